This is an optimization exercise on Yosys and OpenROAD, whose aim is small area, a short achievable clock period and few clock cycles, not a production implementation. Only simulation tests tie the RTL to the original design; equivalence was not proved. Order is by start time. A run may have started before the one above it ended, and the first run may already hold edits. The series may have gaps, and a smaller design here may also do less where the tests do not look. Power is estimated from default activity; no workload was simulated.

$ cat flow/run.sh
#!/bin/bash
# synth_recipe.tcl (not shown) runs the flow's synth.tcl, then flattens the netlist and writes it again
# the make line also repeats each setting of config.mk as NAME=value (left out here)
make -C /OpenROAD-flow-scripts/flow DESIGN_CONFIG=/design/flow/config.mk WORK_HOME=/design/flow/orfs CLKGATE_MAP_FILE= SYNTH_SCRIPT=/design/flow/synth_recipe.tcl finish
$ cat flow/config.mk
export PLATFORM = sky130hd
export DESIGN_NAME = exec_core
export DESIGN_NICKNAME = exec_core
export VERILOG_FILES = /design/flow/design.v
export SDC_FILE = /design/flow/constraint.sdc
export NUM_CORES = 4
export LEC_CHECK = 0
export CAP_MARGIN = 20
export CORE_MARGIN = 2
export CORE_UTILIZATION = 40
export SLEW_MARGIN = 20
$ cat flow/constraint.sdc
create_clock -name core_clock -period 90.0 [get_ports {clk}]
set_input_delay 18.0000 -clock core_clock [delete_from_list [all_inputs] [get_ports {clk}]]
set_output_delay 18.0000 -clock core_clock [all_outputs]
set_load 0.01 [all_outputs]
$ cat flow/design.v
`timescale 1ns/1ps
`default_nettype none
module register_file (
    input  wire        clk,
    input  wire        rst,
    input  wire [4:0]  ra1,
    input  wire [4:0]  ra2,
    output wire [31:0] rd1,
    output wire [31:0] rd2,
    input  wire        we,       
    input  wire [4:0]  wa,
    input  wire [31:0] wd
);
    logic [31:1][31:0] regs;
    logic [31:1]       vld;
    logic [31:0]       v;
    always_ff @(posedge clk) begin
        if (rst) begin
            vld <= '0;
        end else if (we) begin
            vld[wa] <= 1'b1;
        end
    end
    for (genvar i = 1; i < 32; i++) begin : g_reg
        always_ff @(posedge clk) begin
            if (we && wa == 5'(i)) begin
                regs[i] <= wd;
            end
        end
    end
    assign v   = {vld, 1'b0};
    assign rd1 = v[ra1] ? regs[ra1] : '0;
    assign rd2 = v[ra2] ? regs[ra2] : '0;
endmodule
`default_nettype wire
`timescale 1ns/1ps
`default_nettype none
module mul_div_unit #(
    parameter int DK = 4               
) (
    input  wire        clk,
    input  wire        rst,
    input  wire        run,           
    input  wire [2:0]  op,            
    input  wire [31:0] a,
    input  wire [31:0] b,
    output logic       last,          
    output logic [31:0] result
);
    localparam int DW = 32 + DK - 1;   
    logic        busy;      
    logic [5:0]  cnt;
    logic [63:0] st;
    logic        a_sg, b_sg, swap;
    logic [32:0] a33, b33, mx, my;
    logic [1:0]  na, nb, nc, mc;
    logic [42:0] yext;
    logic [14:0] w;
    logic signed [14:0] cv;
    logic signed [47:0] prod;
    logic [63:0] acc, pm;
    logic [31:0] mul_res;
    logic        mul_last;
    function automatic logic [1:0] nchunks(input logic [32:0] v);
        if (&v[32:13] || !(|v[32:13]))      nchunks = 2'd1;
        else if (&v[32:27] || !(|v[32:27])) nchunks = 2'd2;
        else                                nchunks = 2'd3;
    endfunction
    assign a_sg = (op[1:0] != 2'b11);        
    assign b_sg = !op[1];                    
    assign a33  = {a_sg & a[31], a};
    assign b33  = {b_sg & b[31], b};
    assign na   = nchunks(a33);
    assign nb   = nchunks(b33);
    assign swap = (na < nb);
    assign mx   = swap ? b33 : a33;
    assign my   = swap ? a33 : b33;
    assign nc   = swap ? na : nb;
    assign mc   = busy ? cnt[1:0] : (nc - 2'd1);    
    assign yext = {{9{my[32]}}, my, 1'b0};
    always_comb begin
        case (mc)
            2'd0:    w = yext[14:0];
            2'd1:    w = yext[28:14];
            default: w = yext[42:28];
        endcase
    end
    assign cv   = $signed({w[14], w[14:1]}) + $signed({14'd0, w[0]});
    assign prod = $signed(mx) * cv;
    assign acc  = busy ? {st[49:0], 14'd0} : 64'd0;
    assign pm   = acc + {{16{prod[47]}}, prod};
    assign mul_res  = (op[1:0] == 2'b00) ? pm[31:0] : pm[63:32];
    assign mul_last = (mc == 2'd0);
    logic        d_sg, an, bn, bz;
    logic [31:0] ua, ub;
    logic [5:0]  la, lb, diff, p, t;
    logic [DW-1:0] dsh;
    logic [31:0] r [DK+1];
    logic [DK-1:0] qb;
    logic [31:0] qn, rq, dv;
    logic        d_last, d_quo, d_neg;
    logic [31:0] div_res;
    function automatic logic [5:0] bitlen(input logic [31:0] v);
        bitlen = 6'd0;
        for (int i = 0; i < 32; i++) begin
            if (v[i]) bitlen = 6'(i + 1);
        end
    endfunction
    assign d_sg = !op[0];                    
    assign an   = d_sg & a[31];
    assign bn   = d_sg & b[31];
    assign ua   = (a ^ {32{an}}) + 32'(an);
    assign ub   = (b ^ {32{bn}}) + 32'(bn);
    assign bz   = (b == 32'd0);
    assign la   = bitlen(ua);
    assign lb   = bitlen(ub);
    assign diff = (bz || la < lb) ? 6'd0 : (la - lb);
    assign p    = diff | 6'(DK - 1);
    assign t    = busy ? cnt : p;            
    assign dsh  = DW'(ub) << t;
    assign r[0] = busy ? st[31:0] : ua;
    for (genvar j = 0; j < DK; j++) begin : g_row
        logic [DW-1:0] dj;
        logic [32:0]   df;
        assign dj    = dsh >> j;
        assign df    = {1'b0, r[j]} - {1'b0, dj[31:0]};
        assign qb[DK-1-j] = !(|dj[DW-1:32]) && !df[32];
        assign r[j+1] = qb[DK-1-j] ? df[31:0] : r[j];
    end
    assign qn     = {(busy ? st[63-DK:32] : {(32-DK){1'b0}}), qb};
    assign d_last = (t < 6'(DK));
    assign d_quo  = !op[1];                  
    assign d_neg  = d_quo ? (d_sg & (a[31] ^ b[31])) : an;
    assign rq     = d_quo ? qn : r[DK];
    assign dv     = (rq ^ {32{d_neg}}) + 32'(d_neg);
    assign div_res = (d_quo && bz) ? 32'hffff_ffff : dv;
    assign last   = op[2] ? d_last : mul_last;
    assign result = op[2] ? div_res : mul_res;
    always_ff @(posedge clk) begin
        if (rst) begin
            busy <= 1'b0;
        end else begin
            busy <= run && !last;
        end
    end
    always_ff @(posedge clk) begin
        if (run) begin
            if (op[2]) begin
                cnt <= t - 6'(DK);
                st  <= {qn, r[DK]};
            end else begin
                cnt <= {4'd0, mc - 2'd1};
                st  <= {14'd0, pm[49:0]};
            end
        end
    end
endmodule
`default_nettype wire
`timescale 1ns/1ps
`default_nettype none
module exec_core (
    input  wire         clk,
    input  wire         rst,
    input  wire         issue_valid,
    input  wire  [32:0] issue,         
    output logic        issue_credit,
    output logic [38:0] commit         
);
    logic [31:0] e_q, b_q;
    logic        e_v, b_v;
    logic        skip;       
    logic        xc;         
    logic [3:0]  op;
    logic [4:0]  rs1, rs2, rd;
    logic        we;
    logic [11:0] imm;
    assign op  = e_q[31:28];
    assign rs1 = e_q[27:23];
    assign rs2 = e_q[22:18];
    assign rd  = e_q[17:13];
    assign we  = e_q[12];
    assign imm = e_q[11:0];
    logic [31:0] a, b, res;
    logic        wr_en;
    register_file rf_i (
        .clk(clk), .rst(rst), .ra1(rs1), .ra2(rs2), .rd1(a), .rd2(b),
        .we(wr_en), .wa(rd), .wd(res)
    );
    logic        is_md, is_beq, inv, eq, lt;
    logic [31:0] y, sum, alu_res;
    assign is_md  = op[3];
    assign is_beq = (op == 4'd7);
    assign inv    = (op == 4'd1) || (op == 4'd5) || (op == 4'd7);   
    assign y      = (op == 4'd6) ? {{20{imm[11]}}, imm} : b;
    assign sum    = a + (y ^ {32{inv}}) + 32'(inv);
    assign eq     = (sum == 32'd0);
    assign lt     = (a[31] != b[31]) ? a[31] : sum[31];
    always_comb begin
        case (op[2:0])
            3'd2:    alu_res = a & b;
            3'd3:    alu_res = a | b;
            3'd4:    alu_res = a ^ b;
            3'd5:    alu_res = {31'd0, lt};
            3'd7:    alu_res = 32'd0;
            default: alu_res = sum;           
        endcase
    end
    logic        md_run, md_last;
    logic [31:0] md_res;
    assign md_run = e_v && is_md && !skip;
    mul_div_unit md_i (
        .clk(clk), .rst(rst), .run(md_run), .op(op[2:0]), .a(a), .b(b),
        .last(md_last), .result(md_res)
    );
    logic e_done, e_exec, e_free;
    assign e_done = e_v && (skip || !is_md || md_last);
    assign e_exec = e_done && !skip;
    assign e_free = !e_v || e_done;
    assign res    = is_md ? md_res : alu_res;
    assign wr_en  = e_exec && we && !is_beq && (rd != 5'd0);
    always_ff @(posedge clk) begin
        if (rst) begin
            commit[38] <= 1'b0;
        end else begin
            commit[38] <= e_exec;
        end
    end
    always_ff @(posedge clk) begin
        if (e_exec) begin
            commit[37:33] <= rd;
            commit[32]    <= we && !is_beq;
            commit[31:0]  <= (rd == 5'd0) ? 32'd0 : res;
        end
    end
    always_ff @(posedge clk) begin
        if (rst) begin
            skip <= 1'b0;
        end else if (e_done) begin
            skip <= !skip && is_beq && eq;
        end
    end
    always_ff @(posedge clk) begin
        if (rst) begin
            e_v <= 1'b0;
            b_v <= 1'b0;
        end else if (e_free) begin
            e_v <= b_v || issue_valid;
            b_v <= b_v && issue_valid;
        end else if (issue_valid) begin
            b_v <= 1'b1;
        end
    end
    always_ff @(posedge clk) begin
        if (e_free) begin
            e_q <= b_v ? b_q : issue[31:0];
        end
        if (issue_valid) begin
            b_q <= issue[31:0];
        end
    end
    always_ff @(posedge clk) begin
        xc           <= rst;
        issue_credit <= !rst && (e_done || xc);
    end
endmodule
`default_nettype wire
==> flow_summary.json, run 1 <==
{
  "outcome": "no timing/DRC/antenna violations",
  "netlist_instances": 9863,
  "r2r_slack_ns": 51.18,
  "antenna_found_initial": 23,
  "final_common_cell": "nand2_1",
  "grt_usage_pct": 31.4,
  "finalClockSkew_ns": 0.0956,
  "clkTransAtPathRegs_ns": 0.06,
  "hpwlAfterDp_um": 281000,
  "fmax_mhz": 25.8,
  "gp_congestion": 1.00,
  "slew_viol_final": 0,
  "tns_ns": 0,
  "worstRegToRegCells": 139,
  "hold_depth": 2,
  "worstPathArrival_ns": 39.15,
  "routed_wl_um": 403000,
  "cts_resized": 0,
  "nNetsFinal": 10695,
  "finalHoldViolCount": 0,
  "slowest_stage": "nor3_2",
  "wl_per_cell_um": 30.8,
  "seq_area_um2": 35600,
  "area_delta_synth_final_pct": 9.71,
  "dr_wl_met3_um": 43300,
  "async_reset_ff_share_pct": 0,
  "slowest_delay_ns": 0.86,
  "worstPathRequired_ns": 90.33,
  "synth_cell_types": 132,
  "syn-num-nets": 10781,
  "vias": 83261,
  "die_w_um": 500,
  "route.detailed.drc": 0,
  "cts_tree": "done",
  "cts-root-buf": "clkbuf_16",
  "insertion_delay_ns": 0.87,
  "drt_iter0_markers": 11231,
  "cts_buffer_depth": 3,
  "place_area_um2": 103000,
  "min_period_over_period_pct": 43.1,
  "final_cell_mix": "1356 x nand2_1, 1160 x edfxtp_1, 712 x inv_1",
  "startpoint_type": "register",
  "dieArea_um2": 250000,
  "syn_avg_cell_area_um2": 9.97,
  "nFillCells": 23053,
  "ant_nets": 0,
  "viasPerCell": 6.36,
  "cts_buffers": 133,
  "clock_sinks": 1198,
  "max_cap_violations": 0,
  "multi_input_area_um2": 57900,
  "worstMarginPinSlew_ns": 1.36,
  "cp_max_fo": 59,
  "io_buffers": 74,
  "setup_violations": 0,
  "syn_area_um2": 98300,
  "top_layer": "met5",
  "worstReg2RegStart": "e_q[18]",
  "grt_setup_unrepaired": "false",
  "post_cts_buffers": 0,
  "slew_headroom_pct": 8.94,
  "grt_overflow": 0,
  "htreeDepth": 4,
  "finalCriticalPeriod_ns": 38.82,
  "grt_max_degree": 122,
  "ys_ff_latch": 1198,
  "stdcell_area_um2": 108000,
  "initial_utilization_pct": 40.3,
  "synth_edf_count": 1160,
  "wl_met2_um": 182000,
  "ys.flop_type": "edfxtp_1",
  "grt_pass1_vias": 80232,
  "grt_pass1_wl_um": 572000,
  "crit_type": "register to register",
  "r2r_end": "rf_i.regs[404]",
  "fp.coreArea_um2": 244000,
  "ys_seq_area_share_pct": 36.2,
  "synth_warnings": 4,
  "die_h_um": 500,
  "drive_above_1_share_pct": 11.2,
  "crit_path_end_kind": "register",
  "rows": 181,
  "hold_path.class": "register to register",
  "wirelength_met1_um": 150000,
  "holdBufCountCts": 0,
  "dr.pass1.iters": 7,
  "holdPathEnd": "issue_credit",
  "min_from": "xc",
  "cpMostUsedCell": "a21oi_1",
  "pin_count": 76
}
## per-stage QoR
stage	utilization (%)	hold WS (ns)	worst slack, ns	std cells
after floorplan	-	0.413	59.29	9863
after global placement	42.4	0.432	52.08	12841
after detailed placement	42.4	0.437	52.01	12842
after CTS	44.2	0.451	51.71	13082
after global routing	44.2	0.486	48.69	13084
final	44.2	0.445	51.18	13094
## sequential cells by signal, summed over array words and instances, names as in the netlist
| register | count |
|---|---|
| skip | 1 |
| b_q | 32 |
| e_q | 32 |
| rf_i.regs | 992 |
| issue_credit | 1 |
| md_i.cnt | 6 |
| rf_i.vld | 31 |
| xc | 1 |
| b_v | 1 |
| md_i.st | 60 |
| commit | 39 |
| e_v | 1 |
| md_i.busy | 1 |
## worst max-delay path, delay by kind of cell (launching register included)
kind | cells | cell delay, ns
AOI/OAI and AO/OA | 79 | 17.70
and+or+nand+nor | 25 | 8.92
buffers and inverters | 17 | 4.61
adders and majority gates | 11 | 3.77
xor gates and xnor gates | 4 | 1.81
muxes | 3 | 0.97
DFF | 1 | 0.34
## metal layers
| layer | vias to the layer above | track usage (%) |
|---|---|---|
| met4 | 18 | 18.5 |
| met2 | 5018 | 49.4 |
| met3 | 1175 | 6.94 |
| met5 | - | 0 |
| met1 | 41595 | 39.8 |
| li1 | 35455 | - |
## cell usage after synthesis, types with 111 or more instances
cell      instances  area [um2]
a21oi_1         519        2600
and2_1          125         782
buf_2           128         641
clkbuf_1        333        1250
edfxtp_1       1160       34800
fa_1            463        9270
ha_1            419        5240
inv_1           712        2670
mux2_2          125        1410
mux2i_1         332        3320
mux4_2          246        5540
nand2_1        1365        5120
nand3_1         341        1710
nand4_1         111         694
nor2_1          742        2790
nor3_1          185         926
o21ai_0         391        1960
xnor2_1         308        2700
## worst max-delay path by stage
stage                        from              to  slack, ns  cells past startpoint
after floorplan           e_q[18]  rf_i.regs[122]      59.29                    150
after global placement    e_q[18]  rf_i.regs[148]      52.08                    139
after detailed placement  e_q[18]  rf_i.regs[148]      52.01                    139
after CTS                 e_q[18]  rf_i.regs[308]      51.71                    139
after global routing      e_q[18]  rf_i.regs[500]      48.69                    139
final                     e_q[18]  rf_i.regs[404]      51.18                    139
## cells by family (layout without fill, tap and decap cells)
| group | after synthesis | count (layout) | share of synthesized area (%) |
|---|---|---|---|
| buffers and inverters | 1337 | 1356 | 5.69 |
| other | 0 | 10 | 0 |
| flip-flops | 1198 | 1198 | 36.2 |
| AO/OA/AOI/OAI | 1886 | 1886 | 12.7 |
| XOR/XNOR | 408 | 408 | 3.70 |
| AND/OR/NAND/NOR | 3442 | 3442 | 16.4 |
| adder cells (fa/ha/maj) | 882 | 882 | 14.8 |
| multiplexers | 710 | 710 | 10.5 |
## cell type report
class / instances / area share [%]
inverter: 731 / 2.55
tap: 3202 / 3.72
sequential: 1198 / 33.0
clock inverter: 75 / 0.834
multi-input combinational: 7328 / 53.7
clock buffer: 165 / 3.22
timing repair buffer: 385 / 2.93
antenna: 10 / 0.0232
Testbench counts, summed over its fixed seeds: cycles 14,770.
Power of run 1 is left out: the tool's default activity adds up to more than one toggle a clock period on the data nets, which glitch-free logic cannot reach.
==> inputs of run 2 (changes only) <==
--- a/flow/design.v
+++ b/flow/design.v
@@ -5,15 +5,15 @@
     input  wire        rst,
     input  wire [4:0]  ra1,
     input  wire [4:0]  ra2,
-    output wire [31:0] rd1,
-    output wire [31:0] rd2,
+    output logic [31:0] rd1,
+    output logic [31:0] rd2,
     input  wire        we,       
     input  wire [4:0]  wa,
     input  wire [31:0] wd
 );
-    logic [31:1][31:0] regs;
+    logic [31:1][31:0] regs_n;   
     logic [31:1]       vld;
-    logic [31:0]       v;
+    logic [31:1]       s1, s2;
     always_ff @(posedge clk) begin
         if (rst) begin
             vld <= '0;
@@ -24,20 +24,25 @@
     for (genvar i = 1; i < 32; i++) begin : g_reg
         always_ff @(posedge clk) begin
             if (we && wa == 5'(i)) begin
-                regs[i] <= wd;
+                regs_n[i] <= ~wd;
             end
         end
+        assign s1[i] = vld[i] && (ra1 == 5'(i));
+        assign s2[i] = vld[i] && (ra2 == 5'(i));
+    end
+    always_comb begin
+        rd1 = '0;
+        rd2 = '0;
+        for (int i = 1; i < 32; i++) begin
+            rd1 = rd1 | ({32{s1[i]}} & ~regs_n[i]);
+            rd2 = rd2 | ({32{s2[i]}} & ~regs_n[i]);
+        end
     end
-    assign v   = {vld, 1'b0};
-    assign rd1 = v[ra1] ? regs[ra1] : '0;
-    assign rd2 = v[ra2] ? regs[ra2] : '0;
 endmodule
 `default_nettype wire
 `timescale 1ns/1ps
 `default_nettype none
-module mul_div_unit #(
-    parameter int DK = 4               
-) (
+module mul_div_unit (
     input  wire        clk,
     input  wire        rst,
     input  wire        run,           
@@ -47,18 +52,18 @@
     output logic       last,          
     output logic [31:0] result
 );
+    localparam int DK = 2;             
     localparam int DW = 32 + DK - 1;   
-    logic        busy;      
-    logic [5:0]  cnt;
-    logic [63:0] st;
+    logic          busy;      
+    logic [5:0]    cnt;
+    logic [63:0]   st;
+    logic [DW-1:0] dreg;
     logic        a_sg, b_sg, swap;
     logic [32:0] a33, b33, mx, my;
     logic [1:0]  na, nb, nc, mc;
     logic [42:0] yext;
     logic [14:0] w;
-    logic signed [14:0] cv;
-    logic signed [47:0] prod;
-    logic [63:0] acc, pm;
+    logic [63:0] pm;
     logic [31:0] mul_res;
     logic        mul_last;
     function automatic logic [1:0] nchunks(input logic [32:0] v);
@@ -85,55 +90,63 @@
             default: w = yext[42:28];
         endcase
     end
-    assign cv   = $signed({w[14], w[14:1]}) + $signed({14'd0, w[0]});
-    assign prod = $signed(mx) * cv;
-    assign acc  = busy ? {st[49:0], 14'd0} : 64'd0;
-    assign pm   = acc + {{16{prod[47]}}, prod};
+    mul_core mul_i (.x(mx), .w(w), .acc(st[49:0]), .acc_en(busy), .p(pm));
     assign mul_res  = (op[1:0] == 2'b00) ? pm[31:0] : pm[63:32];
     assign mul_last = (mc == 2'd0);
-    logic        d_sg, an, bn, bz;
-    logic [31:0] ua, ub;
-    logic [5:0]  la, lb, diff, p, t;
+    logic          d_sg, an, bn, bz, sd, one, qbit, setup;
+    logic [33:0]   a34, b34, r34;
+    logic [34:0]   t35;
+    logic [31:0]   ua, ub, q1, r1;
+    logic [5:0]    la, lb, diff, p;
     logic [DW-1:0] dsh;
-    logic [31:0] r [DK+1];
+    logic [31:0]   r [DK+1];
     logic [DK-1:0] qb;
-    logic [31:0] qn, rq, dv;
-    logic        d_last, d_quo, d_neg;
-    logic [31:0] div_res;
+    logic [31:0]   qn, rq, rn;
+    logic          d_last, d_quo, d_neg;
+    logic [31:0]   div_res;
     function automatic logic [5:0] bitlen(input logic [31:0] v);
         bitlen = 6'd0;
         for (int i = 0; i < 32; i++) begin
             if (v[i]) bitlen = 6'(i + 1);
         end
     endfunction
-    assign d_sg = !op[0];                    
-    assign an   = d_sg & a[31];
-    assign bn   = d_sg & b[31];
-    assign ua   = (a ^ {32{an}}) + 32'(an);
-    assign ub   = (b ^ {32{bn}}) + 32'(bn);
-    assign bz   = (b == 32'd0);
-    assign la   = bitlen(ua);
-    assign lb   = bitlen(ub);
-    assign diff = (bz || la < lb) ? 6'd0 : (la - lb);
-    assign p    = diff | 6'(DK - 1);
-    assign t    = busy ? cnt : p;            
-    assign dsh  = DW'(ub) << t;
-    assign r[0] = busy ? st[31:0] : ua;
+    assign d_sg  = !op[0];                   
+    assign an    = d_sg & a[31];
+    assign bn    = d_sg & b[31];
+    assign sd    = an ^ bn;                  
+    assign bz    = (b == 32'd0);
+    assign d_quo = !op[1];                   
+    assign a34  = {{2{an}}, a};
+    assign b34  = {{2{bn}}, b};
+    assign r34  = sd ? (a34 + b34) : (a34 - b34);
+    assign t35  = sd ? ({a34[33], a34} + {b34, 1'b0}) : ({a34[33], a34} - {b34, 1'b0});
+    assign one  = bz || (an ? (!t35[34] && (t35 != 35'd0)) : t35[34]);    
+    assign qbit = an ? (r34[33] || (r34 == 34'd0)) : !r34[33];           
+    assign q1   = bz ? 32'hffff_ffff : (qbit ? (sd ? 32'hffff_ffff : 32'd1) : 32'd0);
+    assign r1   = (qbit && !bz) ? r34[31:0] : a;
+    inc_sk32 neg_a (.v(a ^ {32{an}}), .ci(an), .s(ua));
+    inc_sk32 neg_b (.v(b ^ {32{bn}}), .ci(bn), .s(ub));
+    assign la    = bitlen(ua);
+    assign lb    = bitlen(ub);
+    assign diff  = la - lb;                  
+    assign p     = diff | 6'(DK - 1);
+    assign dsh   = DW'(ub) << p;
+    assign setup = !busy && !one;
+    assign r[0] = st[31:0];
     for (genvar j = 0; j < DK; j++) begin : g_row
         logic [DW-1:0] dj;
         logic [32:0]   df;
-        assign dj    = dsh >> j;
-        assign df    = {1'b0, r[j]} - {1'b0, dj[31:0]};
+        assign dj = dreg >> j;
+        assign df = {1'b0, r[j]} - {1'b0, dj[31:0]};
         assign qb[DK-1-j] = !(|dj[DW-1:32]) && !df[32];
         assign r[j+1] = qb[DK-1-j] ? df[31:0] : r[j];
     end
-    assign qn     = {(busy ? st[63-DK:32] : {(32-DK){1'b0}}), qb};
-    assign d_last = (t < 6'(DK));
-    assign d_quo  = !op[1];                  
-    assign d_neg  = d_quo ? (d_sg & (a[31] ^ b[31])) : an;
+    assign qn     = {st[63-DK:32], qb};
+    assign d_last = busy ? (cnt < 6'(DK)) : one;
+    assign d_neg  = d_quo ? sd : an;
     assign rq     = d_quo ? qn : r[DK];
-    assign dv     = (rq ^ {32{d_neg}}) + 32'(d_neg);
-    assign div_res = (d_quo && bz) ? 32'hffff_ffff : dv;
+    inc_sk32 neg_r (.v(rq ^ {32{d_neg}}), .ci(d_neg), .s(rn));
+    assign div_res = busy ? rn : (d_quo ? q1 : r1);
     assign last   = op[2] ? d_last : mul_last;
     assign result = op[2] ? div_res : mul_res;
     always_ff @(posedge clk) begin
@@ -146,8 +159,15 @@
     always_ff @(posedge clk) begin
         if (run) begin
             if (op[2]) begin
-                cnt <= t - 6'(DK);
-                st  <= {qn, r[DK]};
+                if (setup) begin
+                    cnt  <= p;
+                    dreg <= dsh;
+                    st   <= {32'd0, ua};
+                end else begin
+                    cnt  <= cnt - 6'(DK);
+                    dreg <= dreg >> DK;
+                    st   <= {qn, r[DK]};
+                end
             end else begin
                 cnt <= {4'd0, mc - 2'd1};
                 st  <= {14'd0, pm[49:0]};
@@ -158,6 +178,1149 @@
 `default_nettype wire
 `timescale 1ns/1ps
 `default_nettype none
+module add_bk32 (
+    input  wire [31:0] a,
+    input  wire [31:0] b,
+    input  wire        ci,
+    output wire [31:0] s,
+    output wire        co
+);
+    wire [31:0] p0 = a ^ b;
+    wire [31:0] g0 = a & b;
+    wire g_1 = g0[0] | (p0[0] & ci);
+    wire g_2 = g0[2] | (p0[2] & g0[1]);
+    wire p_2 = p0[2] & p0[1];
+    wire g_3 = g0[4] | (p0[4] & g0[3]);
+    wire p_3 = p0[4] & p0[3];
+    wire g_4 = g0[6] | (p0[6] & g0[5]);
+    wire p_4 = p0[6] & p0[5];
+    wire g_5 = g0[8] | (p0[8] & g0[7]);
+    wire p_5 = p0[8] & p0[7];
+    wire g_6 = g0[10] | (p0[10] & g0[9]);
+    wire p_6 = p0[10] & p0[9];
+    wire g_7 = g0[12] | (p0[12] & g0[11]);
+    wire p_7 = p0[12] & p0[11];
+    wire g_8 = g0[14] | (p0[14] & g0[13]);
+    wire p_8 = p0[14] & p0[13];
+    wire g_9 = g0[16] | (p0[16] & g0[15]);
+    wire p_9 = p0[16] & p0[15];
+    wire g_10 = g0[18] | (p0[18] & g0[17]);
+    wire p_10 = p0[18] & p0[17];
+    wire g_11 = g0[20] | (p0[20] & g0[19]);
+    wire p_11 = p0[20] & p0[19];
+    wire g_12 = g0[22] | (p0[22] & g0[21]);
+    wire p_12 = p0[22] & p0[21];
+    wire g_13 = g0[24] | (p0[24] & g0[23]);
+    wire p_13 = p0[24] & p0[23];
+    wire g_14 = g0[26] | (p0[26] & g0[25]);
+    wire p_14 = p0[26] & p0[25];
+    wire g_15 = g0[28] | (p0[28] & g0[27]);
+    wire p_15 = p0[28] & p0[27];
+    wire g_16 = g0[30] | (p0[30] & g0[29]);
+    wire p_16 = p0[30] & p0[29];
+    wire g_17 = g_2 | (p_2 & g_1);
+    wire g_18 = g_4 | (p_4 & g_3);
+    wire p_18 = p_4 & p_3;
+    wire g_19 = g_6 | (p_6 & g_5);
+    wire p_19 = p_6 & p_5;
+    wire g_20 = g_8 | (p_8 & g_7);
+    wire p_20 = p_8 & p_7;
+    wire g_21 = g_10 | (p_10 & g_9);
+    wire p_21 = p_10 & p_9;
+    wire g_22 = g_12 | (p_12 & g_11);
+    wire p_22 = p_12 & p_11;
+    wire g_23 = g_14 | (p_14 & g_13);
+    wire p_23 = p_14 & p_13;
+    wire g_24 = g_16 | (p_16 & g_15);
+    wire p_24 = p_16 & p_15;
+    wire g_25 = g_18 | (p_18 & g_17);
+    wire g_26 = g_20 | (p_20 & g_19);
+    wire p_26 = p_20 & p_19;
+    wire g_27 = g_22 | (p_22 & g_21);
+    wire p_27 = p_22 & p_21;
+    wire g_28 = g_24 | (p_24 & g_23);
+    wire p_28 = p_24 & p_23;
+    wire g_29 = g_26 | (p_26 & g_25);
+    wire g_30 = g_28 | (p_28 & g_27);
+    wire p_30 = p_28 & p_27;
+    wire g_31 = g_30 | (p_30 & g_29);
+    wire g_32 = g_27 | (p_27 & g_29);
+    wire g_33 = g_19 | (p_19 & g_25);
+    wire g_34 = g_21 | (p_21 & g_29);
+    wire g_35 = g_23 | (p_23 & g_32);
+    wire g_36 = g_3 | (p_3 & g_17);
+    wire g_37 = g_5 | (p_5 & g_25);
+    wire g_38 = g_7 | (p_7 & g_33);
+    wire g_39 = g_9 | (p_9 & g_29);
+    wire g_40 = g_11 | (p_11 & g_34);
+    wire g_41 = g_13 | (p_13 & g_32);
+    wire g_42 = g_15 | (p_15 & g_35);
+    wire g_43 = g0[1] | (p0[1] & g_1);
+    wire g_44 = g0[3] | (p0[3] & g_17);
+    wire g_45 = g0[5] | (p0[5] & g_36);
+    wire g_46 = g0[7] | (p0[7] & g_25);
+    wire g_47 = g0[9] | (p0[9] & g_37);
+    wire g_48 = g0[11] | (p0[11] & g_33);
+    wire g_49 = g0[13] | (p0[13] & g_38);
+    wire g_50 = g0[15] | (p0[15] & g_29);
+    wire g_51 = g0[17] | (p0[17] & g_39);
+    wire g_52 = g0[19] | (p0[19] & g_34);
+    wire g_53 = g0[21] | (p0[21] & g_40);
+    wire g_54 = g0[23] | (p0[23] & g_32);
+    wire g_55 = g0[25] | (p0[25] & g_41);
+    wire g_56 = g0[27] | (p0[27] & g_35);
+    wire g_57 = g0[29] | (p0[29] & g_42);
+    wire g_58 = g0[31] | (p0[31] & g_31);
+    wire [32:0] c;
+    assign c[0] = ci;
+    assign c[1] = g_1;
+    assign c[2] = g_43;
+    assign c[3] = g_17;
+    assign c[4] = g_44;
+    assign c[5] = g_36;
+    assign c[6] = g_45;
+    assign c[7] = g_25;
+    assign c[8] = g_46;
+    assign c[9] = g_37;
+    assign c[10] = g_47;
+    assign c[11] = g_33;
+    assign c[12] = g_48;
+    assign c[13] = g_38;
+    assign c[14] = g_49;
+    assign c[15] = g_29;
+    assign c[16] = g_50;
+    assign c[17] = g_39;
+    assign c[18] = g_51;
+    assign c[19] = g_34;
+    assign c[20] = g_52;
+    assign c[21] = g_40;
+    assign c[22] = g_53;
+    assign c[23] = g_32;
+    assign c[24] = g_54;
+    assign c[25] = g_41;
+    assign c[26] = g_55;
+    assign c[27] = g_35;
+    assign c[28] = g_56;
+    assign c[29] = g_42;
+    assign c[30] = g_57;
+    assign c[31] = g_31;
+    assign c[32] = g_58;
+    assign s = p0 ^ c[31:0];
+    assign co = c[32];
+endmodule
+module add_bk33 (
+    input  wire [32:0] a,
+    input  wire [32:0] b,
+    input  wire        ci,
+    output wire [32:0] s,
+    output wire        co
+);
+    wire [32:0] p0 = a ^ b;
+    wire [32:0] g0 = a & b;
+    wire g_1 = g0[0] | (p0[0] & ci);
+    wire g_2 = g0[2] | (p0[2] & g0[1]);
+    wire p_2 = p0[2] & p0[1];
+    wire g_3 = g0[4] | (p0[4] & g0[3]);
+    wire p_3 = p0[4] & p0[3];
+    wire g_4 = g0[6] | (p0[6] & g0[5]);
+    wire p_4 = p0[6] & p0[5];
+    wire g_5 = g0[8] | (p0[8] & g0[7]);
+    wire p_5 = p0[8] & p0[7];
+    wire g_6 = g0[10] | (p0[10] & g0[9]);
+    wire p_6 = p0[10] & p0[9];
+    wire g_7 = g0[12] | (p0[12] & g0[11]);
+    wire p_7 = p0[12] & p0[11];
+    wire g_8 = g0[14] | (p0[14] & g0[13]);
+    wire p_8 = p0[14] & p0[13];
+    wire g_9 = g0[16] | (p0[16] & g0[15]);
+    wire p_9 = p0[16] & p0[15];
+    wire g_10 = g0[18] | (p0[18] & g0[17]);
+    wire p_10 = p0[18] & p0[17];
+    wire g_11 = g0[20] | (p0[20] & g0[19]);
+    wire p_11 = p0[20] & p0[19];
+    wire g_12 = g0[22] | (p0[22] & g0[21]);
+    wire p_12 = p0[22] & p0[21];
+    wire g_13 = g0[24] | (p0[24] & g0[23]);
+    wire p_13 = p0[24] & p0[23];
+    wire g_14 = g0[26] | (p0[26] & g0[25]);
+    wire p_14 = p0[26] & p0[25];
+    wire g_15 = g0[28] | (p0[28] & g0[27]);
+    wire p_15 = p0[28] & p0[27];
+    wire g_16 = g0[30] | (p0[30] & g0[29]);
+    wire p_16 = p0[30] & p0[29];
+    wire g_17 = g0[32] | (p0[32] & g0[31]);
+    wire p_17 = p0[32] & p0[31];
+    wire g_18 = g_2 | (p_2 & g_1);
+    wire g_19 = g_4 | (p_4 & g_3);
+    wire p_19 = p_4 & p_3;
+    wire g_20 = g_6 | (p_6 & g_5);
+    wire p_20 = p_6 & p_5;
+    wire g_21 = g_8 | (p_8 & g_7);
+    wire p_21 = p_8 & p_7;
+    wire g_22 = g_10 | (p_10 & g_9);
+    wire p_22 = p_10 & p_9;
+    wire g_23 = g_12 | (p_12 & g_11);
+    wire p_23 = p_12 & p_11;
+    wire g_24 = g_14 | (p_14 & g_13);
+    wire p_24 = p_14 & p_13;
+    wire g_25 = g_16 | (p_16 & g_15);
+    wire p_25 = p_16 & p_15;
+    wire g_26 = g_19 | (p_19 & g_18);
+    wire g_27 = g_21 | (p_21 & g_20);
+    wire p_27 = p_21 & p_20;
+    wire g_28 = g_23 | (p_23 & g_22);
+    wire p_28 = p_23 & p_22;
+    wire g_29 = g_25 | (p_25 & g_24);
+    wire p_29 = p_25 & p_24;
+    wire g_30 = g_27 | (p_27 & g_26);
+    wire g_31 = g_29 | (p_29 & g_28);
+    wire p_31 = p_29 & p_28;
+    wire g_32 = g_31 | (p_31 & g_30);
+    wire g_33 = g_28 | (p_28 & g_30);
+    wire g_34 = g_20 | (p_20 & g_26);
+    wire g_35 = g_22 | (p_22 & g_30);
+    wire g_36 = g_24 | (p_24 & g_33);
+    wire g_37 = g_3 | (p_3 & g_18);
+    wire g_38 = g_5 | (p_5 & g_26);
+    wire g_39 = g_7 | (p_7 & g_34);
+    wire g_40 = g_9 | (p_9 & g_30);
+    wire g_41 = g_11 | (p_11 & g_35);
+    wire g_42 = g_13 | (p_13 & g_33);
+    wire g_43 = g_15 | (p_15 & g_36);
+    wire g_44 = g_17 | (p_17 & g_32);
+    wire g_45 = g0[1] | (p0[1] & g_1);
+    wire g_46 = g0[3] | (p0[3] & g_18);
+    wire g_47 = g0[5] | (p0[5] & g_37);
+    wire g_48 = g0[7] | (p0[7] & g_26);
+    wire g_49 = g0[9] | (p0[9] & g_38);
+    wire g_50 = g0[11] | (p0[11] & g_34);
+    wire g_51 = g0[13] | (p0[13] & g_39);
+    wire g_52 = g0[15] | (p0[15] & g_30);
+    wire g_53 = g0[17] | (p0[17] & g_40);
+    wire g_54 = g0[19] | (p0[19] & g_35);
+    wire g_55 = g0[21] | (p0[21] & g_41);
+    wire g_56 = g0[23] | (p0[23] & g_33);
+    wire g_57 = g0[25] | (p0[25] & g_42);
+    wire g_58 = g0[27] | (p0[27] & g_36);
+    wire g_59 = g0[29] | (p0[29] & g_43);
+    wire g_60 = g0[31] | (p0[31] & g_32);
+    wire [33:0] c;
+    assign c[0] = ci;
+    assign c[1] = g_1;
+    assign c[2] = g_45;
+    assign c[3] = g_18;
+    assign c[4] = g_46;
+    assign c[5] = g_37;
+    assign c[6] = g_47;
+    assign c[7] = g_26;
+    assign c[8] = g_48;
+    assign c[9] = g_38;
+    assign c[10] = g_49;
+    assign c[11] = g_34;
+    assign c[12] = g_50;
+    assign c[13] = g_39;
+    assign c[14] = g_51;
+    assign c[15] = g_30;
+    assign c[16] = g_52;
+    assign c[17] = g_40;
+    assign c[18] = g_53;
+    assign c[19] = g_35;
+    assign c[20] = g_54;
+    assign c[21] = g_41;
+    assign c[22] = g_55;
+    assign c[23] = g_33;
+    assign c[24] = g_56;
+    assign c[25] = g_42;
+    assign c[26] = g_57;
+    assign c[27] = g_36;
+    assign c[28] = g_58;
+    assign c[29] = g_43;
+    assign c[30] = g_59;
+    assign c[31] = g_32;
+    assign c[32] = g_60;
+    assign c[33] = g_44;
+    assign s = p0 ^ c[32:0];
+    assign co = c[33];
+endmodule
+module add_bk64 (
+    input  wire [63:0] a,
+    input  wire [63:0] b,
+    input  wire        ci,
+    output wire [63:0] s,
+    output wire        co
+);
+    wire [63:0] p0 = a ^ b;
+    wire [63:0] g0 = a & b;
+    wire g_1 = g0[0] | (p0[0] & ci);
+    wire g_2 = g0[2] | (p0[2] & g0[1]);
+    wire p_2 = p0[2] & p0[1];
+    wire g_3 = g0[4] | (p0[4] & g0[3]);
+    wire p_3 = p0[4] & p0[3];
+    wire g_4 = g0[6] | (p0[6] & g0[5]);
+    wire p_4 = p0[6] & p0[5];
+    wire g_5 = g0[8] | (p0[8] & g0[7]);
+    wire p_5 = p0[8] & p0[7];
+    wire g_6 = g0[10] | (p0[10] & g0[9]);
+    wire p_6 = p0[10] & p0[9];
+    wire g_7 = g0[12] | (p0[12] & g0[11]);
+    wire p_7 = p0[12] & p0[11];
+    wire g_8 = g0[14] | (p0[14] & g0[13]);
+    wire p_8 = p0[14] & p0[13];
+    wire g_9 = g0[16] | (p0[16] & g0[15]);
+    wire p_9 = p0[16] & p0[15];
+    wire g_10 = g0[18] | (p0[18] & g0[17]);
+    wire p_10 = p0[18] & p0[17];
+    wire g_11 = g0[20] | (p0[20] & g0[19]);
+    wire p_11 = p0[20] & p0[19];
+    wire g_12 = g0[22] | (p0[22] & g0[21]);
+    wire p_12 = p0[22] & p0[21];
+    wire g_13 = g0[24] | (p0[24] & g0[23]);
+    wire p_13 = p0[24] & p0[23];
+    wire g_14 = g0[26] | (p0[26] & g0[25]);
+    wire p_14 = p0[26] & p0[25];
+    wire g_15 = g0[28] | (p0[28] & g0[27]);
+    wire p_15 = p0[28] & p0[27];
+    wire g_16 = g0[30] | (p0[30] & g0[29]);
+    wire p_16 = p0[30] & p0[29];
+    wire g_17 = g0[32] | (p0[32] & g0[31]);
+    wire p_17 = p0[32] & p0[31];
+    wire g_18 = g0[34] | (p0[34] & g0[33]);
+    wire p_18 = p0[34] & p0[33];
+    wire g_19 = g0[36] | (p0[36] & g0[35]);
+    wire p_19 = p0[36] & p0[35];
+    wire g_20 = g0[38] | (p0[38] & g0[37]);
+    wire p_20 = p0[38] & p0[37];
+    wire g_21 = g0[40] | (p0[40] & g0[39]);
+    wire p_21 = p0[40] & p0[39];
+    wire g_22 = g0[42] | (p0[42] & g0[41]);
+    wire p_22 = p0[42] & p0[41];
+    wire g_23 = g0[44] | (p0[44] & g0[43]);
+    wire p_23 = p0[44] & p0[43];
+    wire g_24 = g0[46] | (p0[46] & g0[45]);
+    wire p_24 = p0[46] & p0[45];
+    wire g_25 = g0[48] | (p0[48] & g0[47]);
+    wire p_25 = p0[48] & p0[47];
+    wire g_26 = g0[50] | (p0[50] & g0[49]);
+    wire p_26 = p0[50] & p0[49];
+    wire g_27 = g0[52] | (p0[52] & g0[51]);
+    wire p_27 = p0[52] & p0[51];
+    wire g_28 = g0[54] | (p0[54] & g0[53]);
+    wire p_28 = p0[54] & p0[53];
+    wire g_29 = g0[56] | (p0[56] & g0[55]);
+    wire p_29 = p0[56] & p0[55];
+    wire g_30 = g0[58] | (p0[58] & g0[57]);
+    wire p_30 = p0[58] & p0[57];
+    wire g_31 = g0[60] | (p0[60] & g0[59]);
+    wire p_31 = p0[60] & p0[59];
+    wire g_32 = g0[62] | (p0[62] & g0[61]);
+    wire p_32 = p0[62] & p0[61];
+    wire g_33 = g_2 | (p_2 & g_1);
+    wire g_34 = g_4 | (p_4 & g_3);
+    wire p_34 = p_4 & p_3;
+    wire g_35 = g_6 | (p_6 & g_5);
+    wire p_35 = p_6 & p_5;
+    wire g_36 = g_8 | (p_8 & g_7);
+    wire p_36 = p_8 & p_7;
+    wire g_37 = g_10 | (p_10 & g_9);
+    wire p_37 = p_10 & p_9;
+    wire g_38 = g_12 | (p_12 & g_11);
+    wire p_38 = p_12 & p_11;
+    wire g_39 = g_14 | (p_14 & g_13);
+    wire p_39 = p_14 & p_13;
+    wire g_40 = g_16 | (p_16 & g_15);
+    wire p_40 = p_16 & p_15;
+    wire g_41 = g_18 | (p_18 & g_17);
+    wire p_41 = p_18 & p_17;
+    wire g_42 = g_20 | (p_20 & g_19);
+    wire p_42 = p_20 & p_19;
+    wire g_43 = g_22 | (p_22 & g_21);
+    wire p_43 = p_22 & p_21;
+    wire g_44 = g_24 | (p_24 & g_23);
+    wire p_44 = p_24 & p_23;
+    wire g_45 = g_26 | (p_26 & g_25);
+    wire p_45 = p_26 & p_25;
+    wire g_46 = g_28 | (p_28 & g_27);
+    wire p_46 = p_28 & p_27;
+    wire g_47 = g_30 | (p_30 & g_29);
+    wire p_47 = p_30 & p_29;
+    wire g_48 = g_32 | (p_32 & g_31);
+    wire p_48 = p_32 & p_31;
+    wire g_49 = g_34 | (p_34 & g_33);
+    wire g_50 = g_36 | (p_36 & g_35);
+    wire p_50 = p_36 & p_35;
+    wire g_51 = g_38 | (p_38 & g_37);
+    wire p_51 = p_38 & p_37;
+    wire g_52 = g_40 | (p_40 & g_39);
+    wire p_52 = p_40 & p_39;
+    wire g_53 = g_42 | (p_42 & g_41);
+    wire p_53 = p_42 & p_41;
+    wire g_54 = g_44 | (p_44 & g_43);
+    wire p_54 = p_44 & p_43;
+    wire g_55 = g_46 | (p_46 & g_45);
+    wire p_55 = p_46 & p_45;
+    wire g_56 = g_48 | (p_48 & g_47);
+    wire p_56 = p_48 & p_47;
+    wire g_57 = g_50 | (p_50 & g_49);
+    wire g_58 = g_52 | (p_52 & g_51);
+    wire p_58 = p_52 & p_51;
+    wire g_59 = g_54 | (p_54 & g_53);
+    wire p_59 = p_54 & p_53;
+    wire g_60 = g_56 | (p_56 & g_55);
+    wire p_60 = p_56 & p_55;
+    wire g_61 = g_58 | (p_58 & g_57);
+    wire g_62 = g_60 | (p_60 & g_59);
+    wire p_62 = p_60 & p_59;
+    wire g_63 = g_62 | (p_62 & g_61);
+    wire g_64 = g_59 | (p_59 & g_61);
+    wire g_65 = g_51 | (p_51 & g_57);
+    wire g_66 = g_53 | (p_53 & g_61);
+    wire g_67 = g_55 | (p_55 & g_64);
+    wire g_68 = g_35 | (p_35 & g_49);
+    wire g_69 = g_37 | (p_37 & g_57);
+    wire g_70 = g_39 | (p_39 & g_65);
+    wire g_71 = g_41 | (p_41 & g_61);
+    wire g_72 = g_43 | (p_43 & g_66);
+    wire g_73 = g_45 | (p_45 & g_64);
+    wire g_74 = g_47 | (p_47 & g_67);
+    wire g_75 = g_3 | (p_3 & g_33);
+    wire g_76 = g_5 | (p_5 & g_49);
+    wire g_77 = g_7 | (p_7 & g_68);
+    wire g_78 = g_9 | (p_9 & g_57);
+    wire g_79 = g_11 | (p_11 & g_69);
+    wire g_80 = g_13 | (p_13 & g_65);
+    wire g_81 = g_15 | (p_15 & g_70);
+    wire g_82 = g_17 | (p_17 & g_61);
+    wire g_83 = g_19 | (p_19 & g_71);
+    wire g_84 = g_21 | (p_21 & g_66);
+    wire g_85 = g_23 | (p_23 & g_72);
+    wire g_86 = g_25 | (p_25 & g_64);
+    wire g_87 = g_27 | (p_27 & g_73);
+    wire g_88 = g_29 | (p_29 & g_67);
+    wire g_89 = g_31 | (p_31 & g_74);
+    wire g_90 = g0[1] | (p0[1] & g_1);
+    wire g_91 = g0[3] | (p0[3] & g_33);
+    wire g_92 = g0[5] | (p0[5] & g_75);
+    wire g_93 = g0[7] | (p0[7] & g_49);
+    wire g_94 = g0[9] | (p0[9] & g_76);
+    wire g_95 = g0[11] | (p0[11] & g_68);
+    wire g_96 = g0[13] | (p0[13] & g_77);
+    wire g_97 = g0[15] | (p0[15] & g_57);
+    wire g_98 = g0[17] | (p0[17] & g_78);
+    wire g_99 = g0[19] | (p0[19] & g_69);
+    wire g_100 = g0[21] | (p0[21] & g_79);
+    wire g_101 = g0[23] | (p0[23] & g_65);
+    wire g_102 = g0[25] | (p0[25] & g_80);
+    wire g_103 = g0[27] | (p0[27] & g_70);
+    wire g_104 = g0[29] | (p0[29] & g_81);
+    wire g_105 = g0[31] | (p0[31] & g_61);
+    wire g_106 = g0[33] | (p0[33] & g_82);
+    wire g_107 = g0[35] | (p0[35] & g_71);
+    wire g_108 = g0[37] | (p0[37] & g_83);
+    wire g_109 = g0[39] | (p0[39] & g_66);
+    wire g_110 = g0[41] | (p0[41] & g_84);
+    wire g_111 = g0[43] | (p0[43] & g_72);
+    wire g_112 = g0[45] | (p0[45] & g_85);
+    wire g_113 = g0[47] | (p0[47] & g_64);
+    wire g_114 = g0[49] | (p0[49] & g_86);
+    wire g_115 = g0[51] | (p0[51] & g_73);
+    wire g_116 = g0[53] | (p0[53] & g_87);
+    wire g_117 = g0[55] | (p0[55] & g_67);
+    wire g_118 = g0[57] | (p0[57] & g_88);
+    wire g_119 = g0[59] | (p0[59] & g_74);
+    wire g_120 = g0[61] | (p0[61] & g_89);
+    wire g_121 = g0[63] | (p0[63] & g_63);
+    wire [64:0] c;
+    assign c[0] = ci;
+    assign c[1] = g_1;
+    assign c[2] = g_90;
+    assign c[3] = g_33;
+    assign c[4] = g_91;
+    assign c[5] = g_75;
+    assign c[6] = g_92;
+    assign c[7] = g_49;
+    assign c[8] = g_93;
+    assign c[9] = g_76;
+    assign c[10] = g_94;
+    assign c[11] = g_68;
+    assign c[12] = g_95;
+    assign c[13] = g_77;
+    assign c[14] = g_96;
+    assign c[15] = g_57;
+    assign c[16] = g_97;
+    assign c[17] = g_78;
+    assign c[18] = g_98;
+    assign c[19] = g_69;
+    assign c[20] = g_99;
+    assign c[21] = g_79;
+    assign c[22] = g_100;
+    assign c[23] = g_65;
+    assign c[24] = g_101;
+    assign c[25] = g_80;
+    assign c[26] = g_102;
+    assign c[27] = g_70;
+    assign c[28] = g_103;
+    assign c[29] = g_81;
+    assign c[30] = g_104;
+    assign c[31] = g_61;
+    assign c[32] = g_105;
+    assign c[33] = g_82;
+    assign c[34] = g_106;
+    assign c[35] = g_71;
+    assign c[36] = g_107;
+    assign c[37] = g_83;
+    assign c[38] = g_108;
+    assign c[39] = g_66;
+    assign c[40] = g_109;
+    assign c[41] = g_84;
+    assign c[42] = g_110;
+    assign c[43] = g_72;
+    assign c[44] = g_111;
+    assign c[45] = g_85;
+    assign c[46] = g_112;
+    assign c[47] = g_64;
+    assign c[48] = g_113;
+    assign c[49] = g_86;
+    assign c[50] = g_114;
+    assign c[51] = g_73;
+    assign c[52] = g_115;
+    assign c[53] = g_87;
+    assign c[54] = g_116;
+    assign c[55] = g_67;
+    assign c[56] = g_117;
+    assign c[57] = g_88;
+    assign c[58] = g_118;
+    assign c[59] = g_74;
+    assign c[60] = g_119;
+    assign c[61] = g_89;
+    assign c[62] = g_120;
+    assign c[63] = g_63;
+    assign c[64] = g_121;
+    assign s = p0 ^ c[63:0];
+    assign co = c[64];
+endmodule
+module inc_sk32 (
+    input  wire [31:0] v,
+    input  wire        ci,
+    output wire [31:0] s
+);
+    wire t_1 = v[0] & ci;
+    wire t_2 = v[2] & v[1];
+    wire t_3 = v[4] & v[3];
+    wire t_4 = v[6] & v[5];
+    wire t_5 = v[8] & v[7];
+    wire t_6 = v[10] & v[9];
+    wire t_7 = v[12] & v[11];
+    wire t_8 = v[14] & v[13];
+    wire t_9 = v[16] & v[15];
+    wire t_10 = v[18] & v[17];
+    wire t_11 = v[20] & v[19];
+    wire t_12 = v[22] & v[21];
+    wire t_13 = v[24] & v[23];
+    wire t_14 = v[26] & v[25];
+    wire t_15 = v[28] & v[27];
+    wire t_16 = v[30] & v[29];
+    wire t_17 = v[1] & t_1;
+    wire t_18 = t_2 & t_1;
+    wire t_19 = v[5] & t_3;
+    wire t_20 = t_4 & t_3;
+    wire t_21 = v[9] & t_5;
+    wire t_22 = t_6 & t_5;
+    wire t_23 = v[13] & t_7;
+    wire t_24 = t_8 & t_7;
+    wire t_25 = v[17] & t_9;
+    wire t_26 = t_10 & t_9;
+    wire t_27 = v[21] & t_11;
+    wire t_28 = t_12 & t_11;
+    wire t_29 = v[25] & t_13;
+    wire t_30 = t_14 & t_13;
+    wire t_31 = v[29] & t_15;
+    wire t_32 = t_16 & t_15;
+    wire t_33 = v[3] & t_18;
+    wire t_34 = t_3 & t_18;
+    wire t_35 = t_19 & t_18;
+    wire t_36 = t_20 & t_18;
+    wire t_37 = v[11] & t_22;
+    wire t_38 = t_7 & t_22;
+    wire t_39 = t_23 & t_22;
+    wire t_40 = t_24 & t_22;
+    wire t_41 = v[19] & t_26;
+    wire t_42 = t_11 & t_26;
+    wire t_43 = t_27 & t_26;
+    wire t_44 = t_28 & t_26;
+    wire t_45 = v[27] & t_30;
+    wire t_46 = t_15 & t_30;
+    wire t_47 = t_31 & t_30;
+    wire t_48 = t_32 & t_30;
+    wire t_49 = v[7] & t_36;
+    wire t_50 = t_5 & t_36;
+    wire t_51 = t_21 & t_36;
+    wire t_52 = t_22 & t_36;
+    wire t_53 = t_37 & t_36;
+    wire t_54 = t_38 & t_36;
+    wire t_55 = t_39 & t_36;
+    wire t_56 = t_40 & t_36;
+    wire t_57 = v[23] & t_44;
+    wire t_58 = t_13 & t_44;
+    wire t_59 = t_29 & t_44;
+    wire t_60 = t_30 & t_44;
+    wire t_61 = t_45 & t_44;
+    wire t_62 = t_46 & t_44;
+    wire t_63 = t_47 & t_44;
+    wire t_64 = t_48 & t_44;
+    wire t_65 = v[15] & t_56;
+    wire t_66 = t_9 & t_56;
+    wire t_67 = t_25 & t_56;
+    wire t_68 = t_26 & t_56;
+    wire t_69 = t_41 & t_56;
+    wire t_70 = t_42 & t_56;
+    wire t_71 = t_43 & t_56;
+    wire t_72 = t_44 & t_56;
+    wire t_73 = t_57 & t_56;
+    wire t_74 = t_58 & t_56;
+    wire t_75 = t_59 & t_56;
+    wire t_76 = t_60 & t_56;
+    wire t_77 = t_61 & t_56;
+    wire t_78 = t_62 & t_56;
+    wire t_79 = t_63 & t_56;
+    wire t_80 = t_64 & t_56;
+    wire [31:0] c;
+    assign c[0] = ci;
+    assign c[1] = t_1;
+    assign c[2] = t_17;
+    assign c[3] = t_18;
+    assign c[4] = t_33;
+    assign c[5] = t_34;
+    assign c[6] = t_35;
+    assign c[7] = t_36;
+    assign c[8] = t_49;
+    assign c[9] = t_50;
+    assign c[10] = t_51;
+    assign c[11] = t_52;
+    assign c[12] = t_53;
+    assign c[13] = t_54;
+    assign c[14] = t_55;
+    assign c[15] = t_56;
+    assign c[16] = t_65;
+    assign c[17] = t_66;
+    assign c[18] = t_67;
+    assign c[19] = t_68;
+    assign c[20] = t_69;
+    assign c[21] = t_70;
+    assign c[22] = t_71;
+    assign c[23] = t_72;
+    assign c[24] = t_73;
+    assign c[25] = t_74;
+    assign c[26] = t_75;
+    assign c[27] = t_76;
+    assign c[28] = t_77;
+    assign c[29] = t_78;
+    assign c[30] = t_79;
+    assign c[31] = t_80;
+    assign s = v ^ c;
+endmodule
+module mul_core (
+    input  wire [32:0] x,
+    input  wire [14:0] w,
+    input  wire [49:0] acc,
+    input  wire        acc_en,
+    output wire [63:0] p
+);
+    wire [33:0] xe = {x[32], x};
+    wire [33:0] x2 = {x, 1'b0};
+    wire one_0 = w[1] ^ w[0];
+    wire two_0 = (w[2] & ~w[1] & ~w[0]) | (~w[2] & w[1] & w[0]);
+    wire neg_0 = w[2];
+    wire [33:0] v_0 = (({34{one_0}} & xe) | ({34{two_0}} & x2)) ^ {34{neg_0}};
+    wire one_1 = w[3] ^ w[2];
+    wire two_1 = (w[4] & ~w[3] & ~w[2]) | (~w[4] & w[3] & w[2]);
+    wire neg_1 = w[4];
+    wire [33:0] v_1 = (({34{one_1}} & xe) | ({34{two_1}} & x2)) ^ {34{neg_1}};
+    wire one_2 = w[5] ^ w[4];
+    wire two_2 = (w[6] & ~w[5] & ~w[4]) | (~w[6] & w[5] & w[4]);
+    wire neg_2 = w[6];
+    wire [33:0] v_2 = (({34{one_2}} & xe) | ({34{two_2}} & x2)) ^ {34{neg_2}};
+    wire one_3 = w[7] ^ w[6];
+    wire two_3 = (w[8] & ~w[7] & ~w[6]) | (~w[8] & w[7] & w[6]);
+    wire neg_3 = w[8];
+    wire [33:0] v_3 = (({34{one_3}} & xe) | ({34{two_3}} & x2)) ^ {34{neg_3}};
+    wire one_4 = w[9] ^ w[8];
+    wire two_4 = (w[10] & ~w[9] & ~w[8]) | (~w[10] & w[9] & w[8]);
+    wire neg_4 = w[10];
+    wire [33:0] v_4 = (({34{one_4}} & xe) | ({34{two_4}} & x2)) ^ {34{neg_4}};
+    wire one_5 = w[11] ^ w[10];
+    wire two_5 = (w[12] & ~w[11] & ~w[10]) | (~w[12] & w[11] & w[10]);
+    wire neg_5 = w[12];
+    wire [33:0] v_5 = (({34{one_5}} & xe) | ({34{two_5}} & x2)) ^ {34{neg_5}};
+    wire one_6 = w[13] ^ w[12];
+    wire two_6 = (w[14] & ~w[13] & ~w[12]) | (~w[14] & w[13] & w[12]);
+    wire neg_6 = w[14];
+    wire [33:0] v_6 = (({34{one_6}} & xe) | ({34{two_6}} & x2)) ^ {34{neg_6}};
+    wire s_1 = v_0[10] ^ v_1[8];
+    wire c_1 = v_0[10] & v_1[8];
+    wire s_2 = v_0[11] ^ v_1[9];
+    wire c_2 = v_0[11] & v_1[9];
+    wire s_3 = v_0[12] ^ v_1[10] ^ v_2[8];
+    wire c_3 = (v_0[12] & v_1[10]) | (v_0[12] & v_2[8]) | (v_1[10] & v_2[8]);
+    wire s_4 = v_3[6] ^ v_4[4];
+    wire c_4 = v_3[6] & v_4[4];
+    wire s_5 = v_0[13] ^ v_1[11] ^ v_2[9];
+    wire c_5 = (v_0[13] & v_1[11]) | (v_0[13] & v_2[9]) | (v_1[11] & v_2[9]);
+    wire s_6 = v_3[7] ^ v_4[5];
+    wire c_6 = v_3[7] & v_4[5];
+    wire s_7 = v_0[14] ^ v_1[12] ^ v_2[10];
+    wire c_7 = (v_0[14] & v_1[12]) | (v_0[14] & v_2[10]) | (v_1[12] & v_2[10]);
+    wire s_8 = v_3[8] ^ v_4[6] ^ v_5[4];
+    wire c_8 = (v_3[8] & v_4[6]) | (v_3[8] & v_5[4]) | (v_4[6] & v_5[4]);
+    wire s_9 = v_0[15] ^ v_1[13] ^ v_2[11];
+    wire c_9 = (v_0[15] & v_1[13]) | (v_0[15] & v_2[11]) | (v_1[13] & v_2[11]);
+    wire s_10 = v_3[9] ^ v_4[7] ^ v_5[5];
+    wire c_10 = (v_3[9] & v_4[7]) | (v_3[9] & v_5[5]) | (v_4[7] & v_5[5]);
+    wire s_11 = v_0[16] ^ v_1[14] ^ v_2[12];
+    wire c_11 = (v_0[16] & v_1[14]) | (v_0[16] & v_2[12]) | (v_1[14] & v_2[12]);
+    wire s_12 = v_3[10] ^ v_4[8] ^ v_5[6];
+    wire c_12 = (v_3[10] & v_4[8]) | (v_3[10] & v_5[6]) | (v_4[8] & v_5[6]);
+    wire s_13 = v_0[17] ^ v_1[15] ^ v_2[13];
+    wire c_13 = (v_0[17] & v_1[15]) | (v_0[17] & v_2[13]) | (v_1[15] & v_2[13]);
+    wire s_14 = v_3[11] ^ v_4[9] ^ v_5[7];
+    wire c_14 = (v_3[11] & v_4[9]) | (v_3[11] & v_5[7]) | (v_4[9] & v_5[7]);
+    wire s_15 = v_0[18] ^ v_1[16] ^ v_2[14];
+    wire c_15 = (v_0[18] & v_1[16]) | (v_0[18] & v_2[14]) | (v_1[16] & v_2[14]);
+    wire s_16 = v_3[12] ^ v_4[10] ^ v_5[8];
+    wire c_16 = (v_3[12] & v_4[10]) | (v_3[12] & v_5[8]) | (v_4[10] & v_5[8]);
+    wire s_17 = v_0[19] ^ v_1[17] ^ v_2[15];
+    wire c_17 = (v_0[19] & v_1[17]) | (v_0[19] & v_2[15]) | (v_1[17] & v_2[15]);
+    wire s_18 = v_3[13] ^ v_4[11] ^ v_5[9];
+    wire c_18 = (v_3[13] & v_4[11]) | (v_3[13] & v_5[9]) | (v_4[11] & v_5[9]);
+    wire s_19 = v_0[20] ^ v_1[18] ^ v_2[16];
+    wire c_19 = (v_0[20] & v_1[18]) | (v_0[20] & v_2[16]) | (v_1[18] & v_2[16]);
+    wire s_20 = v_3[14] ^ v_4[12] ^ v_5[10];
+    wire c_20 = (v_3[14] & v_4[12]) | (v_3[14] & v_5[10]) | (v_4[12] & v_5[10]);
+    wire s_21 = v_0[21] ^ v_1[19] ^ v_2[17];
+    wire c_21 = (v_0[21] & v_1[19]) | (v_0[21] & v_2[17]) | (v_1[19] & v_2[17]);
+    wire s_22 = v_3[15] ^ v_4[13] ^ v_5[11];
+    wire c_22 = (v_3[15] & v_4[13]) | (v_3[15] & v_5[11]) | (v_4[13] & v_5[11]);
+    wire s_23 = v_0[22] ^ v_1[20] ^ v_2[18];
+    wire c_23 = (v_0[22] & v_1[20]) | (v_0[22] & v_2[18]) | (v_1[20] & v_2[18]);
+    wire s_24 = v_3[16] ^ v_4[14] ^ v_5[12];
+    wire c_24 = (v_3[16] & v_4[14]) | (v_3[16] & v_5[12]) | (v_4[14] & v_5[12]);
+    wire s_25 = v_0[23] ^ v_1[21] ^ v_2[19];
+    wire c_25 = (v_0[23] & v_1[21]) | (v_0[23] & v_2[19]) | (v_1[21] & v_2[19]);
+    wire s_26 = v_3[17] ^ v_4[15] ^ v_5[13];
+    wire c_26 = (v_3[17] & v_4[15]) | (v_3[17] & v_5[13]) | (v_4[15] & v_5[13]);
+    wire s_27 = v_0[24] ^ v_1[22] ^ v_2[20];
+    wire c_27 = (v_0[24] & v_1[22]) | (v_0[24] & v_2[20]) | (v_1[22] & v_2[20]);
+    wire s_28 = v_3[18] ^ v_4[16] ^ v_5[14];
+    wire c_28 = (v_3[18] & v_4[16]) | (v_3[18] & v_5[14]) | (v_4[16] & v_5[14]);
+    wire s_29 = v_0[25] ^ v_1[23] ^ v_2[21];
+    wire c_29 = (v_0[25] & v_1[23]) | (v_0[25] & v_2[21]) | (v_1[23] & v_2[21]);
+    wire s_30 = v_3[19] ^ v_4[17] ^ v_5[15];
+    wire c_30 = (v_3[19] & v_4[17]) | (v_3[19] & v_5[15]) | (v_4[17] & v_5[15]);
+    wire s_31 = v_0[26] ^ v_1[24] ^ v_2[22];
+    wire c_31 = (v_0[26] & v_1[24]) | (v_0[26] & v_2[22]) | (v_1[24] & v_2[22]);
+    wire s_32 = v_3[20] ^ v_4[18] ^ v_5[16];
+    wire c_32 = (v_3[20] & v_4[18]) | (v_3[20] & v_5[16]) | (v_4[18] & v_5[16]);
+    wire s_33 = v_0[27] ^ v_1[25] ^ v_2[23];
+    wire c_33 = (v_0[27] & v_1[25]) | (v_0[27] & v_2[23]) | (v_1[25] & v_2[23]);
+    wire s_34 = v_3[21] ^ v_4[19] ^ v_5[17];
+    wire c_34 = (v_3[21] & v_4[19]) | (v_3[21] & v_5[17]) | (v_4[19] & v_5[17]);
+    wire s_35 = v_0[28] ^ v_1[26] ^ v_2[24];
+    wire c_35 = (v_0[28] & v_1[26]) | (v_0[28] & v_2[24]) | (v_1[26] & v_2[24]);
+    wire s_36 = v_3[22] ^ v_4[20] ^ v_5[18];
+    wire c_36 = (v_3[22] & v_4[20]) | (v_3[22] & v_5[18]) | (v_4[20] & v_5[18]);
+    wire s_37 = v_0[29] ^ v_1[27] ^ v_2[25];
+    wire c_37 = (v_0[29] & v_1[27]) | (v_0[29] & v_2[25]) | (v_1[27] & v_2[25]);
+    wire s_38 = v_3[23] ^ v_4[21] ^ v_5[19];
+    wire c_38 = (v_3[23] & v_4[21]) | (v_3[23] & v_5[19]) | (v_4[21] & v_5[19]);
+    wire s_39 = v_0[30] ^ v_1[28] ^ v_2[26];
+    wire c_39 = (v_0[30] & v_1[28]) | (v_0[30] & v_2[26]) | (v_1[28] & v_2[26]);
+    wire s_40 = v_3[24] ^ v_4[22] ^ v_5[20];
+    wire c_40 = (v_3[24] & v_4[22]) | (v_3[24] & v_5[20]) | (v_4[22] & v_5[20]);
+    wire s_41 = v_0[31] ^ v_1[29] ^ v_2[27];
+    wire c_41 = (v_0[31] & v_1[29]) | (v_0[31] & v_2[27]) | (v_1[29] & v_2[27]);
+    wire s_42 = v_3[25] ^ v_4[23] ^ v_5[21];
+    wire c_42 = (v_3[25] & v_4[23]) | (v_3[25] & v_5[21]) | (v_4[23] & v_5[21]);
+    wire s_43 = v_0[32] ^ v_1[30] ^ v_2[28];
+    wire c_43 = (v_0[32] & v_1[30]) | (v_0[32] & v_2[28]) | (v_1[30] & v_2[28]);
+    wire s_44 = v_3[26] ^ v_4[24] ^ v_5[22];
+    wire c_44 = (v_3[26] & v_4[24]) | (v_3[26] & v_5[22]) | (v_4[24] & v_5[22]);
+    wire s_45 = ~v_0[33] ^ v_1[31] ^ v_2[29];
+    wire c_45 = (~v_0[33] & v_1[31]) | (~v_0[33] & v_2[29]) | (v_1[31] & v_2[29]);
+    wire s_46 = v_3[27] ^ v_4[25] ^ v_5[23];
+    wire c_46 = (v_3[27] & v_4[25]) | (v_3[27] & v_5[23]) | (v_4[25] & v_5[23]);
+    wire s_47 = v_6[21] ^ (acc_en & acc[19]);
+    wire c_47 = v_6[21] & (acc_en & acc[19]);
+    wire s_48 = v_1[32] ^ v_2[30] ^ v_3[28];
+    wire c_48 = (v_1[32] & v_2[30]) | (v_1[32] & v_3[28]) | (v_2[30] & v_3[28]);
+    wire s_49 = v_4[26] ^ v_5[24] ^ v_6[22];
+    wire c_49 = (v_4[26] & v_5[24]) | (v_4[26] & v_6[22]) | (v_5[24] & v_6[22]);
+    wire s_50 = (acc_en & acc[20]) ^ 1'b1;
+    wire c_50 = (acc_en & acc[20]) & 1'b1;
+    wire s_51 = ~v_1[33] ^ v_2[31] ^ v_3[29];
+    wire c_51 = (~v_1[33] & v_2[31]) | (~v_1[33] & v_3[29]) | (v_2[31] & v_3[29]);
+    wire s_52 = v_4[27] ^ v_5[25] ^ v_6[23];
+    wire c_52 = (v_4[27] & v_5[25]) | (v_4[27] & v_6[23]) | (v_5[25] & v_6[23]);
+    wire s_53 = v_2[32] ^ v_3[30] ^ v_4[28];
+    wire c_53 = (v_2[32] & v_3[30]) | (v_2[32] & v_4[28]) | (v_3[30] & v_4[28]);
+    wire s_54 = v_5[26] ^ v_6[24];
+    wire c_54 = v_5[26] & v_6[24];
+    wire s_55 = ~v_2[33] ^ v_3[31] ^ v_4[29];
+    wire c_55 = (~v_2[33] & v_3[31]) | (~v_2[33] & v_4[29]) | (v_3[31] & v_4[29]);
+    wire s_56 = v_3[32] ^ v_4[30];
+    wire c_56 = v_3[32] & v_4[30];
+    wire s_57 = v_0[6] ^ v_1[4];
+    wire c_57 = v_0[6] & v_1[4];
+    wire s_58 = v_0[7] ^ v_1[5];
+    wire c_58 = v_0[7] & v_1[5];
+    wire s_59 = v_0[8] ^ v_1[6] ^ v_2[4];
+    wire c_59 = (v_0[8] & v_1[6]) | (v_0[8] & v_2[4]) | (v_1[6] & v_2[4]);
+    wire s_60 = v_3[2] ^ v_4[0];
+    wire c_60 = v_3[2] & v_4[0];
+    wire s_61 = v_0[9] ^ v_1[7] ^ v_2[5];
+    wire c_61 = (v_0[9] & v_1[7]) | (v_0[9] & v_2[5]) | (v_1[7] & v_2[5]);
+    wire s_62 = v_3[3] ^ v_4[1];
+    wire c_62 = v_3[3] & v_4[1];
+    wire s_63 = s_1 ^ v_2[6] ^ v_3[4];
+    wire c_63 = (s_1 & v_2[6]) | (s_1 & v_3[4]) | (v_2[6] & v_3[4]);
+    wire s_64 = v_4[2] ^ v_5[0] ^ neg_5;
+    wire c_64 = (v_4[2] & v_5[0]) | (v_4[2] & neg_5) | (v_5[0] & neg_5);
+    wire s_65 = c_1 ^ s_2 ^ v_2[7];
+    wire c_65 = (c_1 & s_2) | (c_1 & v_2[7]) | (s_2 & v_2[7]);
+    wire s_66 = v_3[5] ^ v_4[3] ^ v_5[1];
+    wire c_66 = (v_3[5] & v_4[3]) | (v_3[5] & v_5[1]) | (v_4[3] & v_5[1]);
+    wire s_67 = c_2 ^ s_3 ^ s_4;
+    wire c_67 = (c_2 & s_3) | (c_2 & s_4) | (s_3 & s_4);
+    wire s_68 = v_5[2] ^ v_6[0] ^ neg_6;
+    wire c_68 = (v_5[2] & v_6[0]) | (v_5[2] & neg_6) | (v_6[0] & neg_6);
+    wire s_69 = c_3 ^ c_4 ^ s_5;
+    wire c_69 = (c_3 & c_4) | (c_3 & s_5) | (c_4 & s_5);
+    wire s_70 = s_6 ^ v_5[3] ^ v_6[1];
+    wire c_70 = (s_6 & v_5[3]) | (s_6 & v_6[1]) | (v_5[3] & v_6[1]);
+    wire s_71 = c_5 ^ c_6 ^ s_7;
+    wire c_71 = (c_5 & c_6) | (c_5 & s_7) | (c_6 & s_7);
+    wire s_72 = s_8 ^ v_6[2] ^ (acc_en & acc[0]);
+    wire c_72 = (s_8 & v_6[2]) | (s_8 & (acc_en & acc[0])) | (v_6[2] & (acc_en & acc[0]));
+    wire s_73 = c_7 ^ c_8 ^ s_9;
+    wire c_73 = (c_7 & c_8) | (c_7 & s_9) | (c_8 & s_9);
+    wire s_74 = s_10 ^ v_6[3] ^ (acc_en & acc[1]);
+    wire c_74 = (s_10 & v_6[3]) | (s_10 & (acc_en & acc[1])) | (v_6[3] & (acc_en & acc[1]));
+    wire s_75 = c_9 ^ c_10 ^ s_11;
+    wire c_75 = (c_9 & c_10) | (c_9 & s_11) | (c_10 & s_11);
+    wire s_76 = s_12 ^ v_6[4] ^ (acc_en & acc[2]);
+    wire c_76 = (s_12 & v_6[4]) | (s_12 & (acc_en & acc[2])) | (v_6[4] & (acc_en & acc[2]));
+    wire s_77 = c_11 ^ c_12 ^ s_13;
+    wire c_77 = (c_11 & c_12) | (c_11 & s_13) | (c_12 & s_13);
+    wire s_78 = s_14 ^ v_6[5] ^ (acc_en & acc[3]);
+    wire c_78 = (s_14 & v_6[5]) | (s_14 & (acc_en & acc[3])) | (v_6[5] & (acc_en & acc[3]));
+    wire s_79 = c_13 ^ c_14 ^ s_15;
+    wire c_79 = (c_13 & c_14) | (c_13 & s_15) | (c_14 & s_15);
+    wire s_80 = s_16 ^ v_6[6] ^ (acc_en & acc[4]);
+    wire c_80 = (s_16 & v_6[6]) | (s_16 & (acc_en & acc[4])) | (v_6[6] & (acc_en & acc[4]));
+    wire s_81 = c_15 ^ c_16 ^ s_17;
+    wire c_81 = (c_15 & c_16) | (c_15 & s_17) | (c_16 & s_17);
+    wire s_82 = s_18 ^ v_6[7] ^ (acc_en & acc[5]);
+    wire c_82 = (s_18 & v_6[7]) | (s_18 & (acc_en & acc[5])) | (v_6[7] & (acc_en & acc[5]));
+    wire s_83 = c_17 ^ c_18 ^ s_19;
+    wire c_83 = (c_17 & c_18) | (c_17 & s_19) | (c_18 & s_19);
+    wire s_84 = s_20 ^ v_6[8] ^ (acc_en & acc[6]);
+    wire c_84 = (s_20 & v_6[8]) | (s_20 & (acc_en & acc[6])) | (v_6[8] & (acc_en & acc[6]));
+    wire s_85 = c_19 ^ c_20 ^ s_21;
+    wire c_85 = (c_19 & c_20) | (c_19 & s_21) | (c_20 & s_21);
+    wire s_86 = s_22 ^ v_6[9] ^ (acc_en & acc[7]);
+    wire c_86 = (s_22 & v_6[9]) | (s_22 & (acc_en & acc[7])) | (v_6[9] & (acc_en & acc[7]));
+    wire s_87 = c_21 ^ c_22 ^ s_23;
+    wire c_87 = (c_21 & c_22) | (c_21 & s_23) | (c_22 & s_23);
+    wire s_88 = s_24 ^ v_6[10] ^ (acc_en & acc[8]);
+    wire c_88 = (s_24 & v_6[10]) | (s_24 & (acc_en & acc[8])) | (v_6[10] & (acc_en & acc[8]));
+    wire s_89 = c_23 ^ c_24 ^ s_25;
+    wire c_89 = (c_23 & c_24) | (c_23 & s_25) | (c_24 & s_25);
+    wire s_90 = s_26 ^ v_6[11] ^ (acc_en & acc[9]);
+    wire c_90 = (s_26 & v_6[11]) | (s_26 & (acc_en & acc[9])) | (v_6[11] & (acc_en & acc[9]));
+    wire s_91 = c_25 ^ c_26 ^ s_27;
+    wire c_91 = (c_25 & c_26) | (c_25 & s_27) | (c_26 & s_27);
+    wire s_92 = s_28 ^ v_6[12] ^ (acc_en & acc[10]);
+    wire c_92 = (s_28 & v_6[12]) | (s_28 & (acc_en & acc[10])) | (v_6[12] & (acc_en & acc[10]));
+    wire s_93 = c_27 ^ c_28 ^ s_29;
+    wire c_93 = (c_27 & c_28) | (c_27 & s_29) | (c_28 & s_29);
+    wire s_94 = s_30 ^ v_6[13] ^ (acc_en & acc[11]);
+    wire c_94 = (s_30 & v_6[13]) | (s_30 & (acc_en & acc[11])) | (v_6[13] & (acc_en & acc[11]));
+    wire s_95 = c_29 ^ c_30 ^ s_31;
+    wire c_95 = (c_29 & c_30) | (c_29 & s_31) | (c_30 & s_31);
+    wire s_96 = s_32 ^ v_6[14] ^ (acc_en & acc[12]);
+    wire c_96 = (s_32 & v_6[14]) | (s_32 & (acc_en & acc[12])) | (v_6[14] & (acc_en & acc[12]));
+    wire s_97 = c_31 ^ c_32 ^ s_33;
+    wire c_97 = (c_31 & c_32) | (c_31 & s_33) | (c_32 & s_33);
+    wire s_98 = s_34 ^ v_6[15] ^ (acc_en & acc[13]);
+    wire c_98 = (s_34 & v_6[15]) | (s_34 & (acc_en & acc[13])) | (v_6[15] & (acc_en & acc[13]));
+    wire s_99 = c_33 ^ c_34 ^ s_35;
+    wire c_99 = (c_33 & c_34) | (c_33 & s_35) | (c_34 & s_35);
+    wire s_100 = s_36 ^ v_6[16] ^ (acc_en & acc[14]);
+    wire c_100 = (s_36 & v_6[16]) | (s_36 & (acc_en & acc[14])) | (v_6[16] & (acc_en & acc[14]));
+    wire s_101 = c_35 ^ c_36 ^ s_37;
+    wire c_101 = (c_35 & c_36) | (c_35 & s_37) | (c_36 & s_37);
+    wire s_102 = s_38 ^ v_6[17] ^ (acc_en & acc[15]);
+    wire c_102 = (s_38 & v_6[17]) | (s_38 & (acc_en & acc[15])) | (v_6[17] & (acc_en & acc[15]));
+    wire s_103 = c_37 ^ c_38 ^ s_39;
+    wire c_103 = (c_37 & c_38) | (c_37 & s_39) | (c_38 & s_39);
+    wire s_104 = s_40 ^ v_6[18] ^ (acc_en & acc[16]);
+    wire c_104 = (s_40 & v_6[18]) | (s_40 & (acc_en & acc[16])) | (v_6[18] & (acc_en & acc[16]));
+    wire s_105 = c_39 ^ c_40 ^ s_41;
+    wire c_105 = (c_39 & c_40) | (c_39 & s_41) | (c_40 & s_41);
+    wire s_106 = s_42 ^ v_6[19] ^ (acc_en & acc[17]);
+    wire c_106 = (s_42 & v_6[19]) | (s_42 & (acc_en & acc[17])) | (v_6[19] & (acc_en & acc[17]));
+    wire s_107 = c_41 ^ c_42 ^ s_43;
+    wire c_107 = (c_41 & c_42) | (c_41 & s_43) | (c_42 & s_43);
+    wire s_108 = s_44 ^ v_6[20] ^ (acc_en & acc[18]);
+    wire c_108 = (s_44 & v_6[20]) | (s_44 & (acc_en & acc[18])) | (v_6[20] & (acc_en & acc[18]));
+    wire s_109 = c_43 ^ c_44 ^ s_45;
+    wire c_109 = (c_43 & c_44) | (c_43 & s_45) | (c_44 & s_45);
+    wire s_110 = s_46 ^ s_47 ^ 1'b1;
+    wire c_110 = (s_46 & s_47) | (s_46 & 1'b1) | (s_47 & 1'b1);
+    wire s_111 = c_45 ^ c_46 ^ c_47;
+    wire c_111 = (c_45 & c_46) | (c_45 & c_47) | (c_46 & c_47);
+    wire s_112 = s_48 ^ s_49 ^ s_50;
+    wire c_112 = (s_48 & s_49) | (s_48 & s_50) | (s_49 & s_50);
+    wire s_113 = c_48 ^ c_49 ^ c_50;
+    wire c_113 = (c_48 & c_49) | (c_48 & c_50) | (c_49 & c_50);
+    wire s_114 = s_51 ^ s_52 ^ (acc_en & acc[21]);
+    wire c_114 = (s_51 & s_52) | (s_51 & (acc_en & acc[21])) | (s_52 & (acc_en & acc[21]));
+    wire s_115 = c_51 ^ c_52 ^ s_53;
+    wire c_115 = (c_51 & c_52) | (c_51 & s_53) | (c_52 & s_53);
+    wire s_116 = s_54 ^ (acc_en & acc[22]) ^ 1'b1;
+    wire c_116 = (s_54 & (acc_en & acc[22])) | (s_54 & 1'b1) | ((acc_en & acc[22]) & 1'b1);
+    wire s_117 = c_53 ^ c_54 ^ s_55;
+    wire c_117 = (c_53 & c_54) | (c_53 & s_55) | (c_54 & s_55);
+    wire s_118 = v_5[27] ^ v_6[25] ^ (acc_en & acc[23]);
+    wire c_118 = (v_5[27] & v_6[25]) | (v_5[27] & (acc_en & acc[23])) | (v_6[25] & (acc_en & acc[23]));
+    wire s_119 = c_55 ^ s_56 ^ v_5[28];
+    wire c_119 = (c_55 & s_56) | (c_55 & v_5[28]) | (s_56 & v_5[28]);
+    wire s_120 = v_6[26] ^ (acc_en & acc[24]) ^ 1'b1;
+    wire c_120 = (v_6[26] & (acc_en & acc[24])) | (v_6[26] & 1'b1) | ((acc_en & acc[24]) & 1'b1);
+    wire s_121 = c_56 ^ ~v_3[33] ^ v_4[31];
+    wire c_121 = (c_56 & ~v_3[33]) | (c_56 & v_4[31]) | (~v_3[33] & v_4[31]);
+    wire s_122 = v_5[29] ^ v_6[27] ^ (acc_en & acc[25]);
+    wire c_122 = (v_5[29] & v_6[27]) | (v_5[29] & (acc_en & acc[25])) | (v_6[27] & (acc_en & acc[25]));
+    wire s_123 = v_4[32] ^ v_5[30] ^ v_6[28];
+    wire c_123 = (v_4[32] & v_5[30]) | (v_4[32] & v_6[28]) | (v_5[30] & v_6[28]);
+    wire s_124 = (acc_en & acc[26]) ^ 1'b1;
+    wire c_124 = (acc_en & acc[26]) & 1'b1;
+    wire s_125 = ~v_4[33] ^ v_5[31] ^ v_6[29];
+    wire c_125 = (~v_4[33] & v_5[31]) | (~v_4[33] & v_6[29]) | (v_5[31] & v_6[29]);
+    wire s_126 = v_5[32] ^ v_6[30];
+    wire c_126 = v_5[32] & v_6[30];
+    wire s_127 = v_0[4] ^ v_1[2];
+    wire c_127 = v_0[4] & v_1[2];
+    wire s_128 = v_0[5] ^ v_1[3];
+    wire c_128 = v_0[5] & v_1[3];
+    wire s_129 = s_57 ^ v_2[2] ^ v_3[0];
+    wire c_129 = (s_57 & v_2[2]) | (s_57 & v_3[0]) | (v_2[2] & v_3[0]);
+    wire s_130 = c_57 ^ s_58 ^ v_2[3];
+    wire c_130 = (c_57 & s_58) | (c_57 & v_2[3]) | (s_58 & v_2[3]);
+    wire s_131 = c_58 ^ s_59 ^ s_60;
+    wire c_131 = (c_58 & s_59) | (c_58 & s_60) | (s_59 & s_60);
+    wire s_132 = c_59 ^ c_60 ^ s_61;
+    wire c_132 = (c_59 & c_60) | (c_59 & s_61) | (c_60 & s_61);
+    wire s_133 = c_61 ^ c_62 ^ s_63;
+    wire c_133 = (c_61 & c_62) | (c_61 & s_63) | (c_62 & s_63);
+    wire s_134 = c_63 ^ c_64 ^ s_65;
+    wire c_134 = (c_63 & c_64) | (c_63 & s_65) | (c_64 & s_65);
+    wire s_135 = c_65 ^ c_66 ^ s_67;
+    wire c_135 = (c_65 & c_66) | (c_65 & s_67) | (c_66 & s_67);
+    wire s_136 = c_67 ^ c_68 ^ s_69;
+    wire c_136 = (c_67 & c_68) | (c_67 & s_69) | (c_68 & s_69);
+    wire s_137 = c_69 ^ c_70 ^ s_71;
+    wire c_137 = (c_69 & c_70) | (c_69 & s_71) | (c_70 & s_71);
+    wire s_138 = c_71 ^ c_72 ^ s_73;
+    wire c_138 = (c_71 & c_72) | (c_71 & s_73) | (c_72 & s_73);
+    wire s_139 = c_73 ^ c_74 ^ s_75;
+    wire c_139 = (c_73 & c_74) | (c_73 & s_75) | (c_74 & s_75);
+    wire s_140 = c_75 ^ c_76 ^ s_77;
+    wire c_140 = (c_75 & c_76) | (c_75 & s_77) | (c_76 & s_77);
+    wire s_141 = c_77 ^ c_78 ^ s_79;
+    wire c_141 = (c_77 & c_78) | (c_77 & s_79) | (c_78 & s_79);
+    wire s_142 = c_79 ^ c_80 ^ s_81;
+    wire c_142 = (c_79 & c_80) | (c_79 & s_81) | (c_80 & s_81);
+    wire s_143 = c_81 ^ c_82 ^ s_83;
+    wire c_143 = (c_81 & c_82) | (c_81 & s_83) | (c_82 & s_83);
+    wire s_144 = c_83 ^ c_84 ^ s_85;
+    wire c_144 = (c_83 & c_84) | (c_83 & s_85) | (c_84 & s_85);
+    wire s_145 = c_85 ^ c_86 ^ s_87;
+    wire c_145 = (c_85 & c_86) | (c_85 & s_87) | (c_86 & s_87);
+    wire s_146 = c_87 ^ c_88 ^ s_89;
+    wire c_146 = (c_87 & c_88) | (c_87 & s_89) | (c_88 & s_89);
+    wire s_147 = c_89 ^ c_90 ^ s_91;
+    wire c_147 = (c_89 & c_90) | (c_89 & s_91) | (c_90 & s_91);
+    wire s_148 = c_91 ^ c_92 ^ s_93;
+    wire c_148 = (c_91 & c_92) | (c_91 & s_93) | (c_92 & s_93);
+    wire s_149 = c_93 ^ c_94 ^ s_95;
+    wire c_149 = (c_93 & c_94) | (c_93 & s_95) | (c_94 & s_95);
+    wire s_150 = c_95 ^ c_96 ^ s_97;
+    wire c_150 = (c_95 & c_96) | (c_95 & s_97) | (c_96 & s_97);
+    wire s_151 = c_97 ^ c_98 ^ s_99;
+    wire c_151 = (c_97 & c_98) | (c_97 & s_99) | (c_98 & s_99);
+    wire s_152 = c_99 ^ c_100 ^ s_101;
+    wire c_152 = (c_99 & c_100) | (c_99 & s_101) | (c_100 & s_101);
+    wire s_153 = c_101 ^ c_102 ^ s_103;
+    wire c_153 = (c_101 & c_102) | (c_101 & s_103) | (c_102 & s_103);
+    wire s_154 = c_103 ^ c_104 ^ s_105;
+    wire c_154 = (c_103 & c_104) | (c_103 & s_105) | (c_104 & s_105);
+    wire s_155 = c_105 ^ c_106 ^ s_107;
+    wire c_155 = (c_105 & c_106) | (c_105 & s_107) | (c_106 & s_107);
+    wire s_156 = c_107 ^ c_108 ^ s_109;
+    wire c_156 = (c_107 & c_108) | (c_107 & s_109) | (c_108 & s_109);
+    wire s_157 = c_109 ^ c_110 ^ s_111;
+    wire c_157 = (c_109 & c_110) | (c_109 & s_111) | (c_110 & s_111);
+    wire s_158 = c_111 ^ c_112 ^ s_113;
+    wire c_158 = (c_111 & c_112) | (c_111 & s_113) | (c_112 & s_113);
+    wire s_159 = c_113 ^ c_114 ^ s_115;
+    wire c_159 = (c_113 & c_114) | (c_113 & s_115) | (c_114 & s_115);
+    wire s_160 = c_115 ^ c_116 ^ s_117;
+    wire c_160 = (c_115 & c_116) | (c_115 & s_117) | (c_116 & s_117);
+    wire s_161 = c_117 ^ c_118 ^ s_119;
+    wire c_161 = (c_117 & c_118) | (c_117 & s_119) | (c_118 & s_119);
+    wire s_162 = c_119 ^ c_120 ^ s_121;
+    wire c_162 = (c_119 & c_120) | (c_119 & s_121) | (c_120 & s_121);
+    wire s_163 = c_121 ^ c_122 ^ s_123;
+    wire c_163 = (c_121 & c_122) | (c_121 & s_123) | (c_122 & s_123);
+    wire s_164 = c_123 ^ c_124 ^ s_125;
+    wire c_164 = (c_123 & c_124) | (c_123 & s_125) | (c_124 & s_125);
+    wire s_165 = c_125 ^ s_126 ^ (acc_en & acc[28]);
+    wire c_165 = (c_125 & s_126) | (c_125 & (acc_en & acc[28])) | (s_126 & (acc_en & acc[28]));
+    wire s_166 = c_126 ^ ~v_5[33] ^ v_6[31];
+    wire c_166 = (c_126 & ~v_5[33]) | (c_126 & v_6[31]) | (~v_5[33] & v_6[31]);
+    wire s_167 = v_6[32] ^ (acc_en & acc[30]);
+    wire c_167 = v_6[32] & (acc_en & acc[30]);
+    wire s_168 = v_0[2] ^ v_1[0];
+    wire c_168 = v_0[2] & v_1[0];
+    wire s_169 = v_0[3] ^ v_1[1];
+    wire c_169 = v_0[3] & v_1[1];
+    wire s_170 = s_127 ^ v_2[0] ^ neg_2;
+    wire c_170 = (s_127 & v_2[0]) | (s_127 & neg_2) | (v_2[0] & neg_2);
+    wire s_171 = c_127 ^ s_128 ^ v_2[1];
+    wire c_171 = (c_127 & s_128) | (c_127 & v_2[1]) | (s_128 & v_2[1]);
+    wire s_172 = c_128 ^ s_129 ^ neg_3;
+    wire c_172 = (c_128 & s_129) | (c_128 & neg_3) | (s_129 & neg_3);
+    wire s_173 = c_129 ^ s_130 ^ v_3[1];
+    wire c_173 = (c_129 & s_130) | (c_129 & v_3[1]) | (s_130 & v_3[1]);
+    wire s_174 = c_130 ^ s_131 ^ neg_4;
+    wire c_174 = (c_130 & s_131) | (c_130 & neg_4) | (s_131 & neg_4);
+    wire s_175 = c_131 ^ s_132 ^ s_62;
+    wire c_175 = (c_131 & s_132) | (c_131 & s_62) | (s_132 & s_62);
+    wire s_176 = c_132 ^ s_133 ^ s_64;
+    wire c_176 = (c_132 & s_133) | (c_132 & s_64) | (s_133 & s_64);
+    wire s_177 = c_133 ^ s_134 ^ s_66;
+    wire c_177 = (c_133 & s_134) | (c_133 & s_66) | (s_134 & s_66);
+    wire s_178 = c_134 ^ s_135 ^ s_68;
+    wire c_178 = (c_134 & s_135) | (c_134 & s_68) | (s_135 & s_68);
+    wire s_179 = c_135 ^ s_136 ^ s_70;
+    wire c_179 = (c_135 & s_136) | (c_135 & s_70) | (s_136 & s_70);
+    wire s_180 = c_136 ^ s_137 ^ s_72;
+    wire c_180 = (c_136 & s_137) | (c_136 & s_72) | (s_137 & s_72);
+    wire s_181 = c_137 ^ s_138 ^ s_74;
+    wire c_181 = (c_137 & s_138) | (c_137 & s_74) | (s_138 & s_74);
+    wire s_182 = c_138 ^ s_139 ^ s_76;
+    wire c_182 = (c_138 & s_139) | (c_138 & s_76) | (s_139 & s_76);
+    wire s_183 = c_139 ^ s_140 ^ s_78;
+    wire c_183 = (c_139 & s_140) | (c_139 & s_78) | (s_140 & s_78);
+    wire s_184 = c_140 ^ s_141 ^ s_80;
+    wire c_184 = (c_140 & s_141) | (c_140 & s_80) | (s_141 & s_80);
+    wire s_185 = c_141 ^ s_142 ^ s_82;
+    wire c_185 = (c_141 & s_142) | (c_141 & s_82) | (s_142 & s_82);
+    wire s_186 = c_142 ^ s_143 ^ s_84;
+    wire c_186 = (c_142 & s_143) | (c_142 & s_84) | (s_143 & s_84);
+    wire s_187 = c_143 ^ s_144 ^ s_86;
+    wire c_187 = (c_143 & s_144) | (c_143 & s_86) | (s_144 & s_86);
+    wire s_188 = c_144 ^ s_145 ^ s_88;
+    wire c_188 = (c_144 & s_145) | (c_144 & s_88) | (s_145 & s_88);
+    wire s_189 = c_145 ^ s_146 ^ s_90;
+    wire c_189 = (c_145 & s_146) | (c_145 & s_90) | (s_146 & s_90);
+    wire s_190 = c_146 ^ s_147 ^ s_92;
+    wire c_190 = (c_146 & s_147) | (c_146 & s_92) | (s_147 & s_92);
+    wire s_191 = c_147 ^ s_148 ^ s_94;
+    wire c_191 = (c_147 & s_148) | (c_147 & s_94) | (s_148 & s_94);
+    wire s_192 = c_148 ^ s_149 ^ s_96;
+    wire c_192 = (c_148 & s_149) | (c_148 & s_96) | (s_149 & s_96);
+    wire s_193 = c_149 ^ s_150 ^ s_98;
+    wire c_193 = (c_149 & s_150) | (c_149 & s_98) | (s_150 & s_98);
+    wire s_194 = c_150 ^ s_151 ^ s_100;
+    wire c_194 = (c_150 & s_151) | (c_150 & s_100) | (s_151 & s_100);
+    wire s_195 = c_151 ^ s_152 ^ s_102;
+    wire c_195 = (c_151 & s_152) | (c_151 & s_102) | (s_152 & s_102);
+    wire s_196 = c_152 ^ s_153 ^ s_104;
+    wire c_196 = (c_152 & s_153) | (c_152 & s_104) | (s_153 & s_104);
+    wire s_197 = c_153 ^ s_154 ^ s_106;
+    wire c_197 = (c_153 & s_154) | (c_153 & s_106) | (s_154 & s_106);
+    wire s_198 = c_154 ^ s_155 ^ s_108;
+    wire c_198 = (c_154 & s_155) | (c_154 & s_108) | (s_155 & s_108);
+    wire s_199 = c_155 ^ s_156 ^ s_110;
+    wire c_199 = (c_155 & s_156) | (c_155 & s_110) | (s_156 & s_110);
+    wire s_200 = c_156 ^ s_157 ^ s_112;
+    wire c_200 = (c_156 & s_157) | (c_156 & s_112) | (s_157 & s_112);
+    wire s_201 = c_157 ^ s_158 ^ s_114;
+    wire c_201 = (c_157 & s_158) | (c_157 & s_114) | (s_158 & s_114);
+    wire s_202 = c_158 ^ s_159 ^ s_116;
+    wire c_202 = (c_158 & s_159) | (c_158 & s_116) | (s_159 & s_116);
+    wire s_203 = c_159 ^ s_160 ^ s_118;
+    wire c_203 = (c_159 & s_160) | (c_159 & s_118) | (s_160 & s_118);
+    wire s_204 = c_160 ^ s_161 ^ s_120;
+    wire c_204 = (c_160 & s_161) | (c_160 & s_120) | (s_161 & s_120);
+    wire s_205 = c_161 ^ s_162 ^ s_122;
+    wire c_205 = (c_161 & s_162) | (c_161 & s_122) | (s_162 & s_122);
+    wire s_206 = c_162 ^ s_163 ^ s_124;
+    wire c_206 = (c_162 & s_163) | (c_162 & s_124) | (s_163 & s_124);
+    wire s_207 = c_163 ^ s_164 ^ (acc_en & acc[27]);
+    wire c_207 = (c_163 & s_164) | (c_163 & (acc_en & acc[27])) | (s_164 & (acc_en & acc[27]));
+    wire s_208 = c_164 ^ s_165 ^ 1'b1;
+    wire c_208 = (c_164 & s_165) | (c_164 & 1'b1) | (s_165 & 1'b1);
+    wire s_209 = c_165 ^ s_166 ^ (acc_en & acc[29]);
+    wire c_209 = (c_165 & s_166) | (c_165 & (acc_en & acc[29])) | (s_166 & (acc_en & acc[29]));
+    wire s_210 = c_166 ^ s_167 ^ 1'b1;
+    wire c_210 = (c_166 & s_167) | (c_166 & 1'b1) | (s_167 & 1'b1);
+    wire s_211 = c_167 ^ ~v_6[33] ^ (acc_en & acc[31]);
+    wire c_211 = (c_167 & ~v_6[33]) | (c_167 & (acc_en & acc[31])) | (~v_6[33] & (acc_en & acc[31]));
+    wire s_212 = (acc_en & acc[32]) ^ 1'b1;
+    wire c_212 = (acc_en & acc[32]) & 1'b1;
+    wire s_213 = (acc_en & acc[33]) ^ 1'b1;
+    wire c_213 = (acc_en & acc[33]) & 1'b1;
+    wire s_214 = (acc_en & acc[34]) ^ 1'b1;
+    wire c_214 = (acc_en & acc[34]) & 1'b1;
+    wire s_215 = (acc_en & acc[35]) ^ 1'b1;
+    wire c_215 = (acc_en & acc[35]) & 1'b1;
+    wire s_216 = (acc_en & acc[36]) ^ 1'b1;
+    wire c_216 = (acc_en & acc[36]) & 1'b1;
+    wire s_217 = (acc_en & acc[37]) ^ 1'b1;
+    wire c_217 = (acc_en & acc[37]) & 1'b1;
+    wire s_218 = (acc_en & acc[38]) ^ 1'b1;
+    wire c_218 = (acc_en & acc[38]) & 1'b1;
+    wire s_219 = (acc_en & acc[39]) ^ 1'b1;
+    wire c_219 = (acc_en & acc[39]) & 1'b1;
+    wire s_220 = (acc_en & acc[40]) ^ 1'b1;
+    wire c_220 = (acc_en & acc[40]) & 1'b1;
+    wire s_221 = (acc_en & acc[41]) ^ 1'b1;
+    wire c_221 = (acc_en & acc[41]) & 1'b1;
+    wire s_222 = (acc_en & acc[42]) ^ 1'b1;
+    wire c_222 = (acc_en & acc[42]) & 1'b1;
+    wire s_223 = (acc_en & acc[43]) ^ 1'b1;
+    wire c_223 = (acc_en & acc[43]) & 1'b1;
+    wire s_224 = (acc_en & acc[44]) ^ 1'b1;
+    wire c_224 = (acc_en & acc[44]) & 1'b1;
+    wire s_225 = (acc_en & acc[45]) ^ 1'b1;
+    wire c_225 = (acc_en & acc[45]) & 1'b1;
+    wire s_226 = (acc_en & acc[46]) ^ 1'b1;
+    wire c_226 = (acc_en & acc[46]) & 1'b1;
+    wire s_227 = (acc_en & acc[47]) ^ 1'b1;
+    wire c_227 = (acc_en & acc[47]) & 1'b1;
+    wire s_228 = (acc_en & acc[48]) ^ 1'b1;
+    wire c_228 = (acc_en & acc[48]) & 1'b1;
+    wire s_229 = (acc_en & acc[49]) ^ 1'b1;
+    wire c_229 = (acc_en & acc[49]) & 1'b1;
+    wire [63:0] ra = {c_228, c_227, c_226, c_225, c_224, c_223, c_222, c_221, c_220, c_219, c_218, c_217, c_216, c_215, c_214, c_213, c_212, c_211, c_210, c_209, c_208, c_207, c_206, c_205, c_204, c_203, c_202, c_201, c_200, c_199, c_198, c_197, c_196, c_195, c_194, c_193, c_192, c_191, c_190, c_189, c_188, c_187, c_186, c_185, c_184, c_183, c_182, c_181, c_180, c_179, c_178, c_177, c_176, c_175, c_174, c_173, c_172, c_171, c_170, c_169, c_168, s_168, v_0[1], v_0[0]};
+    wire [63:0] rb = {s_229, s_228, s_227, s_226, s_225, s_224, s_223, s_222, s_221, s_220, s_219, s_218, s_217, s_216, s_215, s_214, s_213, s_212, s_211, s_210, s_209, s_208, s_207, s_206, s_205, s_204, s_203, s_202, s_201, s_200, s_199, s_198, s_197, s_196, s_195, s_194, s_193, s_192, s_191, s_190, s_189, s_188, s_187, s_186, s_185, s_184, s_183, s_182, s_181, s_180, s_179, s_178, s_177, s_176, s_175, s_174, s_173, s_172, s_171, s_170, s_169, neg_1, 1'b0, neg_0};
+    wire co_unused;
+    add_bk64 cpa (.a(ra), .b(rb), .ci(1'b0), .s(p), .co(co_unused));
+endmodule
+`default_nettype wire
+`timescale 1ns/1ps
+`default_nettype none
 module exec_core (
     input  wire         clk,
     input  wire         rst,
@@ -192,7 +1355,7 @@
     assign is_beq = (op == 4'd7);
     assign inv    = (op == 4'd1) || (op == 4'd5) || (op == 4'd7);   
     assign y      = (op == 4'd6) ? {{20{imm[11]}}, imm} : b;
-    assign sum    = a + (y ^ {32{inv}}) + 32'(inv);
+    add_bk32 alu_add (.a(a), .b(y ^ {32{inv}}), .ci(inv), .s(sum), .co());
     assign eq     = (sum == 32'd0);
     assign lt     = (a[31] != b[31]) ? a[31] : sum[31];
     always_comb begin
--- a/flow/config.mk
+++ b/flow/config.mk
@@ -5,7 +5,8 @@
 export SDC_FILE = /design/flow/constraint.sdc
 export NUM_CORES = 4
 export LEC_CHECK = 0
+export ABC_AREA = 1
 export CAP_MARGIN = 20
 export CORE_MARGIN = 2
-export CORE_UTILIZATION = 40
+export CORE_UTILIZATION = 55
 export SLEW_MARGIN = 20
==> run 2 against run 1 <==
Against the previous run: still clean on timing, DRC and antenna; worst hold slack gained 0.016 ns; clock skew rose by 0.0067 ns; final area fell by 12%; utilization is 16 points higher; die area shrank 36%; register-to-register slack better by 22 ns; non-clock buffer count down 46; synthesized cell count decreased by 1.2%; first-iteration DRC count rose by 27%; global-route usage increased by 18 points; sequential cell count grew 35; critical endpoint is now issue_credit; largest cell class unchanged.
==> flow_summary.json, run 2 <==
{
  "synth_comb_area_leader": "simple AND/OR/NAND/NOR gates",
  "synth_compound_area_share_pct": 13.8,
  "grt_overflow": 0,
  "synth_top_area_cell": "edfxtp_1",
  "synth.most_common_cell": "nand2_1",
  "worstPathRequired_ns": 72.00,
  "dieArea_um2": 160000,
  "worstRegToRegCells": 62,
  "ys_seq_area_share_pct": 42.5,
  "use_met2_pct": 70.8,
  "grt_usage_pct": 49.9,
  "cp_num_buf_inv": 1,
  "syn_avg_cell_area_um2": 8.86,
  "final_common_cell": "nand2_1",
  "leakagePower_nw": 39.4,
  "fp.coreArea_um2": 156000,
  "nNetsFinal": 10402,
  "fin_cells": 12001,
  "ys_ff_latch": 1233,
  "ir_drop_uv": 45.5,
  "cts_tree": "done",
  "drt_iter0_markers": 14311,
  "grt_pass1_vias": 75835,
  "netlist_instances": 9741,
  "outcome": "no timing/DRC/antenna violations",
  "crit_path_end_kind": "output port",
  "startpoint_type": "register",
  "routed_wl_um": 409000,
  "gp_congestion": 1.06,
  "largest_register": "rf_i.regs_n",
  "slew_viol_final": 0,
  "cts_buffers": 136,
  "synthTopCellsByArea": "edfxtp_1 42%, nand2_1 8.0%, o22ai_1 6.3%",
  "grtUsageMet3_pct": 18.7,
  "slew_headroom_pct": 17.3,
  "finalCriticalPeriod_ns": 19.74,
  "htreeDepth": 4,
  "grt_util_met1_pct": 59.0,
  "cts_buffer_depth": 3,
  "finalClockSkew_ns": 0.102,
  "rows": 145,
  "grt_pass1_wl_um": 559000,
  "min_from": "xc",
  "worstMarginPinSlew_ns": 1.24,
  "grt_setup_unrepaired": "false",
  "route.detailed.drc": 0,
  "power.density_nw_per_um2": 31.7,
  "busiest_layer": "met2",
  "muxShareOfSynthArea_pct": 0.0464,
  "cts_resized": 0,
  "nFillCells": 13692,
  "holdWs_ns": 0.461,
  "worst_slack_ns": 70.26,
  "max_cap_violations": 0,
  "drive_above_1_share_pct": 9.63,
  "viasPerCell": 6.87,
  "synth_edf_count": 1195,
  "crit_path_end": "issue_credit",
  "ant_nets": 0,
  "synth_top_area_share_pct": 41.6,
  "finalHoldViolCount": 0,
  "setup_violations": 0,
  "io_buffers": 74,
  "hold_path.class": "register to register",
  "antenna_found_initial": 29,
  "crit_type": "register to output port",
  "cts-root-buf": "clkbuf_16",
  "synth-adder-area-share_pct": 10.4,
  "die_h_um": 400,
  "clkTransAtPathRegs_ns": 0.05,
  "r2r_slack_ns": 73.01,
  "grt_max_degree": 82,
  "seq_area_um2": 36600,
  "startpoint": "issue_credit",
  "worstReg2RegStart": "e_q[26]",
  "wl_per_cell_um": 34.1,
  "largest_register_ffs": 992,
  "final_cell_mix": "1827 x nand2_1, 1195 x edfxtp_1, 1016 x inv_1",
  "r2r_end": "commit[30]",
  "hpwlAfterDp_um": 262000,
  "syn-num-nets": 10354,
  "cp_max_fo": 1,
  "async_reset_ff_share_pct": 0,
  "path_depth": 1,
  "cpLargestDelayFamily": "buffers and inverters",
  "die_w_um": 400,
  "clock_sinks": 1233,
  "tns_ns": 0,
  "cp_cell_sequence": "clkdlybuf4s50_1",
  "ys_top_cells_by_count": "1836 x nand2_1, 1195 x edfxtp_1, 1018 x inv_1",
  "min_period_over_period_pct": 21.9,
  "initial_utilization_pct": 55.3,
  "reg_top3": "rf_i.regs_n (992), md_i.st (62), commit (39)",
  "place_ws_ns": 70.71,
  "slowest_delay_ns": 0.56,
  "synth-xor-area-share_pct": 5.85,
  "vias": 82424,
  "fmax_mhz": 50.7,
  "utilization_pct": 60.7,
  "dr.pass1.iters": 9,
  "multi_input_area_um2": 43800,
  "syn_area_um2": 86300,
  "dp_cells": 11708,
  "synth_simple_gate_area_share_pct": 20.1,
  "worstPathArrival_ns": 1.74,
  "area_delta_synth_final_pct": 9.67,
  "ys.flop_type": "edfxtp_1",
  "synth_warnings": 4,
  "post_cts_buffers": 0,
  "synth_cell_types": 75,
  "slowest_stage": "clkdlybuf4s50_1",
  "insertion_delay_ns": 0.88,
  "pin_count": 76,
  "holdBufCountCts": 0
}
[run 2: how the worst min path moves through the flow]
stage / end / slack, ns / cells after the start
floorplan: issue_credit / 0.42 / 2
global placement: issue_credit / 0.43 / 2
detailed placement: issue_credit / 0.45 / 2
CTS: issue_credit / 0.46 / 2
global route: issue_credit / 0.47 / 2
finish: issue_credit / 0.46 / 2
[run 2: logic make-up (layout without fill, tap and decap cells)]
group / after synthesis / count (layout)
AO/OA/AOI/OAI: 1943 / 1943
XOR/XNOR: 575 / 575
adder cells (fa/ha/maj): 577 / 577
buffers and inverters: 1499 / 1659
flip-flops: 1233 / 1233
multiplexers: 4 / 4
other: 0 / 42
AND/OR/NAND/NOR: 3910 / 3910
[run 2: cell type report]
type	count	area share, %
inverter	1070	4.25
clock buffer	168	3.74
clock inverter	82	1.30
timing repair buffer	339	2.91
sequential	1233	38.7
antenna	42	0.111
tap	2058	2.72
multi-input combinational	7009	46.2
[run 2: power breakdown]
part           internal [W]  switching, W  leakage, nW
clock              0.000337      0.000261         2.27
sequential         0.000817     0.0000152         11.1
combinational      0.000460       0.00111         26.1
[run 2: metrics by stage]
stage | total power (W) | instance area [um2]
after floorplan | 0.00175 | 86300
after global placement | 0.00233 | 89700
after detailed placement | 0.00236 | 89700
after CTS | 0.00295 | 94500
after global routing | 0.00311 | 94500
final | 0.00300 | 94600
[run 2: routing by layer]
layer / share of wire, % / wire length, um
met1: 33 / 135000
met2: 41 / 167000
met3: 15 / 61400
met4: 11 / 46000
met5: 0.036 / 146
Testbench counts for the RTL of run 2, summed over its fixed seeds: cycles 15,730.
==> inputs of run 3 (changes only) <==
--- a/flow/design.v
+++ b/flow/design.v
@@ -49,6 +49,8 @@
     input  wire [2:0]  op,            
     input  wire [31:0] a,
     input  wire [31:0] b,
+    input  wire [31:0] add_s,         
+    input  wire        add_co,        
     output logic       last,          
     output logic [31:0] result
 );
@@ -93,9 +95,8 @@
     mul_core mul_i (.x(mx), .w(w), .acc(st[49:0]), .acc_en(busy), .p(pm));
     assign mul_res  = (op[1:0] == 2'b00) ? pm[31:0] : pm[63:32];
     assign mul_last = (mc == 2'd0);
-    logic          d_sg, an, bn, bz, sd, one, qbit, setup;
-    logic [33:0]   a34, b34, r34;
-    logic [34:0]   t35;
+    logic          d_sg, an, bn, bz, sd, one, qbit, setup, y33, c33;
+    logic [33:0]   r34;
     logic [31:0]   ua, ub, q1, r1;
     logic [5:0]    la, lb, diff, p;
     logic [DW-1:0] dsh;
@@ -116,11 +117,9 @@
     assign sd    = an ^ bn;                  
     assign bz    = (b == 32'd0);
     assign d_quo = !op[1];                   
-    assign a34  = {{2{an}}, a};
-    assign b34  = {{2{bn}}, b};
-    assign r34  = sd ? (a34 + b34) : (a34 - b34);
-    assign t35  = sd ? ({a34[33], a34} + {b34, 1'b0}) : ({a34[33], a34} - {b34, 1'b0});
-    assign one  = bz || (an ? (!t35[34] && (t35 != 35'd0)) : t35[34]);    
+    assign y33  = bn ^ !sd;
+    assign c33  = (an & y33) | (an & add_co) | (y33 & add_co);
+    assign r34  = {an ^ y33 ^ c33, an ^ y33 ^ add_co, add_s};
     assign qbit = an ? (r34[33] || (r34 == 34'd0)) : !r34[33];           
     assign q1   = bz ? 32'hffff_ffff : (qbit ? (sd ? 32'hffff_ffff : 32'd1) : 32'd0);
     assign r1   = (qbit && !bz) ? r34[31:0] : a;
@@ -128,6 +127,7 @@
     inc_sk32 neg_b (.v(b ^ {32{bn}}), .ci(bn), .s(ub));
     assign la    = bitlen(ua);
     assign lb    = bitlen(ub);
+    assign one   = bz || (la <= lb);        
     assign diff  = la - lb;                  
     assign p     = diff | 6'(DK - 1);
     assign dsh   = DW'(ub) << p;
@@ -1349,13 +1349,14 @@
         .clk(clk), .rst(rst), .ra1(rs1), .ra2(rs2), .rd1(a), .rd2(b),
         .we(wr_en), .wa(rd), .wd(res)
     );
-    logic        is_md, is_beq, inv, eq, lt;
+    logic        is_md, is_beq, inv, eq, lt, sdiff, co;
     logic [31:0] y, sum, alu_res;
     assign is_md  = op[3];
     assign is_beq = (op == 4'd7);
-    assign inv    = (op == 4'd1) || (op == 4'd5) || (op == 4'd7);   
+    assign sdiff  = !op[0] && (a[31] ^ b[31]);
+    assign inv    = (op[3:2] == 2'b11) ? !sdiff : ((op == 4'd1) || (op == 4'd5) || (op == 4'd7));
     assign y      = (op == 4'd6) ? {{20{imm[11]}}, imm} : b;
-    add_bk32 alu_add (.a(a), .b(y ^ {32{inv}}), .ci(inv), .s(sum), .co());
+    add_bk32 alu_add (.a(a), .b(y ^ {32{inv}}), .ci(inv), .s(sum), .co(co));
     assign eq     = (sum == 32'd0);
     assign lt     = (a[31] != b[31]) ? a[31] : sum[31];
     always_comb begin
@@ -1373,6 +1374,7 @@
     assign md_run = e_v && is_md && !skip;
     mul_div_unit md_i (
         .clk(clk), .rst(rst), .run(md_run), .op(op[2:0]), .a(a), .b(b),
+        .add_s(sum), .add_co(co),
         .last(md_last), .result(md_res)
     );
     logic e_done, e_exec, e_free;
==> flow/flow/run.sh (new file) <==
#!/bin/bash
set -euo pipefail
bash standard.sh "BUFFER_PORTS_ARGS=-buffer_cell sky130_fd_sc_hd__buf_2" finish > standard_flow.log 2>&1
==> flow/standard.sh (new file) <==
#!/bin/bash
# synth_recipe.tcl (not shown) runs the flow's synth.tcl, then flattens the netlist and writes it again
# the make line also repeats each setting of config.mk as NAME=value (left out here)
make -C /OpenROAD-flow-scripts/flow DESIGN_CONFIG=/design/flow/config.mk WORK_HOME=/design/flow/orfs CLKGATE_MAP_FILE= SYNTH_SCRIPT=/design/flow/synth_recipe.tcl "${@:-finish}"
--- a/flow/config.mk
+++ b/flow/config.mk
@@ -8,5 +8,5 @@
 export ABC_AREA = 1
 export CAP_MARGIN = 20
 export CORE_MARGIN = 2
-export CORE_UTILIZATION = 55
+export CORE_UTILIZATION = 45
 export SLEW_MARGIN = 20
removed: flow/run.sh
==> run 3 against run 2 <==
Against the previous run: utilization fell by 10 points; area after synthesis down 2.6%; worst hold slack worse by 0.020 ns; highest routed layer unchanged; sequential share of layout area increased by 0.58 points; combinational power fell by 18%; routed wire length up 8.6%; sequential cell count unchanged; first-iteration DRC count grew 5.6%; critical path type unchanged; maximum frequency up 2.0%; clock skew shrank 0.012 ns.
==> flow_summary.json, run 3 <==
{
  "outcome": "no timing/DRC/antenna violations",
  "clock_sinks": 1233,
  "drt_iter0_markers": 15110,
  "largest_register": "rf_i.regs_n",
  "synth_warnings": 4,
  "syn_area_um2": 84000,
  "r2r_end": "commit[14]",
  "seq_power_share_pct": 29.8,
  "multi_input_area_um2": 41200,
  "ir_drop_uv": 60.6,
  "wl_per_cell_um": 35.6,
  "cp_cell_sequence": "buf_2",
  "slowest_delay_ns": 0.38,
  "route.detailed.drc": 0,
  "setup_violations": 0,
  "holdBufCountCts": 0,
  "crit_path_end": "commit[8]",
  "ys.flop_type": "edfxtp_1",
  "vias": 81545,
  "final_common_cell": "nand2_1",
  "startpoint_type": "register",
  "hold_path.class": "register to register",
  "worstMarginPinSlew_ns": 1.23,
  "seq_area_um2": 36600,
  "startpoint": "commit[8]",
  "min_period_over_period_pct": 21.5,
  "hold_depth": 2,
  "slew_viol_final": 0,
  "cts_resized": 0,
  "largest_register_ffs": 992,
  "max_cap_violations": 0,
  "cpLargestDelayFamily": "flip-flops",
  "syn-num-nets": 10302,
  "gp_congestion": 1.02,
  "r2r_slack_ns": 72.26,
  "fp.coreArea_um2": 185000,
  "viasPerCell": 6.54,
  "leakagePower_nw": 39.1,
  "drive_above_1_share_pct": 9.24,
  "nNetsFinal": 10391,
  "combinationalPowerShare_pct": 48.3,
  "grt_pass1_vias": 75189,
  "cp_max_fo": 1,
  "grt_usage_pct": 45.5,
  "ys_seq_area_share_pct": 43.6,
  "tns_ns": 0,
  "p_sw_share_pct": 45.1,
  "reg_top3": "rf_i.regs_n (992), md_i.st (62), commit (39)",
  "ys_top_cells_by_count": "2081 x nand2_1, 1231 x inv_1, 1195 x edfxtp_1",
  "finalHoldViolCount": 0,
  "switching_power_w": 0.00121,
  "synth_cell_types": 81,
  "worstRegToRegCells": 63,
  "path_depth": 1,
  "cts_buffer_depth": 3,
  "insertion_delay_ns": 0.85,
  "place_ws_ns": 70.88,
  "hpwlAfterDp_um": 284000,
  "worstReg2RegStart": "e_q[26]",
  "netlist_instances": 9753,
  "synthTopCellsByArea": "edfxtp_1 43%, nand2_1 9.3%, fa_1 5.6%",
  "p_int_w": 0.00147,
  "utilization_pct": 50.3,
  "synth_top_area_share_pct": 42.7,
  "min_from": "xc",
  "grt_max_degree": 62,
  "antenna_found_initial": 51,
  "cts_tree": "done",
  "routed_wl_um": 444000,
  "syn_avg_cell_area_um2": 8.61,
  "power.density_nw_per_um2": 28.7,
  "cts-root-buf": "clkbuf_16",
  "slowest_stage": "edfxtp_1",
  "cts_buffers": 142,
  "ant_nets": 0,
  "dr.pass1.iters": 10,
  "dieArea_um2": 190000,
  "initial_utilization_pct": 45.3,
  "finalCriticalPeriod_ns": 19.34,
  "synth.most_common_cell": "nand2_1",
  "post_cts_buffers": 0,
  "synth_top_area_cell": "edfxtp_1",
  "nFillCells": 17772,
  "finalClockSkew_ns": 0.0906,
  "clkPwrFrac_pct": 21.9,
  "crit_path_end_kind": "output port",
  "grt_overflow": 0,
  "ys_ff_latch": 1233,
  "worstPathArrival_ns": 1.34,
  "clkTransAtPathRegs_ns": 0.06,
  "cp_num_buf_inv": 1,
  "pin_count": 76,
  "async_reset_ff_share_pct": 0,
  "fmax_mhz": 51.7,
  "slew_headroom_pct": 17.9,
  "worstPathRequired_ns": 72.00,
  "synth_edf_count": 1195,
  "htreeDepth": 4,
  "final_cell_mix": "2077 x nand2_1, 1229 x inv_1, 1195 x edfxtp_1",
  "grt_pass1_wl_um": 601000,
  "grt_setup_unrepaired": "false",
  "area_delta_synth_final_pct": 11.0,
  "die_w_um": 436,
  "die_h_um": 436,
  "crit_type": "register to output port",
  "io_buffers": 74,
  "worst_slack_ns": 70.66,
  "rows": 158
}
run 3: changes by cell type after synthesis, sizes merged, moves of 25 or more:
cell    delta
a21boi    -25
nor3      -71
o22ai    -360
inv      +205
xnor2     -41
ha        -63
nand3b    +89
or2       -92
nand2    +177
o21ai    +209
nand4     -31
xor2      -39
nor2      -77
nand3     +90
run 3: cell families (layout without fill, tap and decap cells):
family	after synthesis	in the layout	share of synthesized area (%)
and+or+nand+nor	4007	4007	20.7
DFF	1233	1233	43.6
muxes	5	5	0.0596
buffers and inverters	1725	1928	8.14
other	0	39	0
xor gates and xnor gates	495	495	5.18
AOI/OAI and AO/OA	1775	1775	12.6
adders and majority gates	513	513	9.72
run 3: power by group through the flow:
stage,logic [W],clock network (W),registers (W)
after CTS,0.00126,0.000583,0.000797
after global routing,0.00136,0.000604,0.000798
after global placement,0.00123,0,0.000809
final,0.00129,0.000586,0.000797
after floorplan,0.000701,0,0.000804
after detailed placement,0.00125,0,0.000809
run 3: cell type report:
cell class / count / share of cell area, %
repair buffers: 390 / 3.00
flip-flops and latches: 1233 / 39.3
clock inverters: 88 / 1.01
inverters: 1280 / 5.16
well taps: 2480 / 3.33
clock buffers: 170 / 3.92
diodes: 39 / 0.105
multi-input cells: 6795 / 44.2
run 3: per-layer routing:
metal	vias up	part of all wire [%]	GRT usage [%]
li1	33301	-	-
met1	38770	34	53.4
met2	7278	41	65.5
met3	2160	15	17.3
met4	36	10	38.2
met5	-	0.098	0.882
run 3: worst min-delay path by stage:
| stage | to | slack (ns) |
|---|---|---|
| 2_1_floorplan | issue_credit | 0.41 |
| 3_3_place_gp | issue_credit | 0.44 |
| 3_5_place_dp | issue_credit | 0.43 |
| 4_1_cts | issue_credit | 0.44 |
| 5_1_grt | issue_credit | 0.45 |
| 6_report | issue_credit | 0.44 |
run 3: through the flow:
step           hold slack [ns]  cell area [um2]  instances  power, W
3_3_place_gp             0.435            88400      12173   0.00204
2_1_floorplan            0.413            84000       9753   0.00151
4_1_cts                  0.442            93000      12431   0.00264
5_1_grt                  0.451            93200      12446   0.00276
6_report                 0.441            93200      12475   0.00267
3_5_place_dp             0.429            88400      12173   0.00206
Testbench counts for the RTL of run 3, summed over its fixed seeds: cycles 15,744.
==> inputs of run 4 (changes only) <==
--- a/flow/design.v
+++ b/flow/design.v
@@ -157,7 +157,7 @@
         end
     end
     always_ff @(posedge clk) begin
-        if (run) begin
+        begin
             if (op[2]) begin
                 if (setup) begin
                     cnt  <= p;
@@ -1391,11 +1391,9 @@
         end
     end
     always_ff @(posedge clk) begin
-        if (e_exec) begin
-            commit[37:33] <= rd;
-            commit[32]    <= we && !is_beq;
-            commit[31:0]  <= (rd == 5'd0) ? 32'd0 : res;
-        end
+        commit[37:33] <= rd;
+        commit[32]    <= we && !is_beq;
+        commit[31:0]  <= (rd == 5'd0) ? 32'd0 : res;
     end
     always_ff @(posedge clk) begin
         if (rst) begin
@@ -1419,7 +1417,7 @@
         if (e_free) begin
             e_q <= b_v ? b_q : issue[31:0];
         end
-        if (issue_valid) begin
+        if (!b_v || e_free) begin
             b_q <= issue[31:0];
         end
     end
==> flow/run.sh (new file) <==
#!/bin/bash
# synth_recipe.tcl (not shown) runs the flow's synth.tcl, then flattens the netlist and writes it again
# the make line also repeats each setting of config.mk as NAME=value (left out here)
make -C /OpenROAD-flow-scripts/flow DESIGN_CONFIG=/design/flow/config.mk WORK_HOME=/design/flow/orfs CLKGATE_MAP_FILE= SYNTH_SCRIPT=/design/flow/synth_recipe.tcl finish
--- a/flow/config.mk
+++ b/flow/config.mk
@@ -9,4 +9,6 @@
 export CAP_MARGIN = 20
 export CORE_MARGIN = 2
 export CORE_UTILIZATION = 45
+export CTS_CLUSTER_DIAMETER = 100
+export CTS_CLUSTER_SIZE = 25
 export SLEW_MARGIN = 20
removed: flow/flow/run.sh
removed: flow/standard.sh
==> run 4 against run 3 <==
Against the previous run: still clean on timing, DRC and antenna; sequential power hardly changed; clock power is 41% lower; sequential share of layout area is 0.65 points higher; critical path depth stayed put; maximum frequency is 1.8% lower; via count is 3.4% lower; non-clock buffer count is 20 lower; final area is 4.4% lower; worst hold slack worse by 0.0070 ns; register-to-register slack worse by 0.06 ns; largest cell class unchanged; largest power group unchanged.
==> flow_summary.json, run 4 <==
{
  "pin_count": 76,
  "synth_edf_count": 1090,
  "ant_nets": 0,
  "slew_viol_final": 0,
  "synth_cell_types": 87,
  "netlist_instances": 9570,
  "dr.pass1.iters": 11,
  "startpoint_type": "register",
  "outcome": "no timing/DRC/antenna violations",
  "synth_top_area_share_pct": 39.7,
  "routed_wl_um": 422000,
  "grt_overflow": 0,
  "viasPerCell": 6.55,
  "cts-root-buf": "clkbuf_16",
  "post_cts_buffers": 0,
  "fmax_mhz": 50.8,
  "route.detailed.drc": 0,
  "max_cap_violations": 0,
  "async_reset_ff_share_pct": 0,
  "grt_max_degree": 64,
  "fp.coreArea_um2": 183000,
  "area_delta_synth_final_pct": 7.98,
  "final_cell_mix": "1952 x nand2_1, 1133 x inv_1, 1090 x edfxtp_1",
  "synthTopCellsByArea": "edfxtp_1 40%, nand2_1 8.9%, fa_1 5.7%",
  "place_ws_ns": 70.74,
  "htreeDepth": 2,
  "initial_utilization_pct": 45.2,
  "synth_top_area_cell": "edfxtp_1",
  "ys.flop_type": "edfxtp_1",
  "grt_pass1_vias": 71712,
  "die_h_um": 432,
  "nFillCells": 17395,
  "min_period_over_period_pct": 21.9,
  "finalCriticalPeriod_ns": 19.70,
  "leakagePower_nw": 36.6,
  "vias": 78787,
  "cts_tree": "done",
  "tns_ns": 0,
  "ir_drop_uv": 71.8,
  "hold_path.class": "register to register",
  "setup_violations": 0,
  "slowest_delay_ns": 0.53,
  "syn_area_um2": 82500,
  "syn_avg_cell_area_um2": 8.62,
  "clock_sinks": 1233,
  "grt_pass1_wl_um": 572000,
  "worstPathArrival_ns": 1.70,
  "worstMarginPinSlew_ns": 1.37,
  "cp_max_fo": 1,
  "wl_per_cell_um": 35.1,
  "nNetsFinal": 10112,
  "ys_top_cells_by_count": "1958 x nand2_1, 1133 x inv_1, 1090 x edfxtp_1",
  "final_common_cell": "nand2_1",
  "hpwlAfterDp_um": 270000,
  "grt_setup_unrepaired": "false",
  "holdBufCountCts": 0,
  "power.density_nw_per_um2": 29.7,
  "synth_warnings": 4,
  "largest_register_ffs": 992,
  "cts_buffer_depth": 3,
  "syn-num-nets": 10119,
  "cp_cell_sequence": "clkdlybuf4s50_1",
  "ys_seq_area_share_pct": 43.1,
  "multi_input_area_um2": 40900,
  "worstPathRequired_ns": 72.00,
  "die_w_um": 432,
  "gp_congestion": 1.02,
  "utilization_pct": 48.8,
  "grt_usage_pct": 44.1,
  "slowest_stage": "clkdlybuf4s50_1",
  "reg_top3": "rf_i.regs_n (992), md_i.st (62), commit (39)",
  "crit_type": "register to output port",
  "drt_iter0_markers": 14502,
  "finalClockSkew_ns": 0.0634,
  "cp_num_buf_inv": 1,
  "crit_path_end_kind": "output port",
  "insertion_delay_ns": 0.84,
  "clkTransAtPathRegs_ns": 0.11,
  "largest_register": "rf_i.regs_n",
  "finalHoldViolCount": 0,
  "cts_resized": 0,
  "rows": 157,
  "cpLargestDelayFamily": "buffers and inverters",
  "synth.most_common_cell": "nand2_1",
  "seq_area_um2": 35600,
  "ys_ff_latch": 1233,
  "dieArea_um2": 187000,
  "cts_buffers": 61,
  "slew_headroom_pct": 8.90,
  "antenna_found_initial": 31,
  "worst_slack_ns": 70.30,
  "io_buffers": 74,
  "drive_above_1_share_pct": 7.78
}
run 4: changes by cell type in the layout (fill, tap and decap cells not counted), moves of 74 or more:
cell,previous run,this run
dfxtp_1,37,142
o21ai_0,606,705
buf_2,74,0
edfxtp_1,1195,1090
clkdlybuf4s50_1,0,74
nand3_1,584,458
nand2_1,2077,1952
clkbuf_16,142,62
inv_1,1229,1133
run 4: through the flow:
stage | hold WS [ns] | instances | power (W) | instance area (um2)
floorplan | 0.346 | 9570 | 0.00165 | 82500
detailed placement | 0.420 | 11879 | 0.00227 | 86900
global placement | 0.420 | 11877 | 0.00225 | 86900
global route | 0.448 | 11999 | 0.00275 | 89000
finish | 0.434 | 12035 | 0.00265 | 89100
CTS | 0.408 | 11992 | 0.00260 | 88900
run 4: area by class of cell:
type,instances,share of cell area (%)
multi-input cells,6710,45.9
flip-flops and latches,1233,40.0
inverters,1187,5.01
repair buffers,370,3.46
well taps,2385,3.35
clock buffers,96,1.87
clock inverters,17,0.319
diodes,37,0.104
run 4: final timing paths:
path / to / cells past startpoint / slack [ns] / startpoint
max reg2reg: commit[20] / 57 / 72.20 / e_q[19]
min reg2reg: md_i.st[57] / 2 / 0.43 / md_i.st[55]
max: commit[26] / 1 / 70.30 / commit[26]
min: md_i.st[57] / 2 / 0.43 / md_i.st[55]
run 4: tightest hold or removal path: cells and delay by family, from the launching register on:
kind | cells | cell delay, ns
flip-flops | 1 | 0.32
buffers and inverters | 1 | 0.05
AND/OR/NAND/NOR | 1 | 0.04
run 4: where the power goes:
group | switching [W] | total [W] | internal [W] | leakage [nW]
sequential | 0.0000265 | 0.000797 | 0.000770 | 11.1
clock | 0.000209 | 0.000345 | 0.000135 | 0.930
combinational | 0.00106 | 0.00151 | 0.000450 | 24.6
run 4: per-layer routing:
metal | routed length [um] | part of all wire [%] | GRT usage [%] | vias to the layer above
met3 | 62200 | 15 | 16.1 | 1998
met2 | 172000 | 41 | 63.1 | 7033
met1 | 143000 | 34 | 52.5 | 37327
met4 | 45300 | 11 | 37.6 | 30
li1 | - | - | - | 32399
met5 | 235 | 0.056 | 0 | -
run 4: cell families (layout without fill, tap and decap cells):
kind of cell / Yosys count / after routing / share of synthesized area [%]
mux: 4 / 4 / 0.0485
flops: 1233 / 1233 / 43.1
buf+inv: 1627 / 1670 / 7.99
compound gates: 1863 / 1863 / 13.3
other cells: 0 / 37 / 0
xor+xnor: 497 / 497 / 5.30
simple gates: 3833 / 3833 / 20.3
fa+ha+maj: 513 / 513 / 9.90
Testbench counts for the RTL of run 4, summed over its fixed seeds: cycles 15,744.
==> inputs of run 5 (changes only) <==
==> flow/flow/run.sh (new file) <==
#!/bin/bash
set -euo pipefail
bash standard.sh "BUFFER_PORTS_ARGS=-buffer_cell sky130_fd_sc_hd__buf_2" finish > standard_flow.log 2>&1
==> flow/standard.sh (new file) <==
#!/bin/bash
# synth_recipe.tcl (not shown) runs the flow's synth.tcl, then flattens the netlist and writes it again
# the make line also repeats each setting of config.mk as NAME=value (left out here)
make -C /OpenROAD-flow-scripts/flow DESIGN_CONFIG=/design/flow/config.mk WORK_HOME=/design/flow/orfs CLKGATE_MAP_FILE= SYNTH_SCRIPT=/design/flow/synth_recipe.tcl "${@:-finish}"
removed: flow/run.sh
==> run 5 against run 4 <==
Against the previous run: register-to-register slack improved by 1.3 ns; sequential power barely moved; combinational power barely moved; worst hold slack got worse by 0.016 ns; area after synthesis did not move; worst setup slack improved by 0.48 ns; final area fell by 0.20%.
==> flow_summary.json, run 5 <==
{
  "hold_depth": 2,
  "startpoint_type": "register",
  "cp_num_buf_inv": 1,
  "slew_viol_final": 0,
  "holdWs_ns": 0.419,
  "vias": 78354,
  "viasPerCell": 6.51,
  "cpLargestDelayFamily": "flip-flops",
  "finalCriticalPeriod_ns": 19.22,
  "hpwlAfterDp_um": 271000,
  "synth_edf_count": 1090,
  "finalClockSkew_ns": 0.0894,
  "area_delta_synth_final_pct": 7.76,
  "die_h_um": 432,
  "rows": 157,
  "syn-num-nets": 10119,
  "grt_pass1_vias": 72131,
  "syn_area_um2": 82500,
  "synth-xor-area-share_pct": 5.30,
  "synth_warnings": 4,
  "ys_top_cells_by_count": "1958 x nand2_1, 1133 x inv_1, 1090 x edfxtp_1",
  "finalHoldViolCount": 0,
  "dr.pass1.iters": 7,
  "worstRegToRegCells": 59,
  "insertion_delay_ns": 0.79,
  "synth-adder-area-share_pct": 9.90,
  "synth_simple_gate_area_share_pct": 20.3,
  "power.density_nw_per_um2": 30.1,
  "grt_util_met1_pct": 53.7,
  "route.detailed.drc": 0,
  "largest_register": "rf_i.regs_n",
  "crit_type": "register to output port",
  "slowest_delay_ns": 0.32,
  "cp_max_fo": 1,
  "cts_tree": "done",
  "leakagePower_nw": 36.8,
  "cts_buffers": 67,
  "grt_pass1_wl_um": 574000,
  "max_cap_violations": 0,
  "worstMarginPinSlew_ns": 1.27,
  "io_buffers": 74,
  "use_met2_pct": 63.6,
  "synth.most_common_cell": "nand2_1",
  "routed_wl_um": 424000,
  "hold_path.class": "register to register",
  "synth_top_area_cell": "edfxtp_1",
  "final_cell_mix": "1952 x nand2_1, 1132 x inv_1, 1090 x edfxtp_1",
  "muxShareOfSynthArea_pct": 0.0485,
  "gp_congestion": 1.04,
  "ys_seq_area_share_pct": 43.1,
  "grt_setup_unrepaired": "false",
  "fmax_mhz": 52.0,
  "tns_ns": 0,
  "final_common_cell": "nand2_1",
  "cts_buffer_depth": 3,
  "ys_ff_latch": 1233,
  "ys.flop_type": "edfxtp_1",
  "clock_sinks": 1233,
  "dieArea_um2": 187000,
  "crit_path_end_kind": "output port",
  "synth_compound_area_share_pct": 13.3,
  "slew_headroom_pct": 15.1,
  "holdBufCountCts": 0,
  "drt_iter0_markers": 13579,
  "die_w_um": 432,
  "slowest_stage": "dfxtp_1",
  "drive_above_1_share_pct": 8.69,
  "outcome": "no timing/DRC/antenna violations",
  "min_period_over_period_pct": 21.4,
  "ant_nets": 0,
  "wl_per_cell_um": 35.3,
  "initial_utilization_pct": 45.2,
  "busiest_layer": "met2",
  "antenna_found_initial": 32,
  "syn_avg_cell_area_um2": 8.62,
  "nNetsFinal": 10118,
  "netlist_instances": 9570,
  "worstPathRequired_ns": 72.00,
  "cts_resized": 0,
  "pin_count": 76,
  "worstPathArrival_ns": 1.22,
  "clkTransAtPathRegs_ns": 0.10,
  "synth_cell_types": 87,
  "grt_max_degree": 69,
  "async_reset_ff_share_pct": 0,
  "path_depth": 1,
  "synth_top_area_share_pct": 39.7,
  "post_cts_buffers": 0,
  "cts-root-buf": "clkbuf_16",
  "grt_usage_pct": 44.5,
  "reg_top3": "rf_i.regs_n (992), md_i.st (62), commit (39)",
  "grtUsageMet3_pct": 15.2,
  "setup_violations": 0,
  "cp_cell_sequence": "buf_2",
  "largest_register_ffs": 992,
  "htreeDepth": 3,
  "grt_overflow": 0,
  "synth_comb_area_leader": "simple AND/OR/NAND/NOR gates",
  "ir_drop_uv": 76.5,
  "fp.coreArea_um2": 183000,
  "synthTopCellsByArea": "edfxtp_1 40%, nand2_1 8.9%, fa_1 5.7%"
}
-- run 5: cell counts after synthesis --
No cell type changed its count.
-- run 5: power breakdown --
| part | internal, W | switching [W] | total (W) |
|---|---|---|---|
| Combinational | 0.000443 | 0.00106 | 0.00150 |
| Clock | 0.000159 | 0.000215 | 0.000375 |
| Sequential | 0.000770 | 0.0000282 | 0.000798 |
| Total | 0.00137 | 0.00130 | 0.00267 |
-- run 5: cell type report --
| cell class | instances | area, um2 |
|---|---|---|
| Fill cell | 17639 | 93800 |
| Multi-Input combinational cell | 6710 | 40900 |
| Sequential cell | 1233 | 35600 |
| Inverter | 1187 | 4470 |
| Tap cell | 2385 | 2980 |
| Timing Repair Buffer | 370 | 2650 |
| Clock buffer | 96 | 1830 |
| Clock inverter | 24 | 399 |
| Antenna cell | 27 | 67.6 |
-- run 5: kinds of logic after synthesis --
kind of cell,after synthesis
fa+ha+maj,513
compound gates,1863
mux,4
simple gates,3833
buf+inv,1627
flops,1233
xor+xnor,497
-- run 5: path summary, 6_finish.rpt --
path | from | end | slack (ns)
worst max-delay path | commit[22] | commit[22] | 70.78
worst min-delay path | md_i.st[51] | md_i.st[53] | 0.42
worst max register to register | e_q[24] | commit[14] | 73.46
worst min register to register | md_i.st[51] | md_i.st[53] | 0.42
-- run 5: through the flow --
step | util, % | area, um2 | setup slack, ns | instances | power (W)
finish | 48.7 | 88900 | 70.78 | 12032 | 0.00267
CTS | 48.6 | 88800 | 70.76 | 12002 | 0.00263
floorplan | - | 82500 | 71.25 | 9570 | 0.00165
detailed placement | 47.4 | 86500 | 70.97 | 11882 | 0.00226
global route | 48.6 | 88900 | 70.75 | 12009 | 0.00279
global placement | 47.4 | 86500 | 70.97 | 11881 | 0.00224
-- run 5: metal layers --
layer / vias to the layer above / wire length (um)
met5: - / 276
met4: 22 / 44800
met3: 1909 / 62300
met2: 6827 / 172000
met1: 37210 / 145000
li1: 32386 / -
==> inputs of run 6 (changes only) <==
--- a/flow/design.v
+++ b/flow/design.v
@@ -157,21 +157,19 @@
         end
     end
     always_ff @(posedge clk) begin
-        begin
-            if (op[2]) begin
-                if (setup) begin
-                    cnt  <= p;
-                    dreg <= dsh;
-                    st   <= {32'd0, ua};
-                end else begin
-                    cnt  <= cnt - 6'(DK);
-                    dreg <= dreg >> DK;
-                    st   <= {qn, r[DK]};
-                end
+        if (op[2]) begin
+            if (setup) begin
+                cnt  <= p;
+                dreg <= dsh;
+                st   <= {32'd0, ua};
             end else begin
-                cnt <= {4'd0, mc - 2'd1};
-                st  <= {14'd0, pm[49:0]};
+                cnt  <= cnt - 6'(DK);
+                dreg <= dreg >> DK;
+                st   <= {qn, r[DK]};
             end
+        end else begin
+            cnt <= {4'd0, mc - 2'd1};
+            st  <= {14'd0, pm[49:0]};
         end
     end
 endmodule
--- a/flow/config.mk
+++ b/flow/config.mk
@@ -10,5 +10,5 @@
 export CORE_MARGIN = 2
 export CORE_UTILIZATION = 45
 export CTS_CLUSTER_DIAMETER = 100
-export CTS_CLUSTER_SIZE = 25
+export CTS_CLUSTER_SIZE = 20
 export SLEW_MARGIN = 20
==> run 6 against run 5 <==
Against the previous run: largest power group unchanged; die area unchanged; critical path type unchanged; critical path depth is the same; total power is 0.63% higher; worst hold slack improved by 0.021 ns; area after synthesis unchanged; first-iteration DRC count increased by 2.0%.
==> flow_summary.json, run 6 <==
{
  "outcome": "no timing/DRC/antenna violations",
  "clkTransAtPathRegs_ns": 0.10,
  "crit_path_end": "commit[11]",
  "place_area_um2": 86500,
  "ir_drop_uv": 79.6,
  "p_int_w": 0.00139,
  "viasPerCell": 6.54,
  "synth_top_area_share_pct": 39.7,
  "p_sw_share_pct": 48.5,
  "r2r_slack_ns": 73.44,
  "route.detailed.drc": 0,
  "path_depth": 1,
  "holdWs_ns": 0.440,
  "largest_register_ffs": 992,
  "grt_pass1_vias": 72244,
  "die_w_um": 432,
  "post_cts_buffers": 0,
  "synth.most_common_cell": "nand2_1",
  "syn-num-nets": 10119,
  "p_total_w": 0.00269,
  "combinationalPowerShare_pct": 55.8,
  "slew_viol_final": 0,
  "cp_max_fo": 1,
  "hpwlAfterDp_um": 271000,
  "nNetsFinal": 10128,
  "drive_above_1_share_pct": 8.73,
  "grt_overflow": 0,
  "syn_avg_cell_area_um2": 8.62,
  "antenna_found_initial": 36,
  "tns_ns": 0,
  "hold_path.class": "register to register",
  "cp_cell_sequence": "buf_2",
  "drt_iter0_markers": 13847,
  "vias": 78779,
  "finalHoldViolCount": 0,
  "cts_tree": "done",
  "cp_num_buf_inv": 1,
  "grt_pass1_wl_um": 575000,
  "grt_setup_unrepaired": "false",
  "ys.flop_type": "edfxtp_1",
  "seq_power_share_pct": 29.7,
  "cts_buffer_depth": 3,
  "cts_buffers": 77,
  "insertion_delay_ns": 0.79,
  "crit_path_end_kind": "output port",
  "leakagePower_nw": 36.9,
  "async_reset_ff_share_pct": 0,
  "worstPathRequired_ns": 72.00,
  "slowest_stage": "dfxtp_1",
  "grt_max_degree": 69,
  "startpoint": "commit[11]",
  "wl_per_cell_um": 35.3,
  "ys_seq_area_share_pct": 43.1,
  "htreeDepth": 3,
  "clock_sinks": 1233,
  "reg_top3": "rf_i.regs_n (992), md_i.st (62), commit (39)",
  "cts-root-buf": "clkbuf_16",
  "final_common_cell": "nand2_1",
  "ys_ff_latch": 1233,
  "pin_count": 76,
  "area_delta_synth_final_pct": 7.97,
  "synth_warnings": 4,
  "cpLargestDelayFamily": "flip-flops",
  "clkPwrFrac_pct": 14.6,
  "fmax_mhz": 52.0,
  "rows": 157,
  "synth_cell_types": 87,
  "max_cap_violations": 0,
  "finalClockSkew_ns": 0.0639,
  "fp.coreArea_um2": 183000,
  "worstPathArrival_ns": 1.22,
  "crit_type": "register to output port",
  "switching_power_w": 0.00131,
  "final_cell_mix": "1952 x nand2_1, 1132 x inv_1, 1090 x edfxtp_1",
  "synth_edf_count": 1090,
  "dieArea_um2": 187000,
  "die_h_um": 432,
  "routed_wl_um": 425000,
  "gp_congestion": 1.04,
  "min_period_over_period_pct": 21.4,
  "stdcell_area_um2": 89100,
  "largest_register": "rf_i.regs_n",
  "initial_utilization_pct": 45.2,
  "syn_area_um2": 82500,
  "setup_violations": 0,
  "nFillCells": 17620,
  "ant_nets": 0,
  "io_buffers": 74,
  "finalCriticalPeriod_ns": 19.22,
  "cts_resized": 0,
  "dr.pass1.iters": 9,
  "ys_top_cells_by_count": "1958 x nand2_1, 1133 x inv_1, 1090 x edfxtp_1",
  "synth_top_area_cell": "edfxtp_1",
  "grt_usage_pct": 44.5,
  "worstReg2RegStart": "e_q[24]",
  "worstRegToRegCells": 59,
  "holdBufCountCts": 0,
  "r2r_end": "commit[14]",
  "worstMarginPinSlew_ns": 1.30,
  "slew_headroom_pct": 13.2,
  "utilization_pct": 48.8,
  "synthTopCellsByArea": "edfxtp_1 40%, nand2_1 8.9%, fa_1 5.7%",
  "power.density_nw_per_um2": 30.2,
  "slowest_delay_ns": 0.32,
  "netlist_instances": 9570,
  "startpoint_type": "register"
}
[run 6: cell counts after synthesis]
No cell type changed its count.
[run 6: layer usage]
metal  routed length, um  track usage [%]  share of wire [%]  vias up
met3               62700             15.4                 15     1952
met2              172000             63.4                 41     7009
met5                 218            0.104              0.051        -
li1                    -                -                  -    32411
met1              144000             53.5                 34    37381
met4               45600             38.4                 11       26
[run 6: cells by family (layout without fill, tap and decap cells)]
family,Yosys count,count (layout),synth area share (%)
and+or+nand+nor,3833,3833,20.3
AOI/OAI and AO/OA,1863,1863,13.3
buffers and inverters,1627,1698,7.99
DFF,1233,1233,43.1
adders and majority gates,513,513,9.90
xor gates and xnor gates,497,497,5.30
muxes,4,4,0.0485
other,0,21,0
[run 6: metrics by stage]
| step | setup slack, ns | instances |
|---|---|---|
| 3_5_place_dp | 70.97 | 11882 |
| 5_1_grt | 70.76 | 12029 |
| 6_report | 70.78 | 12047 |
| 3_3_place_gp | 70.97 | 11881 |
| 2_1_floorplan | 71.25 | 9570 |
| 4_1_cts | 70.74 | 12023 |
[run 6: worst min-delay path by stage]
stage | slack (ns) | endpoint | startpoint | depth (start not counted)
final | 0.44 | md_i.st[57] | md_i.st[55] | 2
after global routing | 0.44 | md_i.st[53] | md_i.st[51] | 2
after CTS | 0.43 | md_i.st[53] | md_i.st[51] | 2
after detailed placement | 0.42 | md_i.st[57] | md_i.st[55] | 2
after global placement | 0.42 | md_i.st[57] | md_i.st[55] | 2
after floorplan | 0.35 | commit[35] | e_q[15] | 0
[run 6: power by group through the flow]
| stage | Sequential (W) | Combinational [W] | Clock, W |
|---|---|---|---|
| floorplan | 0.000802 | 0.000846 | 0 |
| global placement | 0.000810 | 0.00143 | 0 |
| detailed placement | 0.000811 | 0.00145 | 0 |
| CTS | 0.000798 | 0.00146 | 0.000389 |
| global route | 0.000799 | 0.00160 | 0.000406 |
| finish | 0.000798 | 0.00150 | 0.000392 |
[run 6: tightest hold or removal path, cell delays in order, from the launching register on]
cell	delay, ns
dfxtp_1	0.33
inv_1	0.05
nor2_1	0.03
[run 6: layout make-up]
type / count / area [um2] / area share [%]
Tap cell: 2385 / 2980 / 3.35
Multi-Input combinational cell: 6710 / 40900 / 45.9
Sequential cell: 1233 / 35600 / 40.0
Antenna cell: 21 / 52.6 / 0.0590
Clock buffer: 121 / 2130 / 2.39
Inverter: 1187 / 4470 / 5.01
Clock inverter: 20 / 292 / 0.327
Timing Repair Buffer: 370 / 2650 / 2.98
Testbench counts for the RTL of run 6, summed over its fixed seeds: cycles 15,744.

static timing again, ports no longer ideal:
In the flow no input, the clock included, has a driving cell. The finished layouts below were timed again as built, in two steps. Step 1: set_driving_cell puts a clkbuf_16 on clk and a buf_2 on each other input, an assumption about the parent block. Step 2 moves the port delays by t, midway between the first and last clock arrival at a register: inputs arrive t later, outputs are due t later. That takes back most of the time a late clock gives input paths. a / b / c = ideal / step 1 / step 2; a / b = the first two.
run	t (ns)	setup WS [ns]	worst hold slack (ns)	slew at the worst register clock pin (ns)	pins driven straight from the clock port
run 1	0.909	51.185 / 51.185 / 51.185	0.445 / 0.445 / 0.445	0.07 / 0.07	1
run 2	0.915	70.263 / 70.174 / 70.672	0.461 / 0.461 / 0.461	0.08 / 0.08	1
run 3	0.893	70.657 / 70.568 / 70.840	0.441 / 0.441 / 0.441	0.07 / 0.07	1
run 4	0.895	70.297 / 70.213 / 70.746	0.434 / 0.434 / 0.434	0.12 / 0.12	1
run 5	0.834	70.781 / 70.691 / 70.934	0.419 / 0.419 / 0.419	0.12 / 0.12	1
run 6	0.844	70.777 / 70.690 / 70.940	0.440 / 0.440 / 0.440	0.11 / 0.11	1
After both steps every run listed still meets setup and hold.
